From an optimization exercise on the open Yosys and OpenROAD flow, aimed at small area; shortcuts taken in it are not production practice.
At most, simulation tests tie the RTL to the original design; equivalence was not proved.
Order is by start time. A run may have started before the one above it ended, and the first run may already hold edits.
The series may have gaps, and a smaller design here may also do less where the tests do not look.
Function not checked in run 5: the RTL went through the layout flow alone.
Power is estimated from default activity; no workload was simulated.

==> design/flow/design.v <==
`timescale 1ns/1ps
`default_nettype none
package tile_pkg;
    parameter int DATA_WIDTH = 16;
    parameter int DM_WIDTH = 16;
    typedef struct packed {
        logic                  valid;
        logic [DATA_WIDTH-1:0] data;
    } flit_t;
endpackage
`default_nettype wire
`timescale 1ns/1ps
`default_nettype none
package ctrl_pkg;
    parameter int SEL_BITS = 3;
    typedef enum logic [SEL_BITS-1:0] {
        SRC_IN0     = 3'd0,
        SRC_IN1     = 3'd1,
        SRC_IN2     = 3'd2,
        SRC_IN3     = 3'd3,
        SRC_RESULT  = 3'd4,
        SRC_DELAYED = 3'd5,
        SRC_RSVD    = 3'd6,
        SRC_NONE    = 3'd7
    } route_src_e;
    typedef enum logic [2:0] {
        OP_NOP   = 3'd0,
        OP_LOAD  = 3'd1,
        OP_STORE = 3'd3
    } ldst_op_e;
    typedef struct packed {
        logic [3:0][3:0] route;
        logic [3:0]      rsvd_hi;
        logic            pred_inv;
        logic            rsvd_18;
        logic [2:0]      opcode;
        logic [2:0]      const_idx;
        logic            rsvd_11;
        logic [2:0]      pred_sel;
        logic            rsvd_7;
        logic [2:0]      lhs_sel;
        logic            rsvd_3;
        logic [2:0]      rhs_sel;
    } cfg_word_t;
endpackage
`default_nettype wire
`timescale 1ns/1ps
`default_nettype none
module config_store #(
    parameter int CFG_DEPTH = 8
) (
    input  wire                          clk_nop,
    input  wire                          rstn_s,
    input  wire                          i_start_exec,
    input  wire [$clog2(CFG_DEPTH)-1:0]  i_loop_end,
    input  wire                          i_cfg_wr,
    input  wire [$clog2(CFG_DEPTH)-1:0]  i_cfg_addr,
    input  wire [39:0]                   i_cfg_word,
    output logic [4*ctrl_pkg::SEL_BITS-1:0] o_route_sel,
    output logic [ctrl_pkg::SEL_BITS-1:0]   o_rhs_sel,
    output logic [ctrl_pkg::SEL_BITS-1:0]   o_lhs_sel,
    output logic [ctrl_pkg::SEL_BITS-1:0]   o_pred_sel,
    output logic [2:0]                      o_opcode,
    output logic [2:0]                      o_const_idx,
    output logic                            o_pred_inv,
    output logic                            o_exec
);
    localparam int PC_BITS = $clog2(CFG_DEPTH);
    localparam logic [39:0] CFG_IDLE = 40'h7777_00_0777;
    logic [39:0]         cfg_mem [CFG_DEPTH];
    logic [PC_BITS-1:0]  pc;
    ctrl_pkg::cfg_word_t           cur;
    always_ff @(posedge clk_nop or negedge rstn_s) begin
        if (!rstn_s) begin
            for (int i = 0; i < CFG_DEPTH; i++) begin
                cfg_mem[i] <= CFG_IDLE;
            end
        end else if (i_cfg_wr && !i_start_exec) begin
            cfg_mem[i_cfg_addr] <= i_cfg_word;
        end
    end
    always_ff @(posedge clk_nop or negedge rstn_s) begin
        if (!rstn_s) begin
            pc <= '0;
        end else if (!i_start_exec) begin
            pc <= '0;
        end else if (pc == i_loop_end) begin
            pc <= '0;
        end else begin
            pc <= pc + 1'b1;
        end
    end
    assign cur = cfg_mem[pc];
    always_comb begin
        for (int n = 0; n < 4; n++) begin
            o_route_sel[n*ctrl_pkg::SEL_BITS +: ctrl_pkg::SEL_BITS] = cur.route[n][ctrl_pkg::SEL_BITS-1:0];
        end
        o_rhs_sel   = cur.rhs_sel;
        o_lhs_sel   = cur.lhs_sel;
        o_pred_sel  = cur.pred_sel;
        o_opcode    = cur.opcode;
        o_const_idx = cur.const_idx;
        o_pred_inv  = cur.pred_inv;
    end
    assign o_exec = i_start_exec;
endmodule
`default_nettype wire
`timescale 1ns/1ps
`default_nettype none
module const_regfile #(
    parameter int CONST_DEPTH = 8
) (
    input  wire                             clk_nop,
    input  wire                             rstn_s,
    input  wire                             i_start_exec,
    input  wire                             i_const_wr,
    input  wire [$clog2(CONST_DEPTH)-1:0]   i_const_addr,
    input  wire [tile_pkg::DATA_WIDTH-1:0]  i_const_data,
    input  wire [$clog2(CONST_DEPTH)-1:0]   i_const_idx,
    output logic [tile_pkg::DATA_WIDTH-1:0] o_const
);
    logic [tile_pkg::DATA_WIDTH-1:0] const_regs [CONST_DEPTH];
    always_ff @(posedge clk_nop or negedge rstn_s) begin
        if (!rstn_s) begin
            for (int i = 0; i < CONST_DEPTH; i++) begin
                const_regs[i] <= '0;
            end
        end else if (i_const_wr && !i_start_exec) begin
            const_regs[i_const_addr] <= i_const_data;
        end
    end
    assign o_const = const_regs[i_const_idx];
endmodule
`default_nettype wire
`timescale 1ns/1ps
`default_nettype none
module operand_xbar (
    input  wire [4*17-1:0]                  i_flit_in,
    input  wire [16:0]                      i_result,
    input  wire [16:0]                      i_delayed,
    input  wire [4*ctrl_pkg::SEL_BITS-1:0]  i_route_sel,
    input  wire [ctrl_pkg::SEL_BITS-1:0]    i_rhs_sel,
    input  wire [ctrl_pkg::SEL_BITS-1:0]    i_lhs_sel,
    input  wire [ctrl_pkg::SEL_BITS-1:0]    i_pred_sel,
    output logic [4*17-1:0]                 o_flit_out,
    output logic [16:0]                     o_rhs,
    output logic [16:0]                     o_lhs,
    output logic [16:0]                     o_pred
);
    localparam int NUM_SRC = 2 ** ctrl_pkg::SEL_BITS;
    logic [16:0] src_tbl [NUM_SRC];
    always_comb begin
        for (int i = 0; i < 4; i++) begin
            src_tbl[i] = i_flit_in[i*17 +: 17];
        end
        src_tbl[ctrl_pkg::SRC_RESULT]  = i_result;
        src_tbl[ctrl_pkg::SRC_DELAYED] = i_delayed;
        src_tbl[ctrl_pkg::SRC_RSVD]    = '0;
        src_tbl[ctrl_pkg::SRC_NONE]    = '0;
    end
    always_comb begin
        for (int o = 0; o < 4; o++) begin
            o_flit_out[o*17 +: 17] = src_tbl[i_route_sel[o*ctrl_pkg::SEL_BITS +: ctrl_pkg::SEL_BITS]];
        end
    end
    assign o_rhs  = src_tbl[i_rhs_sel];
    assign o_lhs  = src_tbl[i_lhs_sel];
    assign o_pred = src_tbl[i_pred_sel];
endmodule
`default_nettype wire
`timescale 1ns/1ps
`default_nettype none
module ldst_engine #(
    parameter int DM_ADDR_BITS = 8
) (
    input  wire                             clk_nop,
    input  wire                             rstn_s,
    input  wire [16:0]                      i_rhs,
    input  wire [16:0]                      i_lhs,
    input  wire [16:0]                      i_pred,
    input  wire [tile_pkg::DATA_WIDTH-1:0]  i_const,
    input  wire [tile_pkg::DM_WIDTH-1:0]    i_dm_rdata,
    input  wire [2:0]                       i_opcode,
    input  wire [2:0]                       i_pred_sel,
    input  wire                             i_pred_inv,
    input  wire                             i_exec,
    output logic [DM_ADDR_BITS-1:0]         o_dm_addr,
    output logic [tile_pkg::DM_WIDTH-1:0]   o_dm_wdata,
    output logic [tile_pkg::DM_WIDTH-1:0]   o_dm_bit_en,
    output logic                            o_dm_rd_en_n,
    output logic                            o_dm_wr_en_n,
    output logic [16:0]                     o_result,
    output logic [16:0]                     o_delayed
);
    tile_pkg::flit_t                    rhs;
    tile_pkg::flit_t                    lhs;
    tile_pkg::flit_t                    pred;
    logic                     is_load;
    logic                     is_store;
    logic                     pred_hit;
    logic                     pred_ok;
    logic                     do_exec;
    logic [DM_ADDR_BITS-1:0]  eff_addr;
    logic                     load_pend;
    tile_pkg::flit_t                    result_q;
    tile_pkg::flit_t                    delayed_q;
    assign rhs  = i_rhs;
    assign lhs  = i_lhs;
    assign pred = i_pred;
    assign is_load  = (i_opcode == ctrl_pkg::OP_LOAD);
    assign is_store = (i_opcode == ctrl_pkg::OP_STORE);
    assign pred_hit = (pred.valid && (|pred.data)) ^ i_pred_inv;
    assign pred_ok  = (i_pred_sel == ctrl_pkg::SRC_NONE) || (i_pred_sel == ctrl_pkg::SRC_RSVD) || pred_hit;
    assign do_exec  = i_exec && (is_load || is_store) && rhs.valid
                      && (!is_store || lhs.valid) && pred_ok;
    assign eff_addr = rhs.data[DM_ADDR_BITS-1:0] + i_const[DM_ADDR_BITS-1:0];
    always_comb begin
        o_dm_rd_en_n = 1'b1;
        o_dm_wr_en_n = 1'b1;
        o_dm_addr    = '0;
        o_dm_wdata   = '0;
        o_dm_bit_en  = '0;
        if (do_exec) begin
            o_dm_addr = eff_addr;
            if (is_store) begin
                o_dm_wr_en_n = 1'b0;
                o_dm_wdata   = lhs.data;
                o_dm_bit_en  = '1;
            end else begin
                o_dm_rd_en_n = 1'b0;
            end
        end
    end
    always_ff @(posedge clk_nop or negedge rstn_s) begin
        if (!rstn_s) begin
            load_pend <= 1'b0;
        end else begin
            load_pend <= do_exec && is_load;
        end
    end
    always_ff @(posedge clk_nop or negedge rstn_s) begin
        if (!rstn_s) begin
            result_q <= '0;
        end else if (load_pend) begin
            result_q.valid <= 1'b1;
            result_q.data  <= i_dm_rdata;
        end
    end
    always_ff @(posedge clk_nop or negedge rstn_s) begin
        if (!rstn_s) begin
            delayed_q <= '0;
        end else if (i_exec) begin
            delayed_q <= result_q;
        end
    end
    assign o_result  = result_q;
    assign o_delayed = delayed_q;
endmodule
`default_nettype wire
`timescale 1ns/1ps
`default_nettype none
module ldst_tile #(
    parameter int CFG_DEPTH    = 8,
    parameter int CONST_DEPTH  = 8,
    parameter int DM_ADDR_BITS = 8
) (
    input  wire                             clk_nop,
    input  wire                             rstn_s,
    input  wire                             i_start_exec,
    input  wire [$clog2(CFG_DEPTH)-1:0]     i_loop_end,
    input  wire                             i_cfg_wr,
    input  wire [$clog2(CFG_DEPTH)-1:0]     i_cfg_addr,
    input  wire [39:0]                      i_cfg_word,
    input  wire                             i_const_wr,
    input  wire [$clog2(CONST_DEPTH)-1:0]   i_const_addr,
    input  wire [15:0]                      i_const_data,
    input  wire [16:0]                      i_flit_in_0,
    input  wire [16:0]                      i_flit_in_1,
    input  wire [16:0]                      i_flit_in_2,
    input  wire [16:0]                      i_flit_in_3,
    output logic [16:0]                     o_flit_out_0,
    output logic [16:0]                     o_flit_out_1,
    output logic [16:0]                     o_flit_out_2,
    output logic [16:0]                     o_flit_out_3,
    input  wire [15:0]                      i_dm_rdata,
    output logic [DM_ADDR_BITS-1:0]         o_dm_addr,
    output logic [15:0]                     o_dm_wdata,
    output logic [15:0]                     o_dm_bit_en,
    output logic                            o_dm_rd_en_n,
    output logic                            o_dm_wr_en_n
);
    logic [4*17-1:0]       flit_in;
    logic [4*17-1:0]       flit_out;
    logic [16:0]           op_rhs;
    logic [16:0]           op_lhs;
    logic [16:0]           op_pred;
    logic [16:0]           result;
    logic [16:0]           delayed;
    logic [tile_pkg::DATA_WIDTH-1:0] const_val;
    logic [4*ctrl_pkg::SEL_BITS-1:0] route_sel;
    logic [ctrl_pkg::SEL_BITS-1:0]   rhs_sel;
    logic [ctrl_pkg::SEL_BITS-1:0]   lhs_sel;
    logic [ctrl_pkg::SEL_BITS-1:0]   pred_sel;
    logic [2:0]            opcode;
    logic [2:0]            const_idx;
    logic                  pred_inv;
    logic                  exec;
    assign flit_in      = {i_flit_in_3, i_flit_in_2, i_flit_in_1, i_flit_in_0};
    assign o_flit_out_0 = flit_out[0*17 +: 17];
    assign o_flit_out_1 = flit_out[1*17 +: 17];
    assign o_flit_out_2 = flit_out[2*17 +: 17];
    assign o_flit_out_3 = flit_out[3*17 +: 17];
    config_store #(.CFG_DEPTH(CFG_DEPTH)) u_config_store (
        .clk_nop      (clk_nop),
        .rstn_s       (rstn_s),
        .i_start_exec (i_start_exec),
        .i_loop_end   (i_loop_end),
        .i_cfg_wr     (i_cfg_wr),
        .i_cfg_addr   (i_cfg_addr),
        .i_cfg_word   (i_cfg_word),
        .o_route_sel  (route_sel),
        .o_rhs_sel    (rhs_sel),
        .o_lhs_sel    (lhs_sel),
        .o_pred_sel   (pred_sel),
        .o_opcode     (opcode),
        .o_const_idx  (const_idx),
        .o_pred_inv   (pred_inv),
        .o_exec       (exec)
    );
    const_regfile #(.CONST_DEPTH(CONST_DEPTH)) u_const_regfile (
        .clk_nop      (clk_nop),
        .rstn_s       (rstn_s),
        .i_start_exec (i_start_exec),
        .i_const_wr   (i_const_wr),
        .i_const_addr (i_const_addr),
        .i_const_data (i_const_data),
        .i_const_idx  (const_idx),
        .o_const      (const_val)
    );
    operand_xbar u_operand_xbar (
        .i_flit_in   (flit_in),
        .i_result    (result),
        .i_delayed   (delayed),
        .i_route_sel (route_sel),
        .i_rhs_sel   (rhs_sel),
        .i_lhs_sel   (lhs_sel),
        .i_pred_sel  (pred_sel),
        .o_flit_out  (flit_out),
        .o_rhs       (op_rhs),
        .o_lhs       (op_lhs),
        .o_pred      (op_pred)
    );
    ldst_engine #(.DM_ADDR_BITS(DM_ADDR_BITS)) u_ldst_engine (
        .clk_nop      (clk_nop),
        .rstn_s       (rstn_s),
        .i_rhs        (op_rhs),
        .i_lhs        (op_lhs),
        .i_pred       (op_pred),
        .i_const      (const_val),
        .i_dm_rdata   (i_dm_rdata),
        .i_opcode     (opcode),
        .i_pred_sel   (pred_sel),
        .i_pred_inv   (pred_inv),
        .i_exec       (exec),
        .o_dm_addr    (o_dm_addr),
        .o_dm_wdata   (o_dm_wdata),
        .o_dm_bit_en  (o_dm_bit_en),
        .o_dm_rd_en_n (o_dm_rd_en_n),
        .o_dm_wr_en_n (o_dm_wr_en_n),
        .o_result     (result),
        .o_delayed    (delayed)
    );
endmodule
`default_nettype wire
==> design/flow/run.sh <==
#!/bin/bash
# synth_recipe.tcl (not shown) runs the flow's synth.tcl, then flattens the netlist and writes it again
# the make line also repeats each setting of config.mk as NAME=value (left out here)
make -C /OpenROAD-flow-scripts/flow DESIGN_CONFIG=/design/flow/config.mk WORK_HOME=/design/flow/orfs CLKGATE_MAP_FILE= SYNTH_SCRIPT=/design/flow/synth_recipe.tcl finish
==> design/flow/config.mk <==
export PLATFORM = sky130hd
export DESIGN_NAME = ldst_tile
export DESIGN_NICKNAME = ldst_tile
export VERILOG_FILES = /design/flow/design.v
export SDC_FILE = /design/flow/constraint.sdc
export NUM_CORES = 4
export LEC_CHECK = 0
export CAP_MARGIN = 20
export CORE_MARGIN = 2
export CORE_UTILIZATION = 40
export SLEW_MARGIN = 20
==> design/flow/constraint.sdc <==
create_clock -name core_clock -period 12.0 [get_ports {clk_nop}]
set_input_delay 2.4000 -clock core_clock [delete_from_list [all_inputs] [get_ports {clk_nop}]]
set_output_delay 2.4000 -clock core_clock [all_outputs]
set_load 0.01 [all_outputs]
==> results of run 1 <==
[per-stage QoR]
| stage | util | cell area (um2) |
|---|---|---|
| finish | 0.489 | 24400 |
| floorplan | - | 20200 |
| CTS | 0.489 | 24400 |
| global route | 0.489 | 24400 |
| global placement | 0.465 | 23200 |
| detailed placement | 0.465 | 23200 |
[placed cells by master, fill, tap and decap left out, types with 10 or more instances in the layout]
cell / count
mux2_2: 389
clkdlybuf4s50_1: 241
dfstp_2: 168
nand2_1: 161
dfrtp_1: 157
mux2i_1: 117
nor2_1: 104
a21oi_1: 97
a221oi_1: 68
o21ai_0: 55
buf_4: 53
a22oi_1: 41
clkbuf_16: 40
nor4_1: 27
nand3_1: 25
a222oi_1: 20
and4_1: 17
a221o_1: 16
a211oi_1: 16
o22ai_1: 14
o221ai_1: 14
and3_1: 13
ha_1: 12
clkbuf_1: 12
a22o_1: 10
[sequential cells by signal, indices dropped and copies added, names as in the netlist]
signal and cells:
u_const_regfile.const_regs 64, u_ldst_engine.delayed_q 17, u_ldst_engine.result_q 17, u_config_store.cfg_mem 224, u_ldst_engine.load_pend 1, u_config_store.pc 3
[power breakdown]
| group | leakage [nW] | internal (mW) | switching, mW | total [mW] |
|---|---|---|---|---|
| Clock | 0.583 | 0.658 | 0.470 | 1.13 |
| Combinational | 5.28 | 1.18 | 1.47 | 2.65 |
| Sequential | 3.75 | 1.47 | 0.279 | 1.75 |
| Total | 9.61 | 3.31 | 2.22 | 5.53 |
[layer usage]
layer	routed length (um)	vias to the layer above
met4	3030	4
li1	-	7429
met5	26	-
met3	5270	208
met2	34100	854
met1	29500	8678
[worst max-delay path, stage by stage (launching register included)]
cell and delay [ns]:
dfrtp_2 0.87, inv_1 0.22, ha_1 0.27, or4_4 0.63, or2_4 0.55, o22ai_2 0.25
buf_4 0.35, and2_1 0.23, a22oi_1 0.08, nor2_1 0.14, a221oi_1 0.07, o21ai_0 0.43
ha_1 0.33, a21o_1 0.15, a21oi_1 0.21, o21ai_0 0.15, o21ai_0 0.24, nand2b_1 0.08
a21oi_1 0.15, xnor3_1 0.46, and3b_1 0.22, clkdlybuf4s50_1 0.53
[cell type report]
| cell class | count | area [um2] |
|---|---|---|
| multi-input cells | 1372 | 11100 |
| flip-flops and latches | 326 | 8370 |
| clock inverters | 10 | 85.1 |
| fillers | 4566 | 25500 |
| well taps | 672 | 841 |
| clock buffers | 56 | 1100 |
| inverters | 9 | 33.8 |
| diodes | 2 | 5.00 |
| repair buffers | 297 | 2850 |
[cells by family after synthesis]
| logic type | count (synthesis) |
|---|---|
| AOI/OAI and AO/OA | 431 |
| xor gates and xnor gates | 8 |
| adders and majority gates | 14 |
| buffers and inverters | 176 |
| DFF | 326 |
| muxes | 509 |
| and+or+nand+nor | 410 |
[worst paths after layout]
check / slack (ns) / startpoint / to
setup reg to reg: 7.45 / u_config_store.pc[2]$_DFF_PN0_ / u_ldst_engine.load_pend$_DFF_PN0_
hold / removal: 0.50 / u_config_store.cfg_mem[6][16]$_DFFE_PN0P_ / u_config_store.cfg_mem[6][16]$_DFFE_PN0P_
min in group asynchronous: 1.85 / rstn_s / u_config_store.cfg_mem[1][15]$_DFFE_PN0P_
setup / recovery: 2.39 / u_config_store.pc[2]$_DFF_PN0_ / o_dm_addr[7]
max in group asynchronous: 8.68 / rstn_s / u_const_regfile.const_regs[5][1]$_DFFE_PN0P_
hold reg to reg: 0.50 / u_config_store.cfg_mem[6][16]$_DFFE_PN0P_ / u_config_store.cfg_mem[6][16]$_DFFE_PN0P_
==> impl_metrics.csv, run 1 <==
group,metric,value,unit
clock_network,cts-htree-levels,2,
setup_path,endpoint_kind,"output pin",
placement,dp_cells,2676,
clock_network,cts_buffers,38,
grt,met2_usage,0.450,
floorplan,die_w,229,um
synth,synth.most_common_cell,"mux2_2",
synth,post_synth_xor_area_fraction,0.00415,
timing,fmax,104,MHz
timing,clock_skew,0.0193,ns
final_layout,layoutNonFillerInstCount,2744,
timing,whs,0.499,ns
final_layout,drive_gt1_frac,0.350,
synth,synth_comb_area_leader,"multiplexers",
timing,fin_ws,2.39,ns
power_and_ir_drop,leakagePower,9.61,nW
outcome,status,"timing/DRC/antenna clean",
clock_network,cts_buffer_depth,3,
grt,antenna_found_initial,4,
synth,yosys-top-cells-area,"dfstp_2 22%, mux2_2 22%, dfrtp_1 20%",
final_layout,final_nets,2212,
synth,yosys.area_share.adder,0.00905,
grt,overflow,0,
synth,syn_nets,2042,
setup_path,r2r_cells,12,
synth,synth_edf_count,0,
timing,period_needed,9.61,ns
timing,slew_viol_final,0,
final_layout,syn2layout_area_growth,21.0,%
floorplan,start_util,0.404,
route,drtIter0Drc,2071,
floorplan,dieArea,52300,um2
route,viasPerCell,6.26,
synth,ys_seq_area_frac,0.415,
clock_network,cts_tree,"done",
route,drc,0,
setup_path,path_class,"reg2out",
clock_network,cts_resized,0,
grt,met1_usage,0.347,
power_and_ir_drop,p_total,5.53,mW
floorplan,fp.dieH,229,um
power_and_ir_drop,powerDensity,226,nW/um2
route,drtAntennaViolNets,0,
synth,ys.flop_type,"dfstp_2",
timing,rsz0062_at_grt,"no",
synth,yosys.area.top_type,"dfstp_2",
setup_path,startpoint_type,"flop",
clock_network,clock_sinks,326,
synth,synth_cells,1874,
grt,grt_max_degree,174,
clock_network,clk_latency,0.56,ns
setup_path,worstPathArrival,7.21,ns
placement,gp_congestion,0.941,
timing,tns,0,ns
synth,synthesis.area,20200,um2
grt,grt_pass1_wl,110000,um
min_path,hold_class,"reg2reg",
synth,synthMuxAreaShare,0.278,
placement,pre_cts_ws,2.99,ns
grt,grt_pass1_vias,17500,
power_and_ir_drop,max-vdd-ir-drop,0.000123,V
floorplan,coreArea,50000,um2
grt,grt_busiest_layer,"met2",
placement,port_buffers,243,
grt,met3_usage,0.0495,
setup_path,worstPathRequired,9.60,ns
synth,yosysUniqueCellTypes,81,
floorplan,std_cell_rows,82,
timing,slew_headroom,0.292,
synth,ys_async_sr_fraction,1.00,
placement,place_hpwl,45800,um
floorplan,num_io_pins,264,
synth,yosys_register_bits,326,
synth,syn_avg_cell_area,10.8,um2
timing,finalSetupViolations,0,
route,wl_per_cell,26.2,um
setup_path,crit_path_max_fanout,48,
min_path,holdPathStages,1,
clock_network,cts_hold_buf,0,
synth,synth_compound_area_frac,0.157,
timing,hold_viol,0,
clock_network,root_buffer,"clkbuf_16",
clock_network,postCtsSetupBuffers,0,
synth,synthTopCellsByCount,"389 x mux2_2, 168 x dfstp_2, 161 x nand2_1",
route,dr_total_vias,17200,
grt,grt_usage,0.270,
run,max-cap-violations,0,
route,wl,71900,um
timing,tightest_slew,1.06,ns
clock_network,clk_pin_slew_worst_paths,0.06,ns
synth,synthSimpleGateAreaFrac,0.0963,
timing,fin_crit_sh,0.801,
synth,synth_warnings,7,
synth,synth.top_cell.area_share,0.219,
route,dr.pass1.iters,8,
==> inputs of run 2 (changes only) <==
==> design/flow/design.v (replaced) <==
`timescale 1ns/1ps
`default_nettype none
package tile_pkg;
    parameter int DATA_WIDTH = 16;
    parameter int DM_WIDTH = 16;
    typedef struct packed {
        logic                  valid;
        logic [DATA_WIDTH-1:0] data;
    } flit_t;
endpackage
`default_nettype wire
`timescale 1ns/1ps
`default_nettype none
package ctrl_pkg;
    parameter int SEL_BITS = 3;
    typedef enum logic [SEL_BITS-1:0] {
        SRC_IN0     = 3'd0,
        SRC_IN1     = 3'd1,
        SRC_IN2     = 3'd2,
        SRC_IN3     = 3'd3,
        SRC_RESULT  = 3'd4,
        SRC_DELAYED = 3'd5,
        SRC_RSVD    = 3'd6,
        SRC_NONE    = 3'd7
    } route_src_e;
    typedef enum logic [2:0] {
        OP_NOP   = 3'd0,
        OP_LOAD  = 3'd1,
        OP_STORE = 3'd3
    } ldst_op_e;
    typedef struct packed {
        logic [3:0][3:0] route;
        logic [3:0]      rsvd_hi;
        logic            pred_inv;
        logic            rsvd_18;
        logic [2:0]      opcode;
        logic [2:0]      const_idx;
        logic            rsvd_11;
        logic [2:0]      pred_sel;
        logic            rsvd_7;
        logic [2:0]      lhs_sel;
        logic            rsvd_3;
        logic [2:0]      rhs_sel;
    } cfg_word_t;
endpackage
`default_nettype wire
`timescale 1ns/1ps
`timescale 1ns/1ps
`timescale 1ns/1ps
`default_nettype none
module src_dec (
    input  wire  [2:0] i_sel,
    input  wire  [5:0] i_gate,
    output logic [5:0] o_hot
);
    always_comb begin
        for (int k = 0; k < 6; k++) o_hot[k] = (i_sel == k) && i_gate[k];
    end
endmodule
module src_pick (
    input  wire  [5:0]  i_hot,
    input  wire  [16:0] i_s0,
    input  wire  [16:0] i_s1,
    input  wire  [16:0] i_s2,
    input  wire  [16:0] i_s3,
    input  wire  [16:0] i_s4,
    input  wire  [16:0] i_s5,
    output logic [16:0] o_flit
);
    assign o_flit = (i_s0 & {17{i_hot[0]}}) | (i_s1 & {17{i_hot[1]}}) | (i_s2 & {17{i_hot[2]}}) |
                    (i_s3 & {17{i_hot[3]}}) | (i_s4 & {17{i_hot[4]}}) | (i_s5 & {17{i_hot[5]}});
endmodule
`default_nettype wire
`timescale 1ns/1ps
`timescale 1ns/1ps
`default_nettype none
module ldst_tile #(
    parameter int CFG_DEPTH    = 8,
    parameter int CONST_DEPTH  = 8,
    parameter int DM_ADDR_BITS = 8
) (
    input  wire                             clk_nop,
    input  wire                             rstn_s,
    input  wire                             i_start_exec,
    input  wire [$clog2(CFG_DEPTH)-1:0]     i_loop_end,
    input  wire                             i_cfg_wr,
    input  wire [$clog2(CFG_DEPTH)-1:0]     i_cfg_addr,
    input  wire [39:0]                      i_cfg_word,
    input  wire                             i_const_wr,
    input  wire [$clog2(CONST_DEPTH)-1:0]   i_const_addr,
    input  wire [15:0]                      i_const_data,
    input  wire [16:0]                      i_flit_in_0,
    input  wire [16:0]                      i_flit_in_1,
    input  wire [16:0]                      i_flit_in_2,
    input  wire [16:0]                      i_flit_in_3,
    output logic [16:0]                     o_flit_out_0,
    output logic [16:0]                     o_flit_out_1,
    output logic [16:0]                     o_flit_out_2,
    output logic [16:0]                     o_flit_out_3,
    input  wire [15:0]                      i_dm_rdata,
    output logic [DM_ADDR_BITS-1:0]         o_dm_addr,
    output logic [15:0]                     o_dm_wdata,
    output logic [15:0]                     o_dm_bit_en,
    output logic                            o_dm_rd_en_n,
    output logic                            o_dm_wr_en_n
);
    localparam int EW = 25;    
    logic          cfg_we_any, const_we_any;
    logic [2:0]    opl_w;
    logic [EW-1:0] cfg_wdata;
    assign cfg_we_any   = i_cfg_wr   && !i_start_exec;
    assign const_we_any = i_const_wr && !i_start_exec;
    always_comb begin
        if (i_cfg_word[17:15] == 3'd3 && i_cfg_word[6:5] != 2'b11) opl_w = i_cfg_word[6:4];
        else if (i_cfg_word[17:15] == 3'd1)                        opl_w = 3'd6;
        else                                                       opl_w = 3'd7;
    end
    assign cfg_wdata = {~i_cfg_word[38:36], ~i_cfg_word[34:32], ~i_cfg_word[30:28], ~i_cfg_word[26:24],
                        i_cfg_word[14:12], i_cfg_word[19], ~i_cfg_word[10:8], ~opl_w, ~i_cfg_word[2:0]};
    logic [EW-1:0] cfg_d  [CFG_DEPTH];
    logic [CFG_DEPTH-1:0] cfg_v;
    logic [7:0]    const_d [CONST_DEPTH];
    logic [CONST_DEPTH-1:0] const_v;
    always_ff @(posedge clk_nop) begin
        for (int i = 0; i < CFG_DEPTH; i++) begin
            if (cfg_we_any && i_cfg_addr == i) cfg_d[i] <= cfg_wdata;
        end
        for (int i = 0; i < CONST_DEPTH; i++) begin
            if (const_we_any && i_const_addr == i) const_d[i] <= i_const_data[7:0];
        end
    end
    always_ff @(posedge clk_nop or negedge rstn_s) begin
        if (!rstn_s) begin
            cfg_v   <= '0;
            const_v <= '0;
        end else begin
            for (int i = 0; i < CFG_DEPTH; i++) begin
                if (cfg_we_any && i_cfg_addr == i) cfg_v[i] <= 1'b1;
            end
            for (int i = 0; i < CONST_DEPTH; i++) begin
                if (const_we_any && i_const_addr == i) const_v[i] <= 1'b1;
            end
        end
    end
    logic [2:0] pc;
    always_ff @(posedge clk_nop or negedge rstn_s) begin
        if (!rstn_s)                          pc <= '0;
        else if (!i_start_exec || pc == i_loop_end) pc <= '0;
        else                                  pc <= pc + 1'b1;
    end
    logic [EW-1:0] cur;
    always_comb begin
        cur = '0;
        for (int i = 0; i < CFG_DEPTH; i++) begin
            cur = cur | (cfg_d[i] & {EW{cfg_v[i] && pc == i}});
        end
    end
    logic [2:0] rhs_sel, opl, pred_sel, const_idx;
    logic       pred_inv;
    logic [2:0] route_sel [4];
    assign rhs_sel   = ~cur[2:0];
    assign opl       = ~cur[5:3];
    assign pred_sel  = ~cur[8:6];
    assign pred_inv  = cur[9];
    assign const_idx = cur[12:10];
    always_comb begin
        for (int n = 0; n < 4; n++) route_sel[n] = ~cur[13+3*n +: 3];
    end
    logic [7:0] const_val;
    always_comb begin
        const_val = '0;
        for (int i = 0; i < CONST_DEPTH; i++) begin
            const_val = const_val | (const_d[i] & {8{const_v[i] && const_idx == i}});
        end
    end
    logic        load_pend;
    logic        res_v, del_v;
    logic [15:0] res_d, del_d;
    always_ff @(posedge clk_nop or negedge rstn_s) begin
        if (!rstn_s) begin
            res_v <= 1'b0;
            del_v <= 1'b0;
        end else begin
            if (load_pend)    res_v <= 1'b1;
            if (i_start_exec) del_v <= res_v;
        end
    end
    always_ff @(posedge clk_nop) begin
        if (load_pend)    res_d <= i_dm_rdata;
        if (i_start_exec) del_d <= res_d;
    end
    logic [16:0] src [6];
    logic [5:0]  src_gate;    
    assign src[0] = i_flit_in_0;
    assign src[1] = i_flit_in_1;
    assign src[2] = i_flit_in_2;
    assign src[3] = i_flit_in_3;
    assign src[4] = {1'b1, res_d};
    assign src[5] = {1'b1, del_d};
    assign src_gate = {del_v, res_v, 4'b1111};
    logic [16:0] flit_out [4];
    logic [5:0]  rsel [4];
    for (genvar n = 0; n < 4; n++) begin : g_route
        src_dec u_dec (.i_sel(route_sel[n]), .i_gate(src_gate), .o_hot(rsel[n]));
        src_pick u_pick (.i_hot(rsel[n]), .i_s0(src[0]), .i_s1(src[1]), .i_s2(src[2]),
                         .i_s3(src[3]), .i_s4(src[4]), .i_s5(src[5]), .o_flit(flit_out[n]));
    end
    assign o_flit_out_0 = flit_out[0];
    assign o_flit_out_1 = flit_out[1];
    assign o_flit_out_2 = flit_out[2];
    assign o_flit_out_3 = flit_out[3];
    logic [16:0] rhs, lhs;
    logic [5:0]  src_hit;
    logic [5:0]  psel;
    logic        pred_ok, is_load, issue, ld_issue, st_issue;
    logic [7:0]  eff_addr;
    logic [5:0]  rhs_hot, lhs_hot;
    src_dec u_rhs_dec (.i_sel(rhs_sel), .i_gate(src_gate), .o_hot(rhs_hot));
    src_dec u_lhs_dec (.i_sel(opl), .i_gate(src_gate), .o_hot(lhs_hot));
    src_dec u_pred_dec (.i_sel(pred_sel), .i_gate(6'b111111), .o_hot(psel));
    src_pick u_rhs_pick (.i_hot(rhs_hot), .i_s0(src[0]), .i_s1(src[1]), .i_s2(src[2]),
                         .i_s3(src[3]), .i_s4(src[4]), .i_s5(src[5]), .o_flit(rhs));
    src_pick u_lhs_pick (.i_hot(lhs_hot), .i_s0(src[0]), .i_s1(src[1]), .i_s2(src[2]),
                         .i_s3(src[3]), .i_s4(src[4]), .i_s5(src[5]), .o_flit(lhs));
    always_comb begin
        for (int k = 0; k < 6; k++) src_hit[k] = src[k][16] && (|src[k][15:0]) && src_gate[k];
    end
    assign pred_ok = (pred_sel[2:1] == 2'b11) || ((|(psel & src_hit)) ^ pred_inv);
    assign is_load  = (opl == 3'd6);
    assign issue    = i_start_exec && rhs[16] && pred_ok && (is_load || lhs[16]);
    assign ld_issue = issue && is_load;
    assign st_issue = issue && !is_load;
    assign eff_addr = rhs[7:0] + const_val;
    assign o_dm_rd_en_n = !ld_issue;
    assign o_dm_wr_en_n = !st_issue;
    assign o_dm_addr    = eff_addr & {8{issue}};
    assign o_dm_wdata   = lhs[15:0] & {16{st_issue}};
    assign o_dm_bit_en  = {16{st_issue}};
    always_ff @(posedge clk_nop or negedge rstn_s) begin
        if (!rstn_s) load_pend <= 1'b0;
        else         load_pend <= ld_issue;
    end
endmodule
`default_nettype wire
==> impl_metrics.csv, run 2 <==
group,metric,value,unit
outcome,status,"timing/DRC/antenna clean",
timing,hold_viol,0,
route,drtAntennaViolNets,0,
floorplan,coreArea,39900,um2
final_layout,drive_gt1_frac,0.0999,
clock_network,clk_latency,0.57,ns
floorplan,fp.dieH,206,um
synth,synth_edf_count,296,
grt,grt_usage,0.295,
synth,yosys_register_bits,318,
synth,synthTopCellsByCount,"296 x edfxtp_1, 200 x a22oi_1, 97 x nand2_1",
floorplan,start_util,0.408,
floorplan,num_io_pins,264,
min_path,hold_class,"reg2reg",
final_layout,final_common_cell,"edfxtp_1",
synth,yosys.area.top_type,"edfxtp_1",
route,viasPerCell,6.54,
floorplan,die_w,206,um
clock_network,cts_buffers,36,
final_layout,n_antenna_cell,0,
setup_path,crit_path_max_fanout,38,
run,max-cap-violations,0,
final_layout,final_nets,1742,
timing,rsz0062_at_grt,"no",
floorplan,dieArea,42300,um2
clock_network,cts_buffer_depth,3,
grt,grt_max_degree,39,
route,wl,63100,um
grt,grt_pass1_vias,13300,
timing,period_needed,9.73,ns
route,met1_length,25100,um
clock_network,cts-htree-levels,2,
timing,fmax,103,MHz
clock_network,root_buffer,"clkbuf_16",
synth,syn_nets,1530,
route,dr.pass1.iters,8,
clock_network,cts_resized,0,
final_layout,largest_reg_flops,200,
synth,ys_seq_area_frac,0.580,
timing,finalSetupViolations,0,
clock_network,clk_pin_slew_worst_paths,0.06,ns
timing,slew_headroom,0.244,
grt,overflow,0,
timing,fin_crit_sh,0.810,
setup_path,startpoint_type,"flop",
route,wl_per_cell,29.6,um
timing,tightest_slew,1.13,ns
route,drc,0,
floorplan,std_cell_rows,73,
placement,gp_congestion,0.971,
setup_path,worstPathRequired,9.60,ns
power_and_ir_drop,max-vdd-ir-drop,0.000107,V
timing,slew_viol_final,0,
clock_network,clock_sinks,318,
synth,ys_async_sr_fraction,0.0692,
setup_path,worstPathArrival,7.33,ns
synth,synth_warnings,12,
placement,place_hpwl,41500,um
grt,grt_pass1_wl,91000,um
synth,synth.top_cell.area_share,0.546,
final_layout,top_regs,"cfg_d (200), const_d (64)",
clock_network,cts_tree,"done",
final_layout,syn2layout_area_growth,25.0,%
synth,ys.flop_type,"edfxtp_1",
route,route.met2.wl,28700,um
setup_path,endpoint_kind,"output pin",
clock_network,cts_hold_buf,0,
synth,synth_cells,1362,
timing,tns,0,ns
synth,yosys-top-cells-area,"edfxtp_1 55%, a22oi_1 9.2%, dfrtp_1 3.4%",
power_and_ir_drop,leakagePower,7.00,nW
power_and_ir_drop,powerDensity,165,nW/um2
synth,synth.most_common_cell,"edfxtp_1",
route,drtIter0Drc,1855,
timing,clock_skew,0.0369,ns
grt,antenna_found_initial,1,
route,top_layer,"met4",
timing,whs,0.459,ns
final_layout,mostFrequentLayoutCells,"296 x edfxtp_1, 243 x clkdlybuf4s50_1, 200 x a22oi_1, 97 x nand2_1, 62 x nor2_1",
synth,syn_avg_cell_area,11.9,um2
synth,yosysUniqueCellTypes,67,
clock_network,postCtsSetupBuffers,0,
setup_path,path_class,"reg2out",
synth,synthesis.area,16300,um2
final_layout,largest_register,"cfg_d",
route,dr_total_vias,13900,
route,met3RoutedLength,6570,um
placement,port_buffers,243,
## run 2: logic make-up (layout without fill, tap and decap cells)
group	Yosys count	count (layout)	share of synthesized area
buffers and inverters	149	389	0.0405
AND/OR/NAND/NOR	403	403	0.134
AO/OA/AOI/OAI	399	399	0.184
XOR/XNOR	9	9	0.00577
multiplexers	70	70	0.0442
flip-flops	318	318	0.580
adder cells (fa/ha/maj)	14	14	0.0112
## run 2: report_power, final
part | switching (mW) | internal, mW | total (mW)
sequential | 0.0440 | 1.25 | 1.29
combinational | 0.606 | 0.416 | 1.02
clock | 0.466 | 0.581 | 1.05
## run 2: through the flow
step / std cells / util / power (mW) / setup slack [ns] / area (um2)
after global routing: 2127 / 0.510 / 3.48 / 1.84 / 20300
final: 2127 / 0.510 / 3.36 / 2.27 / 20300
after global placement: 2060 / 0.482 / 2.30 / 3.10 / 19200
after CTS: 2126 / 0.509 / 3.35 / 2.36 / 20300
after floorplan: 1362 / - / 1.87 / 5.00 / 16300
after detailed placement: 2060 / 0.482 / 2.31 / 2.98 / 19200
## run 2: worst max-delay path, stage by stage (launching register included)
cell             delay, ns
dfrtp_1               1.09
clkinv_1              0.62
ha_1                  0.39
and2_1                0.18
a222oi_1              0.26
and3_1                0.67
nor2_1                0.30
and3_1                0.34
a22oi_1               0.20
o21ai_0               0.24
ha_1                  0.37
a21o_1                0.17
a21oi_1               0.23
o21bai_1              0.09
a21oi_1               0.24
o21bai_1              0.09
a21oi_1               0.19
xor3_1                0.33
nor2_1                0.18
clkdlybuf4s50_1       0.57
## run 2: area by class of cell
class | count | area [um2]
multi-input combinational | 895 | 6260
inverter | 42 | 158
fill | 3505 | 19600
tap | 525 | 657
clock buffer | 41 | 920
sequential | 318 | 9440
clock inverter | 25 | 186
timing repair buffer | 281 | 2720
## run 2: path summary, 6_finish.rpt
| path | depth (start not counted) | startpoint | slack [ns] | end |
|---|---|---|---|---|
| max reg2reg | 12 | pc[2]$_DFF_PN0_ | 7.08 | load_pend$_DFF_PN0_ |
| max | 19 | pc[2]$_DFF_PN0_ | 2.27 | o_dm_addr[7] |
| min reg2reg | 1 | cfg_v[3]$_DFFE_PN0P_ | 0.46 | cfg_v[3]$_DFFE_PN0P_ |
| min | 1 | cfg_v[3]$_DFFE_PN0P_ | 0.46 | cfg_v[3]$_DFFE_PN0P_ |
| min in group asynchronous | 2 | rstn_s | 2.20 | load_pend$_DFF_PN0_ |
| max in group asynchronous | 2 | rstn_s | 9.52 | pc[1]$_DFF_PN0_ |
## run 2: routing by layer
metal | track usage | vias to the layer above
met5 | 0 | -
met4 | 0.123 | 0
met3 | 0.0705 | 183
met2 | 0.462 | 954
met1 | 0.391 | 6875
li1 | - | 5908
==> inputs of run 3 (changes only) <==
==> design/flow/flow/run.sh (new file) <==
#!/bin/bash
# Layout flow: the standard flow (standard.sh) with
#  - synthesis through synth_recipe.tcl unchanged, except that Yosys's abc pass
#    uses an area-oriented ABC script (flow/area.abc) with the delay target in ps
#  - port buffers made from sky130_fd_sc_hd__buf_1
#  - clock tree from clkbuf_8 clusters, no dummy loads
# Each tool's output goes to standard.log in this folder (ORFS's own logs
# stay under orfs/logs).
set -euo pipefail
W=$PWD
cat > $W/area_synth.tcl <<EOT
proc abc {args} {
  set out {}
  set skip 0
  foreach a \$args {
    if {\$skip == 1} { lappend out $W/flow/area.abc; set skip 0; continue }
    if {\$skip == 2} { lappend out [expr {\$a * 1000.0}]; set skip 0; continue }
    if {\$a eq "-script"} { set skip 1 }
    if {\$a eq "-D"} { set skip 2 }
    lappend out \$a
  }
  yosys abc {*}\$out
}
source $W/synth_recipe.tcl
EOT
CTS="-sink_clustering_enable -repair_clock_nets -dont_use_dummy_load -buf_list {sky130_fd_sc_hd__clkbuf_8} -sink_clustering_size 20 -sink_clustering_max_diameter 60"
bash standard.sh SYNTH_SCRIPT=$W/area_synth.tcl \
  BUFFER_PORTS_ARGS="-buffer_cell sky130_fd_sc_hd__buf_1" \
  CTS_ARGS="$CTS" finish > $W/standard.log 2>&1
==> design/flow/flow/area.abc (new file) <==
&get -n
&st
&dch
&nf -R 1000 -p -a
&st
&dch
&nf -R 1000 -p -a
&put
==> design/flow/standard.sh (new file) <==
#!/bin/bash
# synth_recipe.tcl (not shown) runs the flow's synth.tcl, then flattens the netlist and writes it again
# the make line also repeats each setting of config.mk as NAME=value (left out here)
make -C /OpenROAD-flow-scripts/flow DESIGN_CONFIG=/design/flow/config.mk WORK_HOME=/design/flow/orfs CLKGATE_MAP_FILE= SYNTH_SCRIPT=/design/flow/synth_recipe.tcl "${@:-finish}"
removed: design/flow/run.sh
==> impl_metrics.csv, run 3 <==
group,metric,value,unit
outcome,status,"timing/DRC/antenna clean",
clock_network,cts_resized,0,
timing,hold_viol,0,
route,route.met2.wl,24000,um
min_path,hold_class,"reg2reg",
synth,synth.top_cell.area_share,0.617,
clock_network,cts_buffer_depth,3,
floorplan,start_util,0.406,
setup_path,r2r_cells,14,
placement,placed_area,16200,um2
power_and_ir_drop,leakagePower,5.36,nW
placement,gp_congestion,0.958,
route,top_layer,"met4",
synth,yosys-top-cells-area,"edfxtp_1 62%, a222oi_1 17%, dfrtp_1 3.8%",
setup_path,timing.rr.start,"pc[0]$_DFF_PN0_",
final_layout,largest_reg_flops,200,
clock_network,clk_latency,0.64,ns
synth,ys_seq_area_frac,0.656,
timing,fin_ws,3.06,ns
route,met1_length,20500,um
setup_path,endpoint,"o_dm_bit_en[13]",
timing,tightest_slew,1.21,ns
floorplan,num_io_pins,264,
final_layout,layoutNonFillerInstCount,1764,
synth,synth_edf_count,296,
timing,slew_headroom,0.196,
final_layout,postLayoutCellArea,16600,um2
synth,ys.flop_type,"edfxtp_1",
grt,grt_pass1_wl,77800,um
final_layout,top_regs,"cfg_d (200), const_d (64)",
floorplan,fp.dieH,194,um
grt,grt_max_degree,27,
floorplan,std_cell_rows,69,
grt,grt_usage,0.271,
synth,yosys.area.top_type,"edfxtp_1",
clock_network,cts_tree,"done",
final_layout,drive_gt1_frac,0.0753,
run,max-cap-violations,0,
clock_network,cts-htree-levels,1,
floorplan,dieArea,37500,um2
synth,synth.most_common_cell,"edfxtp_1",
timing,rsz0062_at_grt,"no",
route,drtIter0Drc,2875,
placement,port_buffers,243,
synth,synthesis.area,14400,um2
clock_network,cts_hold_buf,0,
setup_path,worstPathArrival,6.54,ns
timing,fmax,112,MHz
grt,antenna_found_initial,0,
power_and_ir_drop,powerDensity,153,nW/um2
timing,period_needed,8.94,ns
route,dr_total_vias,12300,
final_layout,largest_register,"cfg_d",
placement,pre_cts_ws,3.26,ns
timing,clock_skew,0.0719,ns
route,dr.pass1.iters,15,
route,viasPerCell,7.00,
synth,synth_warnings,12,
synth,ys_async_sr_fraction,0.0692,
setup_path,path_class,"in2out",
clock_network,postCtsSetupBuffers,0,
synth,yosys_register_bits,318,
route,met3RoutedLength,6630,um
setup_path,regToRegSetupSlack,7.47,ns
floorplan,coreArea,35500,um2
placement,place_hpwl,33500,um
final_layout,final_nets,1472,
final_layout,nFillCells,3236,
final_layout,syn2layout_area_growth,15.4,%
setup_path,crit_start,"i_flit_in_1[10]",
grt,grt_pass1_vias,12000,
timing,finalSetupViolations,0,
route,wl,53200,um
setup_path,startpoint_type,"primary input",
synth,synthTopCellsByCount,"296 x edfxtp_1, 240 x a222oi_1, 110 x nand2_1",
timing,tns,0,ns
setup_path,r2r-end,"load_pend$_DFF_PN0_",
clock_network,clock_sinks,318,
final_layout,final_common_cell,"edfxtp_1",
synth,synth_cells,1002,
placement,dp_cells,1730,
final_layout,multi_input_area,4860,um2
floorplan,die_w,194,um
final_layout,regArea,9440,um2
synth,yosysUniqueCellTypes,39,
synth,syn_avg_cell_area,14.4,um2
timing,slew_viol_final,0,
timing,fin_crit_sh,0.745,
clock_network,root_buffer,"clkbuf_8",
route,wl_per_cell,30.2,um
setup_path,worstPathRequired,9.60,ns
final_layout,mostFrequentLayoutCells,"296 x edfxtp_1, 242 x buf_1, 240 x a222oi_1, 110 x nand2_1, 40 x buf_4",
synth,syn_nets,1170,
route,drc,0,
clock_network,cts_buffers,29,
setup_path,endpoint_kind,"output pin",
power_and_ir_drop,max-vdd-ir-drop,0.0000999,V
setup_path,crit_path_max_fanout,18,
route,drtAntennaViolNets,0,
final_layout,utilization,0.468,
clock_network,clk_pin_slew_worst_paths,0.08,ns
grt,overflow,0,
run 3: per-layer routing:
layer  vias to the layer above  GRT usage
met5                         -          0
met4                         0     0.0978
met3                       155     0.0619
met2                      1054      0.425
met1                      5994      0.371
li1                       5137          -
run 3: critical path, cell delays in order:
cell	delay, ns
buf_1	0.20
nor4_1	0.59
nand4_1	0.21
o311a_1	0.34
o21ai_0	0.29
xnor2_1	0.16
nand2_1	0.07
nand4_1	0.42
nand2b_1	0.95
clkinv_1	0.63
buf_1	0.26
run 3: power breakdown:
group          leakage [nW]  total (mW)  switching, mW  internal (mW)
clock network         0.209       0.553          0.340          0.213
logic                  2.26       0.730          0.484          0.247
registers              2.89        1.27         0.0216           1.24
run 3: final cells by class:
cell class | count | area share
diodes | 1 | 0.000151
clock buffers | 29 | 0.0240
inverters | 26 | 0.00587
multi-input cells | 642 | 0.292
flip-flops and latches | 318 | 0.568
well taps | 461 | 0.0347
repair buffers | 287 | 0.0749
run 3: how the worst min path moves through the flow:
stage	startpoint	end	cells after the start
2_1_floorplan	const_v[0]$_DFFE_PN0P_	const_v[0]$_DFFE_PN0P_	1
3_3_place_gp	const_v[2]$_DFFE_PN0P_	const_v[2]$_DFFE_PN0P_	1
3_5_place_dp	const_v[7]$_DFFE_PN0P_	const_v[7]$_DFFE_PN0P_	1
4_1_cts	const_v[1]$_DFFE_PN0P_	const_v[1]$_DFFE_PN0P_	1
5_1_grt	cfg_v[0]$_DFFE_PN0P_	cfg_v[0]$_DFFE_PN0P_	1
6_report	const_v[5]$_DFFE_PN0P_	const_v[5]$_DFFE_PN0P_	1
run 3: per-stage QoR:
stage                     hold WS (ns)  total power [mW]
after CTS                        0.477              2.54
after floorplan                  0.435              1.70
after global placement           0.451              1.99
after global routing             0.497              2.65
after detailed placement         0.458              2.00
final                            0.473              2.55
run 3: cells by family (layout without fill, tap and decap cells):
logic type               count (synthesis)  in the layout  synth area share
flip-flops                             318            318             0.656
adder cells (fa/ha/maj)                 14             14            0.0127
buffers and inverters                   42            342            0.0151
AO/OA/AOI/OAI                          323            323             0.208
AND/OR/NAND/NOR                        295            295             0.102
XOR/XNOR                                 9              9           0.00548
other                                    0              1                 0
multiplexers                             1              1          0.000782
==> inputs of run 4 (changes only) <==
==> design/flow/flow/run.sh (replaced) <==
#!/bin/bash
set -euo pipefail
W=$PWD
CTS="-sink_clustering_enable -repair_clock_nets -dont_use_dummy_load -buf_list {sky130_fd_sc_hd__clkbuf_8} -sink_clustering_size 20 -sink_clustering_max_diameter 60"
bash standard.sh BUFFER_PORTS_ARGS="-buffer_cell sky130_fd_sc_hd__buf_1" \
  CTS_ARGS="$CTS" finish > $W/standard.log 2>&1
removed: design/flow/flow/area.abc
==> impl_metrics.csv, run 4 <==
group,metric,value,unit
outcome,status,"timing/DRC/antenna clean",
timing,fin_ws,2.57,ns
setup_path,crit_path_max_fanout,37,
synth,synth_compound_area_frac,0.184,
clock_network,cts_buffers,27,
floorplan,num_io_pins,264,
final_layout,final_common_cell,"edfxtp_1",
timing,fin_crit_sh,0.786,
synth,synth_comb_area_leader,"compound AO/OA/AOI/OAI gates",
grt,antenna_found_initial,1,
synth,synth_cells,1362,
clock_network,clock_sinks,318,
route,drtIter0Drc,1963,
min_path,holdCritStartpoint,"const_v[0]$_DFFE_PN0P_",
route,wl_per_cell,29.6,um
floorplan,dieArea,42300,um2
min_path,hold_path_end,"const_v[0]$_DFFE_PN0P_",
clock_network,clk_pin_slew_worst_paths,0.11,ns
synth,syn_nets,1530,
grt,grt_pass1_vias,12900,
min_path,holdPathStages,1,
placement,dp_cells,2063,
final_layout,drive_gt1_frac,0.0863,
grt,overflow,0,
clock_network,cts-htree-levels,1,
route,viasPerCell,6.53,
power_and_ir_drop,leakagePower,6.06,nW
synth,post_synth_xor_area_fraction,0.00577,
synth,synth_edf_count,296,
placement,gp_congestion,0.997,
grt,grt_max_degree,38,
route,dr_total_vias,13600,
synth,synth.top_cell.area_share,0.546,
power_and_ir_drop,p_total,2.73,mW
floorplan,fp.dieH,206,um
synth,synth.most_common_cell,"edfxtp_1",
synth,yosys-top-cells-area,"edfxtp_1 55%, a22oi_1 9.2%, dfrtp_1 3.4%",
final_layout,top_regs,"cfg_d (200), const_d (64)",
synth,synthMuxAreaShare,0.0442,
clock_network,cts_resized,0,
setup_path,startpoint_type,"flop",
power_and_ir_drop,powerDensity,151,nW/um2
synth,synthSimpleGateAreaFrac,0.134,
placement,port_buffers,243,
synth,yosys_register_bits,318,
clock_network,root_buffer,"clkbuf_8",
synth,yosys.area.top_type,"edfxtp_1",
timing,slew_headroom,0.185,
synth,yosysUniqueCellTypes,67,
clock_network,cts_hold_buf,0,
timing,hold_viol,0,
final_layout,largest_reg_flops,200,
final_layout,syn2layout_area_growth,11.3,%
route,drc,0,
setup_path,worstPathRequired,9.60,ns
clock_network,postCtsSetupBuffers,0,
synth,synthTopCellsByCount,"296 x edfxtp_1, 200 x a22oi_1, 97 x nand2_1",
final_layout,mostFrequentLayoutCells,"296 x edfxtp_1, 242 x buf_1, 200 x a22oi_1, 97 x nand2_1, 63 x nor2_1",
grt,grt_usage,0.283,
floorplan,start_util,0.408,
timing,clock_skew,0.0366,ns
timing,finalSetupViolations,0,
floorplan,die_w,206,um
setup_path,timing.rr.start,"pc[2]$_DFF_PN0_",
timing,rsz0062_at_grt,"no",
synth,yosys.area_share.adder,0.0112,
min_path,hold_class,"reg2reg",
synth,syn_avg_cell_area,11.9,um2
final_layout,n_antenna_cell,0,
timing,tns,0,ns
route,wl,61800,um
synth,ys_async_sr_fraction,0.0692,
setup_path,r2r_cells,12,
synth,synthesis.area,16300,um2
timing,tightest_slew,1.22,ns
setup_path,worstPathArrival,7.03,ns
timing,slew_viol_final,0,
floorplan,coreArea,39900,um2
power_and_ir_drop,max-vdd-ir-drop,0.0000816,V
floorplan,std_cell_rows,73,
synth,ys.flop_type,"edfxtp_1",
final_layout,final_nets,1735,
route,drtAntennaViolNets,0,
route,dr.pass1.iters,8,
timing,fmax,106,MHz
setup_path,path_class,"reg2out",
clock_network,cts_tree,"done",
setup_path,endpoint_kind,"output pin",
run,max-cap-violations,0,
final_layout,layoutNonFillerInstCount,2090,
placement,pre_cts_ws,3.31,ns
final_layout,nFillCells,3694,
synth,ys_seq_area_frac,0.580,
grt,grt_pass1_wl,87600,um
final_layout,largest_register,"cfg_d",
clock_network,clk_latency,0.60,ns
timing,period_needed,9.43,ns
placement,place_hpwl,41500,um
setup_path,r2r-end,"load_pend$_DFF_PN0_",
setup_path,regToRegSetupSlack,7.03,ns
clock_network,cts_buffer_depth,3,
synth,synth_warnings,12,
run 4: cell types whose count changed after synthesis, moves of 39 or more:
| cell | previous run | this run |
|---|---|---|
| mux2i_1 | 0 | 55 |
| clkbuf_1 | 0 | 59 |
| inv_1 | 0 | 39 |
| a222oi_1 | 240 | 46 |
| o21ai_0 | 2 | 45 |
| nand3_1 | 15 | 61 |
| a22oi_1 | 21 | 200 |
run 4: routing by layer:
layer	vias up	share of wire	GRT usage
met5	-	0.00023	0
met4	2	0.041	0.114
met3	167	0.11	0.0648
met2	887	0.46	0.454
met1	6724	0.40	0.371
li1	5867	-	-
run 4: worst max-delay path by stage:
stage | slack (ns) | start | endpoint | cells after the start
after floorplan | 5.00 | i_flit_in_3[0] | o_dm_addr[7] | 12
after global placement | 3.42 | pc[2]$_DFF_PN0_ | o_dm_addr[7] | 20
after detailed placement | 3.31 | pc[2]$_DFF_PN0_ | o_dm_addr[7] | 20
after CTS | 2.61 | pc[2]$_DFF_PN0_ | o_dm_addr[7] | 20
after global routing | 2.08 | pc[2]$_DFF_PN0_ | o_dm_addr[7] | 20
final | 2.57 | pc[2]$_DFF_PN0_ | o_dm_addr[7] | 20
run 4: worst max-delay path, stage by stage, from the launching register on:
cell      delay (ns)
dfrtp_1         1.07
buf_4           0.40
clkinv_1        0.31
ha_1            0.31
and2_1          0.20
a222oi_1        0.28
and3_1          0.68
nor2_1          0.29
and3_1          0.32
a22oi_1         0.20
o21ai_0         0.22
ha_1            0.36
a21o_1          0.17
a21oi_1         0.22
o21bai_1        0.09
a21oi_1         0.24
o21bai_1        0.09
a21oi_1         0.21
xor3_1          0.34
nor2_1          0.17
buf_1           0.17
run 4: power by group:
group / switching (mW) / total [mW] / internal, mW / leakage (nW)
Clock: 0.336 / 0.535 / 0.200 / 0.194
Combinational: 0.604 / 0.911 / 0.307 / 2.97
Sequential: 0.0426 / 1.29 / 1.24 / 2.89
Total: 0.982 / 2.73 / 1.75 / 6.06
run 4: cell type report:
cell class	count	area (um2)	area share
Tap cell	525	657	0.0363
Multi-Input combinational cell	895	6260	0.346
Sequential cell	318	9440	0.521
Clock buffer	27	372	0.0205
Timing Repair Buffer	283	1210	0.0670
Inverter	42	158	0.00871
run 4: cells by family after synthesis:
| family | count (synthesis) |
|---|---|
| and+or+nand+nor | 403 |
| AOI/OAI and AO/OA | 399 |
| DFF | 318 |
| buffers and inverters | 149 |
| muxes | 70 |
| adders and majority gates | 14 |
| xor gates and xnor gates | 9 |
run 4: per-stage QoR:
stage | util | instance area (um2) | hold WS [ns]
floorplan | - | 16300 | 0.430
global placement | 0.444 | 17700 | 0.444
detailed placement | 0.444 | 17700 | 0.448
CTS | 0.453 | 18100 | 0.470
global route | 0.454 | 18100 | 0.478
finish | 0.454 | 18100 | 0.462
==> inputs of run 5 (changes only) <==
--- a/design/flow/design.v
+++ b/design/flow/design.v
@@ -45,32 +45,23 @@
 endpackage
 `default_nettype wire
 `timescale 1ns/1ps
-`timescale 1ns/1ps
-`timescale 1ns/1ps
-`default_nettype none
-module src_dec (
-    input  wire  [2:0] i_sel,
-    input  wire  [5:0] i_gate,
-    output logic [5:0] o_hot
+`default_nettype none
+module stor_word #(
+    parameter int W = 8
+) (
+    input  wire          clk_nop,
+    input  wire          i_we,
+    input  wire          i_hold,
+    input  wire  [W-1:0] i_d,
+    output logic [W-1:0] o_q
 );
-    always_comb begin
-        for (int k = 0; k < 6; k++) o_hot[k] = (i_sel == k) && i_gate[k];
+    always_ff @(posedge clk_nop) begin
+        o_q <= (i_d & {W{i_we}}) | (o_q & {W{i_hold}});
     end
 endmodule
-module src_pick (
-    input  wire  [5:0]  i_hot,
-    input  wire  [16:0] i_s0,
-    input  wire  [16:0] i_s1,
-    input  wire  [16:0] i_s2,
-    input  wire  [16:0] i_s3,
-    input  wire  [16:0] i_s4,
-    input  wire  [16:0] i_s5,
-    output logic [16:0] o_flit
-);
-    assign o_flit = (i_s0 & {17{i_hot[0]}}) | (i_s1 & {17{i_hot[1]}}) | (i_s2 & {17{i_hot[2]}}) |
-                    (i_s3 & {17{i_hot[3]}}) | (i_s4 & {17{i_hot[4]}}) | (i_s5 & {17{i_hot[5]}});
-endmodule
-`default_nettype wire
+`default_nettype wire
+`timescale 1ns/1ps
+`timescale 1ns/1ps
 `timescale 1ns/1ps
 `timescale 1ns/1ps
 `default_nettype none
@@ -117,29 +108,37 @@
     end
     assign cfg_wdata = {~i_cfg_word[38:36], ~i_cfg_word[34:32], ~i_cfg_word[30:28], ~i_cfg_word[26:24],
                         i_cfg_word[14:12], i_cfg_word[19], ~i_cfg_word[10:8], ~opl_w, ~i_cfg_word[2:0]};
-    logic [EW-1:0] cfg_d  [CFG_DEPTH];
-    logic [CFG_DEPTH-1:0] cfg_v;
-    logic [7:0]    const_d [CONST_DEPTH];
-    logic [CONST_DEPTH-1:0] const_v;
-    always_ff @(posedge clk_nop) begin
+    logic [CFG_DEPTH*EW-1:0] cfg_d;
+    logic [CFG_DEPTH-1:0]    cfg_v;
+    logic [CONST_DEPTH*8-1:0] const_d;
+    logic [CONST_DEPTH-1:0]  const_v;
+    logic [CFG_DEPTH-1:0]    cfg_we, cfg_hold;
+    logic [CONST_DEPTH-1:0]  const_we, const_hold;
+    always_comb begin
         for (int i = 0; i < CFG_DEPTH; i++) begin
-            if (cfg_we_any && i_cfg_addr == i) cfg_d[i] <= cfg_wdata;
+            cfg_we[i]   = cfg_we_any && i_cfg_addr == i;
+            cfg_hold[i] = !cfg_we[i];
         end
         for (int i = 0; i < CONST_DEPTH; i++) begin
-            if (const_we_any && i_const_addr == i) const_d[i] <= i_const_data[7:0];
-        end
+            const_we[i]   = const_we_any && i_const_addr == i;
+            const_hold[i] = !const_we[i];
+        end
+    end
+    for (genvar i = 0; i < CFG_DEPTH; i++) begin : g_cfg
+        stor_word #(.W(EW)) u_w (.clk_nop(clk_nop), .i_we(cfg_we[i]), .i_hold(cfg_hold[i]),
+                                 .i_d(cfg_wdata), .o_q(cfg_d[i*EW +: EW]));
+    end
+    for (genvar i = 0; i < CONST_DEPTH; i++) begin : g_const
+        stor_word #(.W(8)) u_w (.clk_nop(clk_nop), .i_we(const_we[i]), .i_hold(const_hold[i]),
+                                .i_d(i_const_data[7:0]), .o_q(const_d[i*8 +: 8]));
     end
     always_ff @(posedge clk_nop or negedge rstn_s) begin
         if (!rstn_s) begin
             cfg_v   <= '0;
             const_v <= '0;
         end else begin
-            for (int i = 0; i < CFG_DEPTH; i++) begin
-                if (cfg_we_any && i_cfg_addr == i) cfg_v[i] <= 1'b1;
-            end
-            for (int i = 0; i < CONST_DEPTH; i++) begin
-                if (const_we_any && i_const_addr == i) const_v[i] <= 1'b1;
-            end
+            cfg_v   <= cfg_v | cfg_we;
+            const_v <= const_v | const_we;
         end
     end
     logic [2:0] pc;
@@ -149,11 +148,13 @@
         else                                  pc <= pc + 1'b1;
     end
     logic [EW-1:0] cur;
+    logic [7:0]    pc_hot;
+    always_comb begin
+        for (int i = 0; i < CFG_DEPTH; i++) pc_hot[i] = cfg_v[i] && pc == i;
+    end
     always_comb begin
         cur = '0;
-        for (int i = 0; i < CFG_DEPTH; i++) begin
-            cur = cur | (cfg_d[i] & {EW{cfg_v[i] && pc == i}});
-        end
+        for (int i = 0; i < CFG_DEPTH; i++) cur = cur | (cfg_d[i*EW +: EW] & {EW{pc_hot[i]}});
     end
     logic [2:0] rhs_sel, opl, pred_sel, const_idx;
     logic       pred_inv;
@@ -167,11 +168,13 @@
         for (int n = 0; n < 4; n++) route_sel[n] = ~cur[13+3*n +: 3];
     end
     logic [7:0] const_val;
+    logic [7:0] const_hot;
+    always_comb begin
+        for (int i = 0; i < CONST_DEPTH; i++) const_hot[i] = const_v[i] && const_idx == i;
+    end
     always_comb begin
         const_val = '0;
-        for (int i = 0; i < CONST_DEPTH; i++) begin
-            const_val = const_val | (const_d[i] & {8{const_v[i] && const_idx == i}});
-        end
+        for (int i = 0; i < CONST_DEPTH; i++) const_val = const_val | (const_d[i*8 +: 8] & {8{const_hot[i]}});
     end
     logic        load_pend;
     logic        res_v, del_v;
@@ -185,10 +188,10 @@
             if (i_start_exec) del_v <= res_v;
         end
     end
-    always_ff @(posedge clk_nop) begin
-        if (load_pend)    res_d <= i_dm_rdata;
-        if (i_start_exec) del_d <= res_d;
-    end
+    stor_word #(.W(16)) u_res (.clk_nop(clk_nop), .i_we(load_pend), .i_hold(!load_pend),
+                               .i_d(i_dm_rdata), .o_q(res_d));
+    stor_word #(.W(16)) u_del (.clk_nop(clk_nop), .i_we(i_start_exec), .i_hold(!i_start_exec),
+                               .i_d(res_d), .o_q(del_d));
     logic [16:0] src [6];
     logic [5:0]  src_gate;    
     assign src[0] = i_flit_in_0;
@@ -198,12 +201,14 @@
     assign src[4] = {1'b1, res_d};
     assign src[5] = {1'b1, del_d};
     assign src_gate = {del_v, res_v, 4'b1111};
+    logic [5:0]  rsel [4];
     logic [16:0] flit_out [4];
-    logic [5:0]  rsel [4];
-    for (genvar n = 0; n < 4; n++) begin : g_route
-        src_dec u_dec (.i_sel(route_sel[n]), .i_gate(src_gate), .o_hot(rsel[n]));
-        src_pick u_pick (.i_hot(rsel[n]), .i_s0(src[0]), .i_s1(src[1]), .i_s2(src[2]),
-                         .i_s3(src[3]), .i_s4(src[4]), .i_s5(src[5]), .o_flit(flit_out[n]));
+    always_comb begin
+        for (int n = 0; n < 4; n++) begin
+            for (int k = 0; k < 6; k++) rsel[n][k] = (route_sel[n] == k) && src_gate[k];
+            flit_out[n] = '0;
+            for (int k = 0; k < 6; k++) flit_out[n] = flit_out[n] | (src[k] & {17{rsel[n][k]}});
+        end
     end
     assign o_flit_out_0 = flit_out[0];
     assign o_flit_out_1 = flit_out[1];
@@ -215,13 +220,17 @@
     logic        pred_ok, is_load, issue, ld_issue, st_issue;
     logic [7:0]  eff_addr;
     logic [5:0]  rhs_hot, lhs_hot;
-    src_dec u_rhs_dec (.i_sel(rhs_sel), .i_gate(src_gate), .o_hot(rhs_hot));
-    src_dec u_lhs_dec (.i_sel(opl), .i_gate(src_gate), .o_hot(lhs_hot));
-    src_dec u_pred_dec (.i_sel(pred_sel), .i_gate(6'b111111), .o_hot(psel));
-    src_pick u_rhs_pick (.i_hot(rhs_hot), .i_s0(src[0]), .i_s1(src[1]), .i_s2(src[2]),
-                         .i_s3(src[3]), .i_s4(src[4]), .i_s5(src[5]), .o_flit(rhs));
-    src_pick u_lhs_pick (.i_hot(lhs_hot), .i_s0(src[0]), .i_s1(src[1]), .i_s2(src[2]),
-                         .i_s3(src[3]), .i_s4(src[4]), .i_s5(src[5]), .o_flit(lhs));
+    always_comb begin
+        rhs = '0;
+        lhs = '0;
+        for (int k = 0; k < 6; k++) begin
+            rhs_hot[k] = (rhs_sel == k) && src_gate[k];
+            lhs_hot[k] = (opl == k) && src_gate[k];
+            psel[k]    = (pred_sel == k);
+            rhs = rhs | (src[k] & {17{rhs_hot[k]}});
+            lhs = lhs | (src[k] & {17{lhs_hot[k]}});
+        end
+    end
     always_comb begin
         for (int k = 0; k < 6; k++) src_hit[k] = src[k][16] && (|src[k][15:0]) && src_gate[k];
     end
==> design/flow/flow/run.sh (replaced) <==
#!/bin/bash
# Layout flow: the standard flow (standard.sh) with
#  - synthesis through synth_recipe.tcl unchanged, except that Yosys's abc pass
#    uses an area-oriented ABC script (flow/area.abc) with the delay target in ps
#  - port buffers made from sky130_fd_sc_hd__buf_1
#  - clock tree from clkbuf_8 clusters of up to 16 sinks, no dummy loads
# Each tool's output goes to standard.log in this folder (ORFS's own logs
# stay under orfs/logs).
set -euo pipefail
W=$PWD
cat > $W/area_synth.tcl <<EOT
proc abc {args} {
  set out {}
  set skip 0
  foreach a \$args {
    if {\$skip == 1} { lappend out $W/flow/area.abc; set skip 0; continue }
    if {\$skip == 2} { lappend out [expr {\$a * 1000.0}]; set skip 0; continue }
    if {\$a eq "-script"} { set skip 1 }
    if {\$a eq "-D"} { set skip 2 }
    lappend out \$a
  }
  yosys abc {*}\$out
}
source $W/synth_recipe.tcl
EOT
CTS="-sink_clustering_enable -repair_clock_nets -dont_use_dummy_load -buf_list {sky130_fd_sc_hd__clkbuf_8} -sink_clustering_size 16 -sink_clustering_max_diameter 50"
bash standard.sh SYNTH_SCRIPT=$W/area_synth.tcl \
  BUFFER_PORTS_ARGS="-buffer_cell sky130_fd_sc_hd__buf_1" \
  CTS_ARGS="$CTS" finish > $W/standard.log 2>&1
==> design/flow/flow/area.abc (new file) <==
&get -n
&st
&dch
&nf -R 1000 -p -a
&st
&dch
&nf -R 1000 -p -a
&put
--- a/design/flow/config.mk
+++ b/design/flow/config.mk
@@ -8,4 +8,6 @@
 export CAP_MARGIN = 20
 export CORE_MARGIN = 2
 export CORE_UTILIZATION = 40
+export PLACE_DENSITY = 0.45
 export SLEW_MARGIN = 20
+export SYNTH_HIERARCHICAL = 1
==> impl_metrics.csv, run 5 <==
group,metric,value,unit
timing,fin_crit_sh,0.711,
route,dr.pass1.iters,13,
final_layout,utilization,0.477,
synth,yosys.area.top_type,"dfxtp_1",
floorplan,start_util,0.408,
final_layout,largest_reg_flops,200,
clock_network,cts_buffer_depth,3,
setup_path,path_cells,"clkinv_1 -> ha_1 -> and3_1 -> buf_4 -> a222oi_1 -> nand2_1 -> a221oi_1 -> nor2b_1 -> and3_1 -> a22o_1 -> a221oi_1 -> nand4_1 -> ha_1 -> a21o_1 -> a21oi_1 -> o21bai_1 -> a21oi_1 -> o21bai_1 -> a21oi_1 -> xnor2_1 -> xnor2_1 -> nor2_1 -> buf_1",
setup_path,worstPathRequired,9.60,ns
timing,hold_viol,0,
route,met3RoutedLength,7220,um
grt,grt_pass1_wl,92600,um
synth,synth_warnings,14,
grt,grt_pass1_vias,14800,
floorplan,num_io_pins,264,
final_layout,nFillCells,3361,
final_layout,regArea,6480,um2
floorplan,die_w,192,um
timing,period_needed,8.54,ns
clock_network,clock_sinks,318,
power_and_ir_drop,max-vdd-ir-drop,0.0000979,V
synth,synthTopCellsByCount,"300 x a22o_1, 296 x dfxtp_1, 222 x a222oi_1",
power_and_ir_drop,leakagePower,6.48,nW
floorplan,coreArea,34700,um2
setup_path,path_class,"reg2out",
timing,clock_skew,0.0540,ns
timing,rsz0062_at_grt,"no",
synth,syn_nets,1507,
setup_path,startpoint_type,"flop",
synth,ys_seq_area_frac,0.457,
grt,grt_max_degree,28,
clock_network,clk_pin_slew_worst_paths,0.06,ns
setup_path,r2r_cells,12,
final_layout,mostFrequentLayoutCells,"300 x a22o_1, 296 x dfxtp_1, 243 x buf_1, 222 x a222oi_1, 124 x nand2_1",
placement,gp_congestion,0.919,
synth,ys.flop_type,"dfxtp_1",
synth,synth.most_common_cell,"a22o_1",
timing,fmax,117,MHz
clock_network,cts_buffers,41,
route,wl_per_cell,29.8,um
setup_path,critical_path_buf_inv_count,3,
synth,syn_avg_cell_area,10.6,um2
final_layout,final_common_cell,"a22o_1",
grt,grt_usage,0.331,
synth,ys_async_sr_fraction,0.0692,
setup_path,crit_family,"compound AO/OA/AOI/OAI gates",
setup_path,worstPathArrival,6.14,ns
min_path,holdPathStages,1,
synth,synth.top_cell.area_share,0.418,
synth,yosysUniqueCellTypes,37,
setup_path,worstSetupPathDepth,23,
clock_network,root_buffer,"clkbuf_8",
route,drtIter0Drc,3351,
clock_network,cts_hold_buf,0,
setup_path,cpMostUsedCell,"a21oi_1",
setup_path,endpoint_kind,"output pin",
route,wl,63000,um
clock_network,cts-htree-levels,2,
timing,whs,0.457,ns
timing,finalSetupViolations,0,
floorplan,dieArea,36900,um2
final_layout,syn2layout_area_growth,17.0,%
timing,fin_ws,3.46,ns
synth,synth_cells,1339,
final_layout,multi_input_area,7510,um2
setup_path,cpPeakStageDelay,0.61,ns
grt,antenna_found_initial,2,
run,max-cap-violations,0,
min_path,hold_class,"reg2reg",
final_layout,largest_register,"g_cfg.u_w.o_q",
setup_path,critPathSlowestCell,"a221oi_1",
route,viasPerCell,7.21,
timing,tightest_slew,1.15,ns
timing,slew_viol_final,0,
grt,overflow,0,
placement,place_hpwl,37600,um
outcome,status,"timing/DRC/antenna clean",
synth,yosys-top-cells-area,"dfxtp_1 42%, a22o_1 19%, a222oi_1 16%",
placement,placed_area,16000,um2
route,met1_length,25900,um
final_layout,top_regs,"g_cfg.u_w.o_q (200), g_const.u_w.o_q (64)",
placement,port_buffers,243,
clock_network,postCtsSetupBuffers,0,
floorplan,std_cell_rows,68,
synth,yosys_register_bits,318,
route,route.met2.wl,27200,um
final_layout,postLayoutCellArea,16600,um2
timing,slew_headroom,0.234,
setup_path,crit_path_max_fanout,25,
floorplan,fp.dieH,192,um
clock_network,cts_tree,"done",
power_and_ir_drop,powerDensity,170,nW/um2
placement,pre_cts_ws,3.81,ns
route,top_layer,"met5",
synth,synthesis.area,14200,um2
final_layout,final_nets,1823,
route,dr_total_vias,15200,
route,drtAntennaViolNets,0,
synth,synth_edf_count,0,
route,drc,0,
clock_network,clk_latency,0.64,ns
final_layout,drive_gt1_frac,0.0684,
timing,tns,0,ns
clock_network,cts_resized,0,
run 5: layer usage:
metal	vias to the layer above	GRT usage
met5	-	0.00412
li1	6486	-
met1	7394	0.444
met4	2	0.146
met3	222	0.0819
met2	1118	0.503
run 5: layout make-up:
type / count / share of cell area
Inverter: 47 / 0.0107
Antenna cell: 3 / 0.000453
Clock buffer: 41 / 0.0341
Sequential cell: 318 / 0.391
Timing Repair Buffer: 289 / 0.0763
Multi-Input combinational cell: 958 / 0.453
Tap cell: 455 / 0.0344
run 5: cell families (layout without fill, tap and decap cells):
family                     after synthesis  after routing  synth area share
DFF                                    318            318             0.457
adders and majority gates               14             14            0.0129
and+or+nand+nor                        314            314             0.111
other                                    0              3                 0
buffers and inverters                   63            377            0.0209
muxes                                    1              1          0.000795
xor gates and xnor gates                 8              8           0.00495
AOI/OAI and AO/OA                      621            621             0.393
run 5: path summary, 6_finish.rpt:
kind	startpoint	end	slack (ns)
hold / removal	const_v[4]$_DFF_PN0_	const_v[4]$_DFF_PN0_	0.46
min in group asynchronous	rstn_s	const_v[1]$_DFF_PN0_	1.72
hold reg to reg	const_v[4]$_DFF_PN0_	const_v[4]$_DFF_PN0_	0.46
setup / recovery	pc[0]$_DFF_PN0_	o_dm_addr[7]	3.46
max in group asynchronous	rstn_s	del_v$_DFFE_PN0P_	10.01
setup reg to reg	pc[0]$_DFF_PN0_	load_pend$_DFF_PN0_	7.64
run 5: stage by stage:
| step | total power [mW] | std cells |
|---|---|---|
| after floorplan | 1.82 | 1339 |
| after global placement | 2.11 | 2066 |
| after detailed placement | 2.12 | 2066 |
| after CTS | 2.81 | 2107 |
| after global routing | 2.95 | 2108 |
| final | 2.81 | 2111 |
run 5: where the power goes:
| group | switching (mW) | internal [mW] |
|---|---|---|
| clock | 0.392 | 0.302 |
| combinational | 0.447 | 0.312 |
| sequential | 0.106 | 1.25 |
| total | 0.945 | 1.87 |
run 5: worst reg2reg max path: stages (launching register included):
cell	delay, ns
dfrtp_1	0.40
clkinv_1	0.15
ha_1	0.24
and3_1	0.18
buf_4	0.26
a222oi_1	0.41
nand3_1	0.46
nor3_4	1.00
a222oi_1	0.20
a21oi_1	0.18
o211ai_1	0.40
nand2b_1	0.36
clkinv_1	0.07
==> inputs of run 6 (changes only) <==
==> design/flow/design.v: back to that of run 2 <==
--- a/design/flow/config.mk
+++ b/design/flow/config.mk
@@ -8,6 +8,4 @@
 export CAP_MARGIN = 20
 export CORE_MARGIN = 2
 export CORE_UTILIZATION = 40
-export PLACE_DENSITY = 0.45
 export SLEW_MARGIN = 20
-export SYNTH_HIERARCHICAL = 1
==> impl_metrics.csv, run 6 <==
group,metric,value,unit
outcome,status,"timing/DRC/antenna clean",
grt,grt_pass1_vias,12000,
synth,synth.top_cell.area_share,0.617,
timing,clock_skew,0.0568,ns
timing,fin_ws,2.72,ns
clock_network,clock_sinks,318,
floorplan,num_io_pins,264,
setup_path,path_cells,"buf_1 -> nor4_1 -> nand4_1 -> a31oi_1 -> o21ai_0 -> o21ai_0 -> xnor2_1 -> nand2_1 -> nand4_1 -> nand2b_1 -> clkinv_1 -> buf_1",
clock_network,cts_buffer_depth,3,
min_path,hold_class,"reg2reg",
synth,syn_nets,1170,
floorplan,coreArea,35500,um2
clock_network,cts_buffers,37,
timing,tns,0,ns
grt,overflow,0,
timing,slew_viol_final,0,
grt,grt_usage,0.273,
placement,gp_congestion,0.958,
timing,fmax,108,MHz
final_layout,top_regs,"cfg_d (200), const_d (64)",
timing,slew_headroom,0.184,
clock_network,postCtsSetupBuffers,0,
synth,synthesis.area,14400,um2
clock_network,clk_latency,0.56,ns
floorplan,die_w,194,um
synth,synth.most_common_cell,"edfxtp_1",
synth,ys_async_sr_fraction,0.0692,
synth,yosysUniqueCellTypes,39,
setup_path,r2r_cells,14,
run,max-cap-violations,0,
synth,yosys-top-cells-area,"edfxtp_1 62%, a222oi_1 17%, dfrtp_1 3.8%",
min_path,holdPathStages,1,
floorplan,fp.dieH,194,um
synth,yosys_register_bits,318,
synth,ys_seq_area_frac,0.656,
final_layout,mostFrequentLayoutCells,"296 x edfxtp_1, 242 x buf_1, 240 x a222oi_1, 110 x nand2_1, 40 x buf_4",
clock_network,cts_tree,"done",
clock_network,cts-htree-levels,2,
timing,tightest_slew,1.22,ns
grt,antenna_found_initial,0,
synth,synth_cells,1002,
power_and_ir_drop,leakagePower,5.42,nW
clock_network,cts_resized,0,
final_layout,utilization,0.471,
final_layout,final_nets,1480,
route,dr_total_vias,12400,
synth,synth_edf_count,296,
route,drc,0,
final_layout,largest_reg_flops,200,
clock_network,clk_pin_slew_worst_paths,0.05,ns
final_layout,regArea,9440,um2
setup_path,critPathSlowestCell,"nand2b_1",
floorplan,start_util,0.406,
synth,yosys.area.top_type,"edfxtp_1",
final_layout,layoutNonFillerInstCount,1772,
power_and_ir_drop,max-vdd-ir-drop,0.0000729,V
setup_path,crit_path_max_fanout,18,
timing,fin_crit_sh,0.773,
route,wl,53700,um
clock_network,cts_hold_buf,0,
synth,synth_warnings,12,
timing,rsz0062_at_grt,"no",
route,viasPerCell,7.02,
power_and_ir_drop,powerDensity,157,nW/um2
route,drtAntennaViolNets,0,
final_layout,multi_input_area,4860,um2
floorplan,std_cell_rows,69,
final_layout,drive_gt1_frac,0.0809,
final_layout,final_common_cell,"edfxtp_1",
setup_path,endpoint_kind,"output pin",
timing,finalSetupViolations,0,
timing,hold_viol,0,
route,drtIter0Drc,2942,
route,dr.pass1.iters,22,
clock_network,root_buffer,"clkbuf_8",
grt,grt_max_degree,27,
final_layout,nFillCells,3226,
setup_path,startpoint_type,"primary input",
placement,place_hpwl,33500,um
floorplan,dieArea,37500,um2
setup_path,worstPathArrival,6.88,ns
route,wl_per_cell,30.3,um
final_layout,largest_register,"cfg_d",
grt,grt_pass1_wl,78100,um
setup_path,cpPeakStageDelay,0.96,ns
synth,synthTopCellsByCount,"296 x edfxtp_1, 240 x a222oi_1, 110 x nand2_1",
placement,dp_cells,1730,
setup_path,worstPathRequired,9.60,ns
synth,ys.flop_type,"edfxtp_1",
timing,period_needed,9.28,ns
setup_path,path_class,"in2out",
placement,port_buffers,243,
placement,pre_cts_ws,3.26,ns
final_layout,syn2layout_area_growth,16.2,%
synth,syn_avg_cell_area,14.4,um2
[run 6: cell type report]
class	instances	area share
diodes	1	0.000150
clock buffers	37	0.0304
multi-input cells	642	0.290
repair buffers	287	0.0744
inverters	26	0.00583
flip-flops and latches	318	0.564
well taps	461	0.0345
[run 6: worst max-delay path, delay by kind of cell]
| family | cells | cell delay (ns) |
|---|---|---|
| XOR/XNOR | 1 | 0.16 |
| buffers and inverters | 3 | 1.09 |
| AO/OA/AOI/OAI | 3 | 0.66 |
| AND/OR/NAND/NOR | 5 | 2.56 |
[run 6: cells by family (layout without fill, tap and decap cells)]
group / count (synthesis) / after routing / share of synthesized area
AO/OA/AOI/OAI: 323 / 323 / 0.208
XOR/XNOR: 9 / 9 / 0.00548
adder cells (fa/ha/maj): 14 / 14 / 0.0127
buffers and inverters: 42 / 350 / 0.0151
flip-flops: 318 / 318 / 0.656
multiplexers: 1 / 1 / 0.000782
other: 0 / 1 / 0
AND/OR/NAND/NOR: 295 / 295 / 0.102
[run 6: metrics by stage]
stage | power, mW | area [um2] | hold slack, ns
after CTS | 2.62 | 16700 | 0.472
after detailed placement | 2.00 | 16200 | 0.458
final | 2.63 | 16700 | 0.468
after global routing | 2.74 | 16700 | 0.488
after global placement | 1.99 | 16200 | 0.451
after floorplan | 1.70 | 14400 | 0.435
[run 6: final timing paths]
| check | startpoint | to | slack, ns |
|---|---|---|---|
| max in group asynchronous | rstn_s | cfg_v[6]$_DFFE_PN0P_ | 9.91 |
| min reg2reg | const_v[2]$_DFFE_PN0P_ | const_v[2]$_DFFE_PN0P_ | 0.47 |
| max | i_flit_in_0[10] | o_dm_bit_en[13] | 2.72 |
| min in group asynchronous | rstn_s | const_v[4]$_DFFE_PN0P_ | 1.79 |
| max reg2reg | pc[0]$_DFF_PN0_ | load_pend$_DFF_PN0_ | 7.57 |
| min | const_v[2]$_DFFE_PN0P_ | const_v[2]$_DFFE_PN0P_ | 0.47 |
[run 6: metal layers]
metal | vias to the layer above | global-route usage | part of all wire
met5 | - | 0 | 0
met4 | 0 | 0.0987 | 0.039
met3 | 182 | 0.0725 | 0.13
met2 | 1088 | 0.423 | 0.45
met1 | 6008 | 0.371 | 0.38
li1 | 5156 | - | -
[run 6: power breakdown]
group          internal [mW]  leakage (nW)  switching, mW  total [mW]
combinational          0.247          2.26          0.486       0.733
clock                  0.274         0.266          0.358       0.632
sequential              1.24          2.89         0.0215        1.27
total                   1.77          5.42          0.866        2.63
==> inputs of run 7 (changes only) <==
==> design/flow/design.v (replaced) <==
`timescale 1ns/1ps
`default_nettype none
package tile_pkg;
    parameter int DATA_WIDTH = 16;
    parameter int DM_WIDTH = 16;
    typedef struct packed {
        logic                  valid;
        logic [DATA_WIDTH-1:0] data;
    } flit_t;
endpackage
`default_nettype wire
`timescale 1ns/1ps
`default_nettype none
package ctrl_pkg;
    parameter int SEL_BITS = 3;
    typedef enum logic [SEL_BITS-1:0] {
        SRC_IN0     = 3'd0,
        SRC_IN1     = 3'd1,
        SRC_IN2     = 3'd2,
        SRC_IN3     = 3'd3,
        SRC_RESULT  = 3'd4,
        SRC_DELAYED = 3'd5,
        SRC_RSVD    = 3'd6,
        SRC_NONE    = 3'd7
    } route_src_e;
    typedef enum logic [2:0] {
        OP_NOP   = 3'd0,
        OP_LOAD  = 3'd1,
        OP_STORE = 3'd3
    } ldst_op_e;
    typedef struct packed {
        logic [3:0][3:0] route;
        logic [3:0]      rsvd_hi;
        logic            pred_inv;
        logic            rsvd_18;
        logic [2:0]      opcode;
        logic [2:0]      const_idx;
        logic            rsvd_11;
        logic [2:0]      pred_sel;
        logic            rsvd_7;
        logic [2:0]      lhs_sel;
        logic            rsvd_3;
        logic [2:0]      rhs_sel;
    } cfg_word_t;
endpackage
`default_nettype wire
`timescale 1ns/1ps
`default_nettype none
module stor_word #(
    parameter int W = 8
) (
    input  wire          clk_nop,
    input  wire          i_we,
    input  wire          i_hold,
    input  wire  [W-1:0] i_d,
    output logic [W-1:0] o_q
);
    always_ff @(posedge clk_nop) begin
        o_q <= (i_d & {W{i_we}}) | (o_q & {W{i_hold}});
    end
endmodule
`default_nettype wire
`timescale 1ns/1ps
`timescale 1ns/1ps
`timescale 1ns/1ps
`timescale 1ns/1ps
`default_nettype none
module ldst_tile #(
    parameter int CFG_DEPTH    = 8,
    parameter int CONST_DEPTH  = 8,
    parameter int DM_ADDR_BITS = 8
) (
    input  wire                             clk_nop,
    input  wire                             rstn_s,
    input  wire                             i_start_exec,
    input  wire [$clog2(CFG_DEPTH)-1:0]     i_loop_end,
    input  wire                             i_cfg_wr,
    input  wire [$clog2(CFG_DEPTH)-1:0]     i_cfg_addr,
    input  wire [39:0]                      i_cfg_word,
    input  wire                             i_const_wr,
    input  wire [$clog2(CONST_DEPTH)-1:0]   i_const_addr,
    input  wire [15:0]                      i_const_data,
    input  wire [16:0]                      i_flit_in_0,
    input  wire [16:0]                      i_flit_in_1,
    input  wire [16:0]                      i_flit_in_2,
    input  wire [16:0]                      i_flit_in_3,
    output logic [16:0]                     o_flit_out_0,
    output logic [16:0]                     o_flit_out_1,
    output logic [16:0]                     o_flit_out_2,
    output logic [16:0]                     o_flit_out_3,
    input  wire [15:0]                      i_dm_rdata,
    output logic [DM_ADDR_BITS-1:0]         o_dm_addr,
    output logic [15:0]                     o_dm_wdata,
    output logic [15:0]                     o_dm_bit_en,
    output logic                            o_dm_rd_en_n,
    output logic                            o_dm_wr_en_n
);
    localparam int EW = 25;    
    localparam int CW = 8;     
    logic          cfg_we_any, const_we_any;
    logic [2:0]    opl_w;
    logic [EW-1:0] cfg_wdata;
    assign cfg_we_any   = i_cfg_wr   && !i_start_exec;
    assign const_we_any = i_const_wr && !i_start_exec;
    always_comb begin
        if (i_cfg_word[17:15] == 3'd3 && i_cfg_word[6:5] != 2'b11) opl_w = i_cfg_word[6:4] ^ 3'd6;
        else if (i_cfg_word[17:15] == 3'd1)                        opl_w = 3'd1;
        else                                                       opl_w = 3'd0;
    end
    assign cfg_wdata = {i_cfg_word[38:36] ^ 3'd6, i_cfg_word[34:32] ^ 3'd6,
                        i_cfg_word[30:28] ^ 3'd6, i_cfg_word[26:24] ^ 3'd6,
                        i_cfg_word[14:12], i_cfg_word[19], i_cfg_word[10:8],
                        opl_w, i_cfg_word[2:0]};
    logic [EW-1:0]          cfg_d   [CFG_DEPTH];
    logic [CW-1:0]          const_d [CONST_DEPTH];
    logic [CFG_DEPTH-1:0]   cfg_v, cfg_we, cfg_hold;
    logic [CONST_DEPTH-1:0] const_v, const_we, const_hold;
    for (genvar i = 0; i < CFG_DEPTH; i++) begin : g_cfg
        assign cfg_we[i]   = cfg_we_any && i_cfg_addr == i;
        assign cfg_hold[i] = !cfg_we[i];
        stor_word #(.W(EW)) u_w (.clk_nop(clk_nop), .i_we(cfg_we[i]), .i_hold(cfg_hold[i]),
                                 .i_d(cfg_wdata), .o_q(cfg_d[i]));
    end
    for (genvar i = 0; i < CONST_DEPTH; i++) begin : g_const
        assign const_we[i]   = const_we_any && i_const_addr == i;
        assign const_hold[i] = !const_we[i];
        stor_word #(.W(CW)) u_w (.clk_nop(clk_nop), .i_we(const_we[i]), .i_hold(const_hold[i]),
                                 .i_d(i_const_data[CW-1:0]), .o_q(const_d[i]));
    end
    always_ff @(posedge clk_nop or negedge rstn_s) begin
        if (!rstn_s) begin
            cfg_v   <= '0;
            const_v <= '0;
        end else begin
            cfg_v   <= cfg_v | cfg_we;
            const_v <= const_v | const_we;
        end
    end
    logic [2:0] pc;
    always_ff @(posedge clk_nop or negedge rstn_s) begin
        if (!rstn_s)                                pc <= '0;
        else if (!i_start_exec || pc == i_loop_end) pc <= '0;
        else                                        pc <= pc + 1'b1;
    end
    logic [7:0]    pc_hot, const_hot;
    logic [EW-1:0] cur;
    logic [CW-1:0] const_val;
    logic [2:0]    rhs_sel, opl, pred_sel, const_idx;
    logic          pred_inv;
    logic [2:0]    route_sel [4];
    for (genvar i = 0; i < CFG_DEPTH; i++) begin : g_pc_hot
        assign pc_hot[i] = cfg_v[i] && pc == i;
    end
    assign cur = (cfg_d[0] & {EW{pc_hot[0]}}) | (cfg_d[1] & {EW{pc_hot[1]}}) |
                 (cfg_d[2] & {EW{pc_hot[2]}}) | (cfg_d[3] & {EW{pc_hot[3]}}) |
                 (cfg_d[4] & {EW{pc_hot[4]}}) | (cfg_d[5] & {EW{pc_hot[5]}}) |
                 (cfg_d[6] & {EW{pc_hot[6]}}) | (cfg_d[7] & {EW{pc_hot[7]}});
    assign rhs_sel   = cur[2:0];
    assign opl       = cur[5:3];
    assign pred_sel  = cur[8:6];
    assign pred_inv  = cur[9];
    assign const_idx = cur[12:10];
    for (genvar n = 0; n < 4; n++) begin : g_rsel
        assign route_sel[n] = cur[13+3*n +: 3] ^ 3'd6;
    end
    for (genvar i = 0; i < CONST_DEPTH; i++) begin : g_const_hot
        assign const_hot[i] = const_v[i] && const_idx == i;
    end
    assign const_val = (const_d[0] & {CW{const_hot[0]}}) | (const_d[1] & {CW{const_hot[1]}}) |
                       (const_d[2] & {CW{const_hot[2]}}) | (const_d[3] & {CW{const_hot[3]}}) |
                       (const_d[4] & {CW{const_hot[4]}}) | (const_d[5] & {CW{const_hot[5]}}) |
                       (const_d[6] & {CW{const_hot[6]}}) | (const_d[7] & {CW{const_hot[7]}});
    logic        load_pend;
    logic        res_v, del_v;
    logic [15:0] res_d, del_d;
    always_ff @(posedge clk_nop or negedge rstn_s) begin
        if (!rstn_s) begin
            res_v <= 1'b0;
            del_v <= 1'b0;
        end else begin
            if (load_pend)    res_v <= 1'b1;
            if (i_start_exec) del_v <= res_v;
        end
    end
    stor_word #(.W(16)) u_res (.clk_nop(clk_nop), .i_we(load_pend), .i_hold(!load_pend),
                               .i_d(i_dm_rdata), .o_q(res_d));
    stor_word #(.W(16)) u_del (.clk_nop(clk_nop), .i_we(i_start_exec), .i_hold(!i_start_exec),
                               .i_d(res_d), .o_q(del_d));
    logic [16:0] src [6];
    logic [5:0]  src_gate;
    assign src[0]   = i_flit_in_0;
    assign src[1]   = i_flit_in_1;
    assign src[2]   = i_flit_in_2;
    assign src[3]   = i_flit_in_3;
    assign src[4]   = {1'b1, res_d};
    assign src[5]   = {1'b1, del_d};
    assign src_gate = {del_v, res_v, 4'b1111};
    logic [2:0]  sel_code [6];
    logic [5:0]  sel_hot  [6];
    logic [16:0] sel_out  [6];
    for (genvar n = 0; n < 4; n++) begin : g_rcode
        assign sel_code[n] = route_sel[n];
    end
    assign sel_code[4] = rhs_sel;
    assign sel_code[5] = opl ^ 3'd6;
    for (genvar m = 0; m < 6; m++) begin : g_sel
        for (genvar k = 0; k < 6; k++) begin : g_src
            assign sel_hot[m][k] = sel_code[m] == k && src_gate[k];
        end
        assign sel_out[m] = (src[0] & {17{sel_hot[m][0]}}) | (src[1] & {17{sel_hot[m][1]}}) |
                            (src[2] & {17{sel_hot[m][2]}}) | (src[3] & {17{sel_hot[m][3]}}) |
                            (src[4] & {17{sel_hot[m][4]}}) | (src[5] & {17{sel_hot[m][5]}});
    end
    assign o_flit_out_0 = sel_out[0];
    assign o_flit_out_1 = sel_out[1];
    assign o_flit_out_2 = sel_out[2];
    assign o_flit_out_3 = sel_out[3];
    logic [16:0] rhs, lhs;
    logic [5:0]  src_hit;
    logic        pred_hit, pred_ok, is_load, issue, ld_issue, st_issue;
    assign rhs = sel_out[4];
    assign lhs = sel_out[5];
    for (genvar k = 0; k < 6; k++) begin : g_hit
        assign src_hit[k] = src[k][16] && (|src[k][15:0]) && src_gate[k];
    end
    assign pred_hit = src_hit[pred_sel];
    assign pred_ok  = (pred_sel[2:1] == 2'b11) || (pred_hit ^ pred_inv);
    assign is_load  = (opl == 3'd1);
    assign issue    = i_start_exec && rhs[16] && pred_ok && (is_load || lhs[16]);
    assign ld_issue = issue && is_load;
    assign st_issue = issue && !is_load;
    logic [7:0] sum;
    logic [8:0] carry;
    assign carry[0] = 1'b0;
    for (genvar b = 0; b < 8; b++) begin : g_add
        assign sum[b]     = rhs[b] ^ const_val[b] ^ carry[b];
        assign carry[b+1] = (rhs[b] & const_val[b]) | (carry[b] & (rhs[b] ^ const_val[b]));
    end
    assign o_dm_rd_en_n = !ld_issue;
    assign o_dm_wr_en_n = !st_issue;
    assign o_dm_addr    = sum & {8{issue}};
    assign o_dm_wdata   = lhs[15:0] & {16{st_issue}};
    assign o_dm_bit_en  = {16{st_issue}};
    always_ff @(posedge clk_nop or negedge rstn_s) begin
        if (!rstn_s) load_pend <= 1'b0;
        else         load_pend <= ld_issue;
    end
endmodule
`default_nettype wire
--- a/design/flow/flow/run.sh
+++ b/design/flow/flow/run.sh
@@ -23,7 +23,7 @@
 }
 source $W/synth_recipe.tcl
 EOT
-CTS="-sink_clustering_enable -repair_clock_nets -dont_use_dummy_load -buf_list {sky130_fd_sc_hd__clkbuf_8} -sink_clustering_size 16 -sink_clustering_max_diameter 50"
+CTS="-sink_clustering_enable -repair_clock_nets -dont_use_dummy_load -buf_list {sky130_fd_sc_hd__clkbuf_8} -sink_clustering_size 16 -sink_clustering_max_diameter 80"
 bash standard.sh SYNTH_SCRIPT=$W/area_synth.tcl \
   BUFFER_PORTS_ARGS="-buffer_cell sky130_fd_sc_hd__buf_1" \
   CTS_ARGS="$CTS" finish > $W/standard.log 2>&1
--- a/design/flow/config.mk
+++ b/design/flow/config.mk
@@ -9,3 +9,4 @@
 export CORE_MARGIN = 2
 export CORE_UTILIZATION = 40
 export SLEW_MARGIN = 20
+export SYNTH_HIERARCHICAL = 1
==> impl_metrics.csv, run 7 <==
group,metric,value,unit
timing,period_needed,9.96,ns
setup_path,path_class,"reg2out",
clock_network,cts_buffer_depth,3,
timing,finalSetupViolations,0,
timing,slew_viol_final,0,
route,drtIter0Drc,3142,
timing,fin_crit_sh,0.830,
setup_path,worstPathArrival,7.56,ns
setup_path,crit_start,"pc[0]$_DFF_PN0_",
synth,synth.most_common_cell,"a22o_1",
synth,yosys-top-cells-area,"dfxtp_1 42%, a22o_1 19%, a222oi_1 16%",
timing,fmax,100,MHz
floorplan,start_util,0.407,
setup_path,path_cells,"clkinv_1 -> ha_1 -> and3_1 -> a222oi_1 -> nand2_1 -> a221oi_1 -> nor2_1 -> a222oi_1 -> nand2_1 -> ha_1 -> fa_1 -> fa_1 -> fa_1 -> fa_1 -> fa_1 -> clkinv_1 -> fa_1 -> xor2_1 -> xnor2_1 -> and2_0 -> buf_1",
clock_network,cts-htree-levels,1,
min_path,hold_class,"reg2reg",
final_layout,nFillCells,3339,
floorplan,dieArea,36600,um2
clock_network,clock_sinks,318,
power_and_ir_drop,leakagePower,6.36,nW
outcome,status,"timing/DRC/antenna clean",
setup_path,worstPathRequired,9.60,ns
synth,yosys.area.top_type,"dfxtp_1",
synth,synthesis.area,14000,um2
clock_network,clk_latency,0.59,ns
setup_path,startpoint_type,"flop",
final_layout,mostFrequentLayoutCells,"302 x a22o_1, 296 x dfxtp_1, 244 x buf_1, 222 x a222oi_1, 132 x nand2_1",
clock_network,cts_resized,0,
timing,rsz0062_at_grt,"no",
power_and_ir_drop,comb_power_share,0.311,
final_layout,multi_input_area,7450,um2
timing,tightest_slew,1.17,ns
synth,synth.top_cell.area_share,0.422,
floorplan,std_cell_rows,68,
synth,yosysUniqueCellTypes,34,
placement,gp_congestion,0.918,
final_layout,largest_register,"g_cfg.u_w.o_q",
setup_path,cpPeakStageDelay,0.72,ns
placement,place_hpwl,38900,um
route,dr_total_vias,15300,
clock_network,clk_pin_slew_worst_paths,0.10,ns
route,wl,62400,um
run,max-cap-violations,0,
floorplan,num_io_pins,264,
synth,synth_cells,1310,
route,drc,0,
power_and_ir_drop,p_sw_frac,0.358,
timing,tns,0,ns
floorplan,die_w,191,um
final_layout,syn2layout_area_growth,15.4,%
route,wl_per_cell,30.3,um
final_layout,regArea,6480,um2
power_and_ir_drop,internal_power,1.78,mW
clock_network,root_buffer,"clkbuf_8",
route,viasPerCell,7.41,
power_and_ir_drop,powerDensity,171,nW/um2
route,dr.pass1.iters,12,
synth,synth_edf_count,0,
placement,port_buffers,243,
synth,syn_nets,1477,
final_layout,drive_gt1_frac,0.0542,
power_and_ir_drop,p_clk_frac,0.193,
final_layout,utilization,0.469,
power_and_ir_drop,switching_power,0.994,mW
grt,overflow,0,
clock_network,postCtsSetupBuffers,0,
final_layout,top_regs,"g_cfg.u_w.o_q (200), g_const.u_w.o_q (64)",
power_and_ir_drop,seqPwrFrac,0.495,
synth,ys.flop_type,"dfxtp_1",
timing,hold_viol,0,
placement,pre_cts_ws,2.73,ns
synth,ys_async_sr_fraction,0.0692,
timing,slew_headroom,0.217,
grt,grt_max_degree,28,
grt,grt_pass1_vias,14400,
route,drtAntennaViolNets,0,
synth,synthTopCellsByCount,"302 x a22o_1, 296 x dfxtp_1, 222 x a222oi_1",
min_path,holdCritStartpoint,"const_v[0]$_DFF_PN0_",
clock_network,cts_buffers,25,
setup_path,critPathSlowestCell,"a221oi_1",
clock_network,cts_hold_buf,0,
final_layout,largest_reg_flops,200,
synth,ys_seq_area_frac,0.461,
setup_path,cpMostUsedCell,"fa_1",
grt,grt_pass1_wl,92100,um
power_and_ir_drop,p_total,2.78,mW
synth,yosys_register_bits,318,
synth,syn_avg_cell_area,10.7,um2
setup_path,endpoint_kind,"output pin",
floorplan,coreArea,34500,um2
grt,antenna_found_initial,7,
final_layout,final_nets,1773,
synth,synth_warnings,22,
timing,clock_skew,0.0297,ns
final_layout,final_common_cell,"a22o_1",
grt,grt_usage,0.325,
setup_path,timing.rr.start,"pc[1]$_DFF_PN0_",
power_and_ir_drop,max-vdd-ir-drop,0.0000926,V
clock_network,cts_tree,"done",
timing,fin_ws,2.04,ns
floorplan,fp.dieH,191,um
setup_path,crit_path_max_fanout,13,
## run 7: changes by cell type after synthesis, moves of 12 or more
| cell | previous run | this run |
|---|---|---|
| a21oi_1 | 23 | 3 |
| a222oi_1 | 240 | 222 |
| a22o_1 | 4 | 302 |
| a22oi_1 | 21 | 37 |
| a31oi_1 | 1 | 17 |
| dfxtp_1 | 0 | 296 |
| edfxtp_1 | 296 | 0 |
| nand2_1 | 110 | 132 |
| nand2b_1 | 13 | 28 |
| or2_0 | 18 | 6 |
## run 7: through the flow
step	cell area [um2]	std cells	hold slack (ns)
2_1_floorplan	14000	1310	0.425
3_5_place_dp	15800	2032	0.446
3_3_place_gp	15800	2031	0.440
5_1_grt	16200	2060	0.484
4_1_cts	16200	2057	0.470
6_report	16200	2061	0.467
## run 7: path summary, 6_finish.rpt
kind	end	cells after the start	slack (ns)
worst max-delay path	o_dm_addr[7]	21	2.04
worst min-delay path	const_v[0]$_DFF_PN0_	1	0.47
worst max register to register	load_pend$_DFF_PN0_	14	6.97
worst min register to register	const_v[0]$_DFF_PN0_	1	0.47
max in group asynchronous	pc[0]$_DFF_PN0_	2	9.94
min in group asynchronous	const_v[1]$_DFF_PN0_	2	1.78
## run 7: area by class of cell
| cell class | count | area share |
|---|---|---|
| timing repair buffer | 285 | 0.0767 |
| tap | 455 | 0.0351 |
| inverter | 33 | 0.00764 |
| sequential | 318 | 0.399 |
| antenna | 2 | 0.000309 |
| multi-input combinational | 943 | 0.460 |
| clock buffer | 25 | 0.0212 |
## run 7: worst max-delay path, delay by kind of cell, from the launching register on
family	cells	cell delay (ns)
adder cells (fa/ha/maj)	8	2.90
AO/OA/AOI/OAI	3	1.62
XOR/XNOR	2	0.31
AND/OR/NAND/NOR	5	1.35
flip-flops	1	0.44
buffers and inverters	3	0.36
## run 7: cell families (layout without fill, tap and decap cells)
logic type                 after synthesis  after routing  synth area share
AOI/OAI and AO/OA                      613            613             0.393
xor gates and xnor gates                 6              6           0.00374
adders and majority gates               13             13            0.0148
buffers and inverters                   49            343            0.0174
DFF                                    318            318             0.461
other                                    0              2                 0
and+or+nand+nor                        311            311             0.110
## run 7: power by group through the flow
stage | logic [mW] | registers, mW | clock network (mW)
floorplan | 0.513 | 1.36 | 0
global placement | 0.824 | 1.39 | 0
detailed placement | 0.837 | 1.39 | 0
CTS | 0.841 | 1.37 | 0.545
global route | 0.920 | 1.40 | 0.579
finish | 0.865 | 1.37 | 0.537
## run 7: metal layers
layer  part of all wire  track usage  up-vias  wire (um)
li1                   -            -     6331          -
met1               0.40        0.437     7490      24800
met2               0.44        0.505     1237      27400
met3               0.12       0.0773      210       7690
met4              0.040        0.126       10       2470
met5             0.0011            0        -         67
==> inputs of run 8 (changes only) <==
--- a/design/flow/config.mk
+++ b/design/flow/config.mk
@@ -7,6 +7,6 @@
 export LEC_CHECK = 0
 export CAP_MARGIN = 20
 export CORE_MARGIN = 2
-export CORE_UTILIZATION = 40
+export CORE_UTILIZATION = 55
 export SLEW_MARGIN = 20
 export SYNTH_HIERARCHICAL = 1
==> impl_metrics.csv, run 8 <==
group,metric,value,unit
outcome,status,"timing/DRC/antenna clean",
final_layout,utilization,0.641,
clock_network,cts_buffers,25,
setup_path,worstPathArrival,7.58,ns
synth,yosysUniqueCellTypes,34,
synth,syn_avg_cell_area,10.7,um2
setup_path,path_class,"reg2out",
route,drtIter0Drc,4216,
clock_network,cts_hold_buf,0,
final_layout,mostFrequentLayoutCells,"302 x a22o_1, 296 x dfxtp_1, 243 x buf_1, 222 x a222oi_1, 132 x nand2_1",
floorplan,num_io_pins,264,
placement,gp_congestion,0.942,
clock_network,cts-htree-levels,1,
grt,antenna_found_initial,1,
timing,period_needed,9.98,ns
power_and_ir_drop,powerDensity,171,nW/um2
floorplan,start_util,0.559,
timing,whs,0.463,ns
final_layout,n_antenna_cell,0,
synth,synth_edf_count,0,
floorplan,dieArea,26800,um2
route,dr.pass1.iters,22,
synth,ys_async_sr_fraction,0.0692,
timing,fmax,100,MHz
floorplan,die_w,164,um
timing,tns,0,ns
clock_network,clk_latency,0.61,ns
grt,grt_max_degree,28,
clock_network,root_buffer,"clkbuf_8",
final_layout,top_regs,"g_cfg.u_w.o_q (200), g_const.u_w.o_q (64)",
grt,grt_usage,0.403,
synth,ys.flop_type,"dfxtp_1",
placement,pre_cts_ws,2.74,ns
timing,tightest_slew,1.17,ns
power_and_ir_drop,leakagePower,6.37,nW
clock_network,postCtsSetupBuffers,0,
clock_network,cts_tree,"done",
timing,hold_viol,0,
floorplan,coreArea,25100,um2
setup_path,worstPathRequired,9.60,ns
timing,fin_ws,2.02,ns
synth,synth_warnings,22,
synth,yosys.area.top_type,"dfxtp_1",
synth,synth.most_common_cell,"a22o_1",
synth,synth_cells,1310,
final_layout,largest_register,"g_cfg.u_w.o_q",
placement,port_buffers,243,
route,viasPerCell,7.83,
timing,fin_crit_sh,0.832,
timing,clock_skew,0.0609,ns
synth,synthesis.area,14000,um2
route,drtAntennaViolNets,0,
synth,ys_seq_area_frac,0.461,
route,wl,56700,um
final_layout,drive_gt1_frac,0.0589,
run,max-cap-violations,0,
final_layout,final_nets,1781,
route,drc,0,
synth,synthTopCellsByCount,"302 x a22o_1, 296 x dfxtp_1, 222 x a222oi_1",
timing,slew_viol_final,0,
route,wl_per_cell,29.2,um
clock_network,cts_buffer_depth,3,
timing,finalSetupViolations,0,
final_layout,largest_reg_flops,200,
setup_path,endpoint_kind,"output pin",
timing,slew_headroom,0.219,
final_layout,syn2layout_area_growth,14.5,%
synth,synth.top_cell.area_share,0.422,
timing,rsz0062_at_grt,"no",
synth,syn_nets,1477,
setup_path,crit_path_max_fanout,12,
route,dr_total_vias,15200,
placement,place_hpwl,34900,um
synth,yosys-top-cells-area,"dfxtp_1 42%, a22o_1 19%, a222oi_1 16%",
min_path,hold_class,"reg2reg",
grt,grt_pass1_wl,84300,um
setup_path,startpoint_type,"flop",
final_layout,final_common_cell,"a22o_1",
floorplan,std_cell_rows,58,
floorplan,fp.dieH,164,um
clock_network,cts_resized,0,
clock_network,clk_pin_slew_worst_paths,0.10,ns
grt,grt_pass1_vias,14200,
grt,overflow,0,
synth,yosys_register_bits,318,
clock_network,clock_sinks,318,
power_and_ir_drop,max-vdd-ir-drop,0.000117,V
[run 8: cell types whose count changed in the layout (fill, tap and decap cells not counted), sizes merged]
cell / previous run / this run
buf: 284 / 291
diode: 2 / 0
clkbuf: 26 / 27
[run 8: worst paths after layout]
check	start	endpoint	slack [ns]	cells past startpoint
max	pc[0]$_DFF_PN0_	o_dm_addr[7]	2.02	22
min	const_v[4]$_DFF_PN0_	const_v[4]$_DFF_PN0_	0.46	1
max reg2reg	pc[1]$_DFF_PN0_	load_pend$_DFF_PN0_	7.09	13
min reg2reg	const_v[4]$_DFF_PN0_	const_v[4]$_DFF_PN0_	0.46	1
max in group asynchronous	rstn_s	load_pend$_DFF_PN0_	9.97	2
min in group asynchronous	rstn_s	pc[0]$_DFF_PN0_	1.75	2
[run 8: final cells by class]
cell class	instances	area (um2)
multi-input cells	943	7420
clock buffers	25	344
inverters	33	124
fillers	2147	9020
repair buffers	293	1300
well taps	330	413
flip-flops and latches	318	6480
[run 8: where the power goes]
group,total (mW),internal [mW],switching (mW),leakage [nW]
clock,0.523,0.186,0.337,0.180
combinational,0.857,0.350,0.506,3.49
sequential,1.38,1.25,0.123,2.70
[run 8: logic make-up after synthesis]
family,synth area share
AOI/OAI and AO/OA,0.393
DFF,0.461
and+or+nand+nor,0.110
buffers and inverters,0.0174
adders and majority gates,0.0148
xor gates and xnor gates,0.00374
[run 8: critical path: stages (launching register included)]
cell and delay, ns:
dfrtp_1 0.45, ha_1 0.25, ha_1 0.18, and2_0 0.43, a222oi_1 0.46, nand2_1 0.08, a221oi_1 0.52, nor2_1 0.10
and3_1 0.34, a222oi_1 0.50, nand3_1 0.16, ha_1 0.26, fa_1 0.47, fa_1 0.46, fa_1 0.46, fa_1 0.46
fa_1 0.43, clkinv_1 0.08, fa_1 0.19, xor2_1 0.17, xnor2_1 0.18, and2_0 0.17, buf_1 0.16
[run 8: stage by stage]
step           area, um2  cells  power, mW
2_1_floorplan      14000   1310       1.87
3_3_place_gp       15700   1911       2.19
3_5_place_dp       15700   1912       2.21
4_1_cts            16000   1937       2.72
5_1_grt            16100   1942       2.86
6_report           16100   1942       2.76
[run 8: layer usage]
metal,wire length (um),global-route usage,part of all wire,up-vias
met5,13,0.0170,0.00023,-
met3,7820,0.120,0.14,273
met2,24500,0.619,0.43,1315
met4,2810,0.172,0.050,2
li1,-,-,-,6345
met1,21600,0.525,0.38,7262
==> inputs of run 9 (changes only) <==
--- a/design/flow/config.mk
+++ b/design/flow/config.mk
@@ -6,7 +6,8 @@
 export NUM_CORES = 4
 export LEC_CHECK = 0
 export CAP_MARGIN = 20
+export CELL_PAD_IN_SITES_DETAIL_PLACEMENT = 1
 export CORE_MARGIN = 2
-export CORE_UTILIZATION = 55
+export CORE_UTILIZATION = 40
 export SLEW_MARGIN = 20
 export SYNTH_HIERARCHICAL = 1
==> impl_metrics.csv, run 9 <==
group,metric,value,unit
outcome,status,"timing/DRC/antenna clean",
power_and_ir_drop,seqPwrFrac,0.495,
final_layout,multi_input_area,7450,um2
route,drtIter0Drc,2721,
grt,antenna_found_initial,7,
timing,slew_headroom,0.173,
synth,syn_nets,1477,
grt,grt_busiest_layer,"met2",
synth,synth.most_common_cell,"a22o_1",
route,viasPerCell,7.41,
grt,met3_usage,0.0740,
setup_path,path_cells,"clkinv_1 -> ha_1 -> and3_1 -> a222oi_1 -> nand2_1 -> a221oi_1 -> nor2_1 -> a222oi_1 -> nand2_1 -> ha_1 -> fa_1 -> fa_1 -> fa_1 -> fa_1 -> fa_1 -> clkinv_1 -> fa_1 -> xor2_1 -> xnor2_1 -> and2_0 -> buf_1",
final_layout,top_regs,"g_cfg.u_w.o_q (200), g_const.u_w.o_q (64)",
floorplan,dieArea,36600,um2
grt,met2_usage,0.547,
synth,ys_seq_area_frac,0.461,
timing,rsz0062_at_grt,"no",
synth,yosys.area_share.adder,0.0148,
floorplan,num_io_pins,264,
floorplan,start_util,0.407,
power_and_ir_drop,powerDensity,172,nW/um2
final_layout,regArea,6480,um2
synth,synthSimpleGateAreaFrac,0.110,
synth,yosys-top-cells-area,"dfxtp_1 42%, a22o_1 19%, a222oi_1 16%",
clock_network,cts_hold_buf,0,
synth,synthesis.area,14000,um2
setup_path,cpPeakStageDelay,0.77,ns
final_layout,final_common_cell,"a22o_1",
setup_path,path_class,"reg2out",
clock_network,cts_buffers,25,
final_layout,largest_register,"g_cfg.u_w.o_q",
clock_network,root_buffer,"clkbuf_8",
synth,yosys_register_bits,318,
power_and_ir_drop,max-vdd-ir-drop,0.000103,V
setup_path,critPathSlowestCell,"a221oi_1",
floorplan,die_w,191,um
power_and_ir_drop,comb_power_share,0.314,
clock_network,cts_buffer_depth,3,
power_and_ir_drop,switching_power,1.01,mW
setup_path,critical_path_buf_inv_count,3,
timing,tightest_slew,1.24,ns
synth,synth.top_cell.area_share,0.422,
final_layout,final_nets,1775,
grt,grt_pass1_vias,15300,
clock_network,clock_sinks,318,
setup_path,cpMostUsedCell,"fa_1",
clock_network,cts_tree,"done",
timing,hold_viol,0,
final_layout,mostFrequentLayoutCells,"302 x a22o_1, 296 x dfxtp_1, 244 x buf_1, 222 x a222oi_1, 132 x nand2_1",
synth,synth_comb_area_leader,"compound AO/OA/AOI/OAI gates",
clock_network,clk_pin_slew_worst_paths,0.10,ns
placement,gp_congestion,0.918,
timing,tns,0,ns
setup_path,crit_family,"adder cells",
final_layout,drive_gt1_frac,0.0554,
power_and_ir_drop,p_clk_frac,0.191,
grt,overflow,0,
route,dr_total_vias,15300,
timing,clock_skew,0.0401,ns
timing,period_needed,10.08,ns
synth,ys_async_sr_fraction,0.0692,
power_and_ir_drop,internal_power,1.79,mW
synth,yosysUniqueCellTypes,34,
final_layout,largest_reg_flops,200,
clock_network,cts_resized,0,
clock_network,cts-htree-levels,1,
setup_path,endpoint_kind,"output pin",
setup_path,worstPathRequired,9.60,ns
final_layout,nFillCells,3967,
synth,synthMuxAreaShare,0,
clock_network,clk_latency,0.59,ns
route,dr.pass1.iters,13,
run,max-cap-violations,0,
min_path,hold_class,"reg2reg",
route,wl_per_cell,31.3,um
grt,grt_usage,0.337,
floorplan,fp.dieH,191,um
synth,synth_warnings,22,
power_and_ir_drop,leakagePower,6.37,nW
power_and_ir_drop,p_sw_frac,0.360,
synth,synthTopCellsByCount,"302 x a22o_1, 296 x dfxtp_1, 222 x a222oi_1",
timing,finalSetupViolations,0,
floorplan,std_cell_rows,68,
route,drtAntennaViolNets,0,
synth,ys.flop_type,"dfxtp_1",
synth,yosys.area.top_type,"dfxtp_1",
grt,grt_max_degree,28,
timing,fin_crit_sh,0.840,
synth,synth_cells,1310,
synth,synth_compound_area_frac,0.393,
clock_network,postCtsSetupBuffers,0,
setup_path,crit_path_max_fanout,13,
placement,place_hpwl,41300,um
synth,syn_avg_cell_area,10.7,um2
floorplan,coreArea,34500,um2
setup_path,worstPathArrival,7.68,ns
route,wl,64500,um
grt,met1_usage,0.433,
synth,synth_edf_count,0,
synth,post_synth_xor_area_fraction,0.00374,
placement,port_buffers,243,
final_layout,syn2layout_area_growth,15.7,%
power_and_ir_drop,p_total,2.79,mW
timing,slew_viol_final,0,
route,drc,0,
timing,fmax,99.2,MHz
grt,grt_pass1_wl,95200,um
setup_path,startpoint_type,"flop",
-- run 9: through the flow --
stage | utilization | cells | setup slack, ns | area, um2 | hold WS [ns]
after floorplan | - | 1310 | 3.62 | 14000 | 0.425
after global placement | 0.458 | 2031 | 2.83 | 15800 | 0.440
after detailed placement | 0.458 | 2032 | 2.62 | 15800 | 0.446
after CTS | 0.468 | 2057 | 1.94 | 16200 | 0.472
after global routing | 0.470 | 2062 | 1.63 | 16200 | 0.487
final | 0.470 | 2064 | 1.92 | 16200 | 0.467
-- run 9: worst reg2reg max path: cells and delay by family (launching register included) --
family                   cells  cell delay (ns)
adder cells (fa/ha/maj)      1             0.22
flip-flops                   1             0.45
AO/OA/AOI/OAI                3             1.45
buffers and inverters        2             0.19
AND/OR/NAND/NOR              6             2.13
-- run 9: power groups by stage --
stage          registers [mW]  clock network, mW  logic [mW]
2_1_floorplan            1.36                  0       0.513
3_3_place_gp             1.39                  0       0.824
3_5_place_dp             1.40                  0       0.852
4_1_cts                  1.38              0.546       0.856
5_1_grt                  1.40              0.578       0.936
6_report                 1.38              0.533       0.877
-- run 9: cell families (layout without fill, tap and decap cells) --
kind of cell             after synthesis  after routing
adder cells (fa/ha/maj)               13             13
AND/OR/NAND/NOR                      311            311
buffers and inverters                 49            345
other                                  0              3
AO/OA/AOI/OAI                        613            613
XOR/XNOR                               6              6
flip-flops                           318            318
-- run 9: routing by layer --
layer,wire (um),part of all wire,up-vias
met5,69,0.0011,-
met4,2720,0.042,10
met3,7180,0.11,213
met2,29100,0.45,1125
met1,25400,0.39,7600
li1,-,-,6336
-- run 9: cell type report --
class                      instances  area share
timing repair buffer             287      0.0785
clock buffer                      25      0.0212
tap                              455      0.0350
multi-input combinational        943       0.459
antenna                            3    0.000462
sequential                       318       0.399
inverter                          33     0.00762
-- run 9: worst paths after layout --
check | startpoint | endpoint | slack, ns | depth (start not counted)
setup / recovery | pc[0]$_DFF_PN0_ | o_dm_addr[7] | 1.92 | 21
hold / removal | cfg_v[2]$_DFF_PN0_ | cfg_v[2]$_DFF_PN0_ | 0.47 | 1
setup reg to reg | pc[0]$_DFF_PN0_ | load_pend$_DFF_PN0_ | 7.48 | 12
hold reg to reg | cfg_v[2]$_DFF_PN0_ | cfg_v[2]$_DFF_PN0_ | 0.47 | 1
max in group asynchronous | rstn_s | res_v$_DFFE_PN0P_ | 9.97 | 2
min in group asynchronous | rstn_s | const_v[3]$_DFF_PN0_ | 1.77 | 2
==> inputs of run 10 (changes only) <==
--- a/design/flow/design.v
+++ b/design/flow/design.v
@@ -62,6 +62,45 @@
 `default_nettype wire
 `timescale 1ns/1ps
 `timescale 1ns/1ps
+`default_nettype none
+module aoi3_vec #(
+    parameter int W = 17
+) (
+    input  wire  [2:0]   i_s,
+    input  wire  [W-1:0] i_d0,
+    input  wire  [W-1:0] i_d1,
+    input  wire  [W-1:0] i_d2,
+    output logic [W-1:0] o_n
+);
+    assign o_n = ~((i_d0 & {W{i_s[0]}}) | (i_d1 & {W{i_s[1]}}) | (i_d2 & {W{i_s[2]}}));
+endmodule
+module aoi2_vec #(
+    parameter int W = 17
+) (
+    input  wire  [1:0]   i_s,
+    input  wire  [W-1:0] i_d0,
+    input  wire  [W-1:0] i_d1,
+    output logic [W-1:0] o_n
+);
+    assign o_n = ~((i_d0 & {W{i_s[0]}}) | (i_d1 & {W{i_s[1]}}));
+endmodule
+module word_pick8 #(
+    parameter int W = 8
+) (
+    input  wire  [7:0]     i_hot,
+    input  wire  [8*W-1:0] i_words,
+    output logic [W-1:0]   o_word
+);
+    logic [W-1:0] n_a, n_b, n_c;
+    aoi3_vec #(.W(W)) u_a (.i_s(i_hot[2:0]), .i_d0(i_words[0*W +: W]), .i_d1(i_words[1*W +: W]),
+                           .i_d2(i_words[2*W +: W]), .o_n(n_a));
+    aoi3_vec #(.W(W)) u_b (.i_s(i_hot[5:3]), .i_d0(i_words[3*W +: W]), .i_d1(i_words[4*W +: W]),
+                           .i_d2(i_words[5*W +: W]), .o_n(n_b));
+    aoi2_vec #(.W(W)) u_c (.i_s(i_hot[7:6]), .i_d0(i_words[6*W +: W]), .i_d1(i_words[7*W +: W]),
+                           .o_n(n_c));
+    assign o_word = ~(n_a & n_b & n_c);
+endmodule
+`default_nettype wire
 `timescale 1ns/1ps
 `timescale 1ns/1ps
 `default_nettype none
@@ -151,10 +190,11 @@
     for (genvar i = 0; i < CFG_DEPTH; i++) begin : g_pc_hot
         assign pc_hot[i] = cfg_v[i] && pc == i;
     end
-    assign cur = (cfg_d[0] & {EW{pc_hot[0]}}) | (cfg_d[1] & {EW{pc_hot[1]}}) |
-                 (cfg_d[2] & {EW{pc_hot[2]}}) | (cfg_d[3] & {EW{pc_hot[3]}}) |
-                 (cfg_d[4] & {EW{pc_hot[4]}}) | (cfg_d[5] & {EW{pc_hot[5]}}) |
-                 (cfg_d[6] & {EW{pc_hot[6]}}) | (cfg_d[7] & {EW{pc_hot[7]}});
+    logic [CFG_DEPTH*EW-1:0] cfg_flat;
+    for (genvar i = 0; i < CFG_DEPTH; i++) begin : g_cfg_flat
+        assign cfg_flat[i*EW +: EW] = cfg_d[i];
+    end
+    word_pick8 #(.W(EW)) u_cur (.i_hot(pc_hot), .i_words(cfg_flat), .o_word(cur));
     assign rhs_sel   = cur[2:0];
     assign opl       = cur[5:3];
     assign pred_sel  = cur[8:6];
@@ -166,10 +206,11 @@
     for (genvar i = 0; i < CONST_DEPTH; i++) begin : g_const_hot
         assign const_hot[i] = const_v[i] && const_idx == i;
     end
-    assign const_val = (const_d[0] & {CW{const_hot[0]}}) | (const_d[1] & {CW{const_hot[1]}}) |
-                       (const_d[2] & {CW{const_hot[2]}}) | (const_d[3] & {CW{const_hot[3]}}) |
-                       (const_d[4] & {CW{const_hot[4]}}) | (const_d[5] & {CW{const_hot[5]}}) |
-                       (const_d[6] & {CW{const_hot[6]}}) | (const_d[7] & {CW{const_hot[7]}});
+    logic [CONST_DEPTH*CW-1:0] const_flat;
+    for (genvar i = 0; i < CONST_DEPTH; i++) begin : g_const_flat
+        assign const_flat[i*CW +: CW] = const_d[i];
+    end
+    word_pick8 #(.W(CW)) u_const (.i_hot(const_hot), .i_words(const_flat), .o_word(const_val));
     logic        load_pend;
     logic        res_v, del_v;
     logic [15:0] res_d, del_d;
--- a/design/flow/flow/run.sh
+++ b/design/flow/flow/run.sh
@@ -3,7 +3,7 @@
 #  - synthesis through synth_recipe.tcl unchanged, except that Yosys's abc pass
 #    uses an area-oriented ABC script (flow/area.abc) with the delay target in ps
 #  - port buffers made from sky130_fd_sc_hd__buf_1
-#  - clock tree from clkbuf_8 clusters of up to 16 sinks, no dummy loads
+#  - clock tree from clkbuf_8 clusters of up to 18 sinks, no dummy loads
 # Each tool's output goes to standard.log in this folder (ORFS's own logs
 # stay under orfs/logs).
 set -euo pipefail
@@ -23,7 +23,7 @@
 }
 source $W/synth_recipe.tcl
 EOT
-CTS="-sink_clustering_enable -repair_clock_nets -dont_use_dummy_load -buf_list {sky130_fd_sc_hd__clkbuf_8} -sink_clustering_size 16 -sink_clustering_max_diameter 80"
+CTS="-sink_clustering_enable -repair_clock_nets -dont_use_dummy_load -buf_list {sky130_fd_sc_hd__clkbuf_8} -sink_clustering_size 18 -sink_clustering_max_diameter 90"
 bash standard.sh SYNTH_SCRIPT=$W/area_synth.tcl \
   BUFFER_PORTS_ARGS="-buffer_cell sky130_fd_sc_hd__buf_1" \
   CTS_ARGS="$CTS" finish > $W/standard.log 2>&1
--- a/design/flow/config.mk
+++ b/design/flow/config.mk
@@ -6,7 +6,6 @@
 export NUM_CORES = 4
 export LEC_CHECK = 0
 export CAP_MARGIN = 20
-export CELL_PAD_IN_SITES_DETAIL_PLACEMENT = 1
 export CORE_MARGIN = 2
 export CORE_UTILIZATION = 40
 export SLEW_MARGIN = 20
==> impl_metrics.csv, run 10 <==
group,metric,value,unit
outcome,status,"timing/DRC/antenna clean",
run,max-cap-violations,0,
power_and_ir_drop,powerDensity,168,nW/um2
floorplan,coreArea,34500,um2
route,dr_total_vias,14800,
timing,rsz0062_at_grt,"no",
grt,grt_pass1_wl,87600,um
clock_network,cts_resized,0,
synth,synth_warnings,22,
final_layout,mostFrequentLayoutCells,"296 x a22o_1, 296 x dfxtp_1, 243 x buf_1, 232 x a222oi_1, 103 x nand2_1",
final_layout,syn2layout_area_growth,15.0,%
synth,ys_seq_area_frac,0.462,
setup_path,timing.rr.start,"pc[0]$_DFF_PN0_",
route,drtIter0Drc,3442,
setup_path,worstPathArrival,6.91,ns
setup_path,endpoint_kind,"output pin",
synth,yosys-top-cells-area,"dfxtp_1 42%, a22o_1 19%, a222oi_1 17%",
setup_path,regToRegSetupSlack,7.86,ns
grt,grt_pass1_vias,14200,
synth,ys_async_sr_fraction,0.0692,
final_layout,drive_gt1_frac,0.0496,
floorplan,std_cell_rows,68,
clock_network,cts_buffer_depth,3,
synth,synth.top_cell.area_share,0.423,
setup_path,path_class,"reg2out",
setup_path,r2r_cells,11,
setup_path,startpoint_type,"flop",
timing,hold_viol,0,
min_path,holdCritStartpoint,"const_v[0]$_DFF_PN0_",
synth,ys.flop_type,"dfxtp_1",
floorplan,start_util,0.405,
timing,finalSetupViolations,0,
setup_path,crit_path_max_fanout,25,
timing,clock_skew,0.0407,ns
clock_network,clk_latency,0.58,ns
timing,tns,0,ns
route,wl_per_cell,28.9,um
clock_network,root_buffer,"clkbuf_8",
floorplan,num_io_pins,264,
grt,grt_usage,0.308,
synth,synth_cells,1282,
route,drc,0,
clock_network,postCtsSetupBuffers,0,
min_path,holdPathStages,1,
clock_network,clock_sinks,318,
synth,yosysUniqueCellTypes,39,
floorplan,dieArea,36500,um2
timing,fmax,107,MHz
timing,slew_headroom,0.267,
timing,slew_viol_final,0,
grt,overflow,0,
clock_network,cts_hold_buf,0,
placement,place_hpwl,36100,um
timing,fin_ws,2.69,ns
final_layout,nFillCells,3372,
timing,fin_crit_sh,0.776,
route,dr.pass1.iters,19,
setup_path,r2r-end,"load_pend$_DFF_PN0_",
timing,period_needed,9.31,ns
synth,syn_nets,1449,
clock_network,cts_tree,"done",
placement,port_buffers,243,
clock_network,cts-htree-levels,1,
final_layout,largest_register,"g_cfg.u_w.o_q",
route,drtAntennaViolNets,0,
setup_path,worstPathRequired,9.60,ns
power_and_ir_drop,p_total,2.71,mW
synth,yosys.area.top_type,"dfxtp_1",
min_path,hold_path_end,"const_v[0]$_DFF_PN0_",
floorplan,die_w,191,um
timing,tightest_slew,1.10,ns
synth,synth_edf_count,0,
route,wl,58700,um
setup_path,crit_family,"adder cells",
grt,grt_max_degree,28,
route,viasPerCell,7.31,
final_layout,top_regs,"g_cfg.u_w.o_q (200), g_const.u_w.o_q (64)",
min_path,hold_class,"reg2reg",
setup_path,crit_start,"pc[0]$_DFF_PN0_",
setup_path,critical_path_buf_inv_count,6,
synth,synthesis.area,14000,um2
synth,synthTopCellsByCount,"296 x a22o_1, 296 x dfxtp_1, 232 x a222oi_1",
floorplan,fp.dieH,191,um
placement,pre_cts_ws,3.34,ns
grt,antenna_found_initial,1,
placement,gp_congestion,0.926,
final_layout,final_nets,1742,
synth,yosys_register_bits,318,
setup_path,critPathSlowestCell,"dfrtp_1",
clock_network,clk_pin_slew_worst_paths,0.12,ns
setup_path,cpPeakStageDelay,0.47,ns
clock_network,cts_buffers,22,
power_and_ir_drop,leakagePower,6.30,nW
setup_path,path_cells,"clkinv_1 -> ha_1 -> and3_1 -> buf_4 -> a222oi_1 -> nand3_1 -> nor4bb_1 -> buf_4 -> a222oi_1 -> nand3_1 -> ha_1 -> fa_1 -> fa_1 -> fa_1 -> fa_1 -> clkinv_1 -> fa_1 -> clkinv_1 -> fa_1 -> xor2_1 -> xnor2_1 -> nor2_1 -> buf_1",
final_layout,largest_reg_flops,200,
synth,syn_avg_cell_area,10.9,um2
power_and_ir_drop,max-vdd-ir-drop,0.000100,V
setup_path,cpMostUsedCell,"fa_1",
## run 10: logic make-up after synthesis
kind of cell | count (synthesis) | synth area share
compound gates | 607 | 0.392
xor+xnor | 6 | 0.00375
fa+ha+maj | 13 | 0.0148
buf+inv | 50 | 0.0177
flops | 318 | 0.462
mux | 1 | 0.000804
simple gates | 287 | 0.109
## run 10: area by class of cell
class	instances	area (um2)	share of cell area
diodes	1	2.50	0.000155
well taps	455	569	0.0354
flip-flops and latches	318	6480	0.402
clock buffers	22	303	0.0188
inverters	34	128	0.00793
multi-input cells	914	7390	0.459
repair buffers	285	1230	0.0765
## run 10: metrics by stage
stage                     utilization  area, um2  hold WS [ns]  instances
after detailed placement        0.457      15800         0.446       2005
after CTS                       0.466      16100         0.476       2027
after floorplan                     -      14000         0.425       1282
final                           0.466      16100         0.474       2029
after global placement          0.457      15800         0.443       2005
after global routing            0.466      16100         0.487       2028
## run 10: per-layer routing
layer / track usage / vias to the layer above / wire [um]
met3: 0.0617 / 226 / 7190
met4: 0.126 / 0 / 2670
met5: 0 / - / 0
met2: 0.454 / 1144 / 24800
met1: 0.437 / 7191 / 24000
li1: - / 6267 / -
## run 10: power by group
part / switching [mW] / internal [mW] / total [mW] / leakage, nW
registers: 0.118 / 1.25 / 1.37 / 2.71
clock network: 0.337 / 0.166 / 0.503 / 0.158
logic: 0.489 / 0.349 / 0.837 / 3.44
## run 10: how the worst max path moves through the flow
stage                              end  slack [ns]  cells past startpoint
after floorplan           o_dm_addr[7]        3.85                     14
after global placement    o_dm_addr[7]        3.38                     16
after detailed placement  o_dm_addr[7]        3.34                     16
after CTS                 o_dm_addr[7]        2.69                     23
after global routing      o_dm_addr[7]        2.35                     23
final                     o_dm_addr[7]        2.69                     23
## run 10: worst register-to-register path: stages (launching register included)
cell,delay [ns]
dfrtp_1,0.47
clkinv_1,0.13
ha_1,0.23
and3_1,0.16
buf_4,0.26
a222oi_1,0.46
nand3_1,0.45
and3b_1,1.04
a222oi_1,0.15
a21oi_1,0.25
nand4_1,0.34
clkinv_1,0.11

## afterwards: timing with drivers on the ports
In the flow no input, the clock included, has a driving cell. The finished layouts below were timed again as built, in two steps. Step 1 sets driving cells, clkbuf_16 on the clock port and buf_2 on the other inputs (assumed; they add their load-dependent delay and slew). Step 2 moves the port delays by t, midway between the first and last clock arrival at a register: inputs arrive t later, outputs are due t later. That takes back most of the time a late clock gives input paths. a / b / c = no drivers / after step 1 / after step 2; a / b = the first two.
| run | t, ns | slack for setup (ns) | slew at the worst register clock pin (ns) | worst data-port slew with drivers (ns) |
|---|---|---|---|---|
| run 1 | 0.601 | 2.392 / 2.338 / 2.939 | 0.06 / 0.06 | 0.10 |
| run 2 | 0.601 | 2.275 / 2.222 / 2.824 | 0.07 / 0.07 | 0.10 |
| run 3 | 0.642 | 3.061 / 3.036 / 3.036 | 0.12 / 0.12 | 0.08 |
| run 4 | 0.651 | 2.574 / 2.525 / 3.175 | 0.12 / 0.12 | 0.13 |
| run 5 | 0.651 | 3.464 / 3.417 / 3.688 | 0.10 / 0.10 | 0.10 |
| run 6 | 0.582 | 2.722 / 2.700 / 2.700 | 0.10 / 0.10 | 0.08 |
| run 7 | 0.614 | 2.036 / 1.989 / 2.603 | 0.11 / 0.11 | 0.09 |
| run 8 | 0.617 | 2.017 / 1.969 / 2.586 | 0.11 / 0.11 | 0.11 |
| run 9 | 0.623 | 1.917 / 1.868 / 2.491 | 0.10 / 0.10 | 0.10 |
| run 10 | 0.603 | 2.689 / 2.639 / 3.242 | 0.12 / 0.12 | 0.08 |
After both steps every run listed still meets setup and hold. The setup slack of run 3, which loses most, moves by -0.025 ns with the drivers and by -0.025 ns with both steps.
